This is an optimization exercise on Yosys and OpenROAD, whose aim is small area, not a production implementation.
Where RTL was checked, it was by simulation tests only, not by an equivalence proof against the original.
Order is by start time. A run may have started before the one above it ended, and the first run may already hold edits.
Not every run is shown, and edits may drop behaviour that the tests do not exercise.
The RTL of run 1 was laid out without a check of its function.

`flow/config.mk`:
```
export PLATFORM = sky130hd
export DESIGN_NAME = silent_top
export DESIGN_NICKNAME = silent_top
export VERILOG_FILES = /design/flow/design.v
export SDC_FILE = /design/flow/constraint.sdc
export NUM_CORES = 4
export LEC_CHECK = 0
export CAP_MARGIN = 20
export CORE_MARGIN = 2
export CORE_UTILIZATION = 40
export SLEW_MARGIN = 20
```
`flow/constraint.sdc`:
```
create_clock -name core_clock -period 6.0 [get_ports {CLK}]
set_input_delay 1.2000 -clock core_clock [delete_from_list [all_inputs] [get_ports {CLK}]]
set_output_delay 1.2000 -clock core_clock [all_outputs]
set_load 0.01 [all_outputs]
```
`flow/design.v`:
```
`default_nettype none
package silent_array_pkg;
  localparam int num_trans = 32;
  localparam int trans_idx_w = $clog2(num_trans);
  localparam int duty_w = 9;
  localparam int phase_w = 9;
  localparam int step_w = 9;   
endpackage
`default_nettype wire
`default_nettype none
package silent_timing_pkg;
  localparam int pwm_period = 512;
  localparam int half_period = pwm_period / 2;
  localparam int addsub_latency = 2;   
  localparam int calc_w = 11;   
endpackage
`default_nettype wire
`timescale 1ns/1ps
`default_nettype none
import silent_timing_pkg::*;
module addsub (
  input  logic                                     CLK,
  input  logic signed [silent_timing_pkg::calc_w-1:0] a,
  input  logic signed [silent_timing_pkg::calc_w-1:0] b,
  input  logic                                     add,
  output logic signed [silent_timing_pkg::calc_w-1:0] s
);
  logic signed [calc_w-1:0] a_q;
  logic signed [calc_w-1:0] b_q;
  logic                     add_q;
  always_ff @(posedge CLK) begin
    a_q   <= a;
    b_q   <= b;
    add_q <= add;
    s     <= add_q ? a_q + b_q : a_q - b_q;   
  end
endmodule
`default_nettype wire
`timescale 1ns/1ps
`default_nettype none
import silent_array_pkg::*;
module target_ram (
  input  logic                                     CLK,
  input  logic                                     rst_n,
  input  logic                                     update,
  input  logic                                     busy,
  input  logic                                     wr_en,
  input  logic [silent_array_pkg::trans_idx_w-1:0] wr_idx,
  input  logic [silent_array_pkg::duty_w-1:0]      wr_duty,
  input  logic [silent_array_pkg::phase_w-1:0]     wr_phase,
  output logic                                     din_valid,
  output logic [silent_array_pkg::duty_w-1:0]      din_duty,
  output logic [silent_array_pkg::phase_w-1:0]     din_phase
);
  logic [duty_w-1:0]      duty_mem   [num_trans];
  logic [phase_w-1:0]     phase_mem  [num_trans];
  logic [duty_w-1:0]      duty_snap  [num_trans];
  logic [phase_w-1:0]     phase_snap [num_trans];
  logic [trans_idx_w-1:0] rd_idx;
  logic [trans_idx_w-1:0] last_idx;
  logic                   accept;
  assign accept   = update && !busy;
  assign last_idx = trans_idx_w'(num_trans - 1);
  always_ff @(posedge CLK) begin
    if (wr_en) begin
      duty_mem[wr_idx]  <= wr_duty;
      phase_mem[wr_idx] <= wr_phase;
    end
    if (accept) begin
      for (int i = 0; i < num_trans; i++) begin
        duty_snap[i]  <= duty_mem[i];
        phase_snap[i] <= phase_mem[i];
      end
    end
  end
  always_ff @(posedge CLK) begin
    if (!rst_n) begin
      din_valid <= 1'b0;
      rd_idx    <= last_idx;
    end else begin
      din_valid <= accept;   
      if (accept) begin
        rd_idx <= '0;
      end else if (rd_idx != last_idx) begin
        rd_idx <= rd_idx + 1'b1;
      end
    end
  end
  assign din_duty  = duty_snap[rd_idx];
  assign din_phase = phase_snap[rd_idx];
endmodule
`default_nettype wire
`timescale 1ns/1ps
`default_nettype none
import silent_array_pkg::*;
import silent_timing_pkg::*;
module silencer (
  input  logic                                 CLK,
  input  logic                                 rst_n,
  input  logic                                 start,
  input  logic [silent_array_pkg::step_w-1:0]  step,
  input  logic                                 din_valid,
  input  logic [silent_array_pkg::duty_w-1:0]  din_duty,
  input  logic [silent_array_pkg::phase_w-1:0] din_phase,
  output logic                                 dout_valid,
  output logic [silent_array_pkg::duty_w-1:0]  dout_duty,
  output logic [silent_array_pkg::phase_w-1:0] dout_phase,
  output logic                                 busy
);
  typedef enum logic {
    WAITING,
    RUNNING
  } state_t;
  state_t state;
  logic [duty_w-1:0]             cur_duty  [num_trans];
  logic [phase_w-1:0]            cur_phase [num_trans];
  logic [duty_w-1:0]             tgt_duty;
  logic [phase_w-1:0]            tgt_phase;
  logic signed [calc_w-1:0]      step_pos, step_neg;
  logic signed [calc_w-1:0]      period_s, half_s;
  logic signed [calc_w-1:0]      duty_diff, phase_diff, phase_short;
  logic signed [calc_w-1:0]      duty_sum, phase_sum, phase_folded;
  logic signed [calc_w-1:0]      dir_b, fold_b;
  logic                          dir_add, fold_add;
  logic signed [calc_w-1:0]      duty_diff_q [addsub_latency];
  logic signed [calc_w-1:0]      duty_sum_q  [addsub_latency];
  logic [4*addsub_latency-1:0]   vpipe;   
  logic                          step_active;
  logic [trans_idx_w-1:0]        step_idx, calc_idx, set_idx, last_idx;
  logic                          calc_en, set_en;
  function automatic logic signed [calc_w-1:0] clamp(
    input logic signed [calc_w-1:0] d,
    input logic signed [calc_w-1:0] hi,
    input logic signed [calc_w-1:0] lo
  );
    if (d > hi) clamp = hi;
    else if (d < lo) clamp = lo;
    else clamp = d;
  endfunction
  assign period_s = signed'(calc_w'(pwm_period));
  assign half_s   = signed'(calc_w'(half_period));
  assign last_idx = trans_idx_w'(num_trans - 1);
  assign calc_en  = vpipe[2*addsub_latency-1];
  assign set_en   = vpipe[4*addsub_latency-1];
  addsub sub_duty_step (.CLK(CLK), .a(signed'(calc_w'(tgt_duty))),
    .b(signed'(calc_w'(cur_duty[step_idx]))), .add(1'b0), .s(duty_diff));
  addsub sub_phase_step (.CLK(CLK), .a(signed'(calc_w'(tgt_phase))),
    .b(signed'(calc_w'(cur_phase[step_idx]))), .add(1'b0), .s(phase_diff));
  addsub dir_phase (.CLK(CLK), .a(phase_diff), .b(dir_b), .add(dir_add), .s(phase_short));
  addsub add_duty (.CLK(CLK), .a(signed'(calc_w'(cur_duty[calc_idx]))),
    .b(clamp(duty_diff_q[addsub_latency-1], step_pos, step_neg)), .add(1'b1), .s(duty_sum));
  addsub add_phase (.CLK(CLK), .a(signed'(calc_w'(cur_phase[calc_idx]))),
    .b(clamp(phase_short, step_pos, step_neg)), .add(1'b1), .s(phase_sum));
  addsub fold_phase (.CLK(CLK), .a(phase_sum), .b(fold_b), .add(fold_add), .s(phase_folded));
  always_comb begin
    dir_b   = '0;
    dir_add = 1'b1;
    if (phase_diff > half_s) begin
      dir_b   = period_s;
      dir_add = 1'b0;
    end else if (phase_diff < -half_s) begin
      dir_b = period_s;
    end
  end
  always_comb begin
    fold_b   = '0;
    fold_add = 1'b1;
    if (phase_sum >= period_s) begin
      fold_b   = period_s;
      fold_add = 1'b0;
    end else if (phase_sum[calc_w-1]) begin
      fold_b = period_s;   
    end
  end
  always_ff @(posedge CLK) begin
    tgt_duty       <= din_duty;
    tgt_phase      <= din_phase;
    duty_diff_q[0] <= duty_diff;
    duty_sum_q[0]  <= duty_sum;
    for (int i = 1; i < addsub_latency; i++) begin
      duty_diff_q[i] <= duty_diff_q[i-1];
      duty_sum_q[i]  <= duty_sum_q[i-1];
    end
    if (start && !busy) begin
      step_pos <= signed'(calc_w'(step));
      step_neg <= -signed'(calc_w'(step));
    end
    if (set_en) begin
      dout_duty  <= duty_sum_q[addsub_latency-1][duty_w-1:0];
      dout_phase <= phase_folded[phase_w-1:0];
    end
  end
  always_ff @(posedge CLK) begin
    if (!rst_n) begin
      state       <= WAITING;
      busy        <= 1'b0;
      dout_valid  <= 1'b0;
      step_active <= 1'b0;
      vpipe       <= '0;
      step_idx    <= '0;
      calc_idx    <= '0;
      set_idx     <= '0;
      for (int i = 0; i < num_trans; i++) begin
        cur_duty[i]  <= '0;
        cur_phase[i] <= '0;
      end
    end else begin
      vpipe      <= {vpipe[4*addsub_latency-2:0], step_active};
      dout_valid <= set_en;
      if (start && !busy) begin
        busy <= 1'b1;
      end else if (state == WAITING && dout_valid) begin
        busy <= 1'b0;   
      end
      case (state)
        WAITING: begin
          if (din_valid) begin
            state       <= RUNNING;
            step_active <= 1'b1;
            step_idx    <= '0;
            calc_idx    <= '0;
            set_idx     <= '0;
          end
        end
        RUNNING: begin
          if (step_active) begin
            step_idx <= step_idx + 1'b1;
            if (step_idx == last_idx) step_active <= 1'b0;
          end
          if (calc_en) calc_idx <= calc_idx + 1'b1;
          if (set_en) begin
            cur_duty[set_idx]  <= duty_sum_q[addsub_latency-1][duty_w-1:0];
            cur_phase[set_idx] <= phase_folded[phase_w-1:0];
            set_idx            <= set_idx + 1'b1;
            if (set_idx == last_idx) state <= WAITING;
          end
        end
        default: state <= WAITING;
      endcase
    end
  end
endmodule
`default_nettype wire
`timescale 1ns/1ps
`default_nettype none
import silent_array_pkg::*;
import silent_timing_pkg::*;
module pwm_array (
  input  logic                                 CLK,
  input  logic                                 rst_n,
  input  logic                                 dout_valid,
  input  logic [silent_array_pkg::duty_w-1:0]  dout_duty,
  input  logic [silent_array_pkg::phase_w-1:0] dout_phase,
  output logic [silent_array_pkg::num_trans-1:0] pwm_out
);
  logic [duty_w-1:0]      shd_duty  [num_trans];
  logic [phase_w-1:0]     shd_phase [num_trans];
  logic [duty_w-1:0]      act_duty  [num_trans];
  logic [phase_w-1:0]     act_phase [num_trans];
  logic [trans_idx_w-1:0] wr_idx;
  logic [phase_w-1:0]     cnt;
  logic                   cnt_last;
  assign cnt_last = (cnt == phase_w'(pwm_period - 1));
  always_ff @(posedge CLK) begin
    if (!rst_n) begin
      cnt       <= '0;
      wr_idx    <= '0;
      for (int i = 0; i < num_trans; i++) begin
        shd_duty[i]  <= '0;
        shd_phase[i] <= '0;
        act_duty[i]  <= '0;
        act_phase[i] <= '0;
      end
    end else begin
      cnt <= cnt_last ? '0 : cnt + 1'b1;
      if (dout_valid) begin
        shd_duty[wr_idx]  <= dout_duty;
        shd_phase[wr_idx] <= dout_phase;
        wr_idx <= (wr_idx == trans_idx_w'(num_trans - 1)) ? '0 : wr_idx + 1'b1;
      end
      if (cnt_last) begin
        for (int i = 0; i < num_trans; i++) begin
          act_duty[i]  <= shd_duty[i];
          act_phase[i] <= shd_phase[i];
        end
      end
    end
  end
  always_comb begin
    for (int i = 0; i < num_trans; i++) begin
      pwm_out[i] = (phase_w'(cnt - act_phase[i]) < act_duty[i]);
    end
  end
endmodule
`default_nettype wire
`timescale 1ns/1ps
`default_nettype none
import silent_array_pkg::*;
module silent_top (
  input  logic                                     CLK,
  input  logic                                     rst_n,
  input  logic                                     update,
  input  logic [silent_array_pkg::step_w-1:0]      step,
  input  logic                                     wr_en,
  input  logic [silent_array_pkg::trans_idx_w-1:0] wr_idx,
  input  logic [silent_array_pkg::duty_w-1:0]      wr_duty,
  input  logic [silent_array_pkg::phase_w-1:0]     wr_phase,
  output logic                                     busy,
  output logic                                     drive_valid,
  output logic [silent_array_pkg::duty_w-1:0]      drive_duty,
  output logic [silent_array_pkg::phase_w-1:0]     drive_phase,
  output logic [silent_array_pkg::num_trans-1:0]   pwm_out
);
  logic               din_valid;
  logic [duty_w-1:0]  din_duty;
  logic [phase_w-1:0] din_phase;
  target_ram target_ram_inst (
    .CLK(CLK), .rst_n(rst_n), .update(update), .busy(busy),
    .wr_en(wr_en), .wr_idx(wr_idx), .wr_duty(wr_duty), .wr_phase(wr_phase),
    .din_valid(din_valid), .din_duty(din_duty), .din_phase(din_phase)
  );
  silencer silencer_inst (
    .CLK(CLK), .rst_n(rst_n), .start(update), .step(step),
    .din_valid(din_valid), .din_duty(din_duty), .din_phase(din_phase),
    .dout_valid(drive_valid), .dout_duty(drive_duty), .dout_phase(drive_phase),
    .busy(busy)
  );
  pwm_array pwm_array_inst (
    .CLK(CLK), .rst_n(rst_n), .dout_valid(drive_valid),
    .dout_duty(drive_duty), .dout_phase(drive_phase), .pwm_out(pwm_out)
  );
endmodule
`default_nettype wire
```
`flow/run.sh`:
```
#!/bin/bash
# synth_recipe.tcl (not shown) runs the flow's synth.tcl, then flattens the netlist and writes it again
# the make line also repeats each setting of config.mk as NAME=value (left out here)
make -C /OpenROAD-flow-scripts/flow DESIGN_CONFIG=/design/flow/config.mk WORK_HOME=/design/flow/orfs CLKGATE_MAP_FILE= SYNTH_SCRIPT=/design/flow/synth_recipe.tcl finish
```
==> results.sh, run 1 <==
export IMPL_syn_inst=10077
export IMPL_clockBufferDepth=4
export IMPL_pin_count=88
export IMPL_critPathMaxFanout=17
export IMPL_synth_area_sq_um=138000
export IMPL_design_area_sq_um=157000
export IMPL_hold_path_depth=0
export IMPL_fp_dieW_um=592
export IMPL_post_route_cells_drive_above_1_share=0.136
export IMPL_critPathArrivalTime_ns=4.64
export IMPL_post_route_period_util=0.973
export IMPL_cap_viol_max_count=0
export IMPL_setup_violations=0
export IMPL_synth_top_area_share=0.509
export IMPL_path_clk_slew_ns=0.06
export IMPL_cp_required_ns=4.80
export IMPL_max_freq_mhz=171
export IMPL_initial_core_util=0.402
export IMPL_ys_seq_elements=3171
export IMPL_hold_class="flip-flop to flip-flop"
export IMPL_synth_fp_nets=10755
export IMPL_yosys_most_used_dff="edfxtp_1"
export IMPL_vias_per_cell=5.41
export IMPL_reg2reg_depth=9
export IMPL_post_route_drc_count=0
export IMPL_area_growth_pct=13.7
export IMPL_cts_buffers=331
export IMPL_wl_per_cell_um=25.1
export IMPL_synth_area_leaders="edfxtp_1 51%, dfxtp_1 12%, mux4_2 5.9%"
export IMPL_die_h_um=592
export IMPL_timing_hold_ws_ns=0.315
export IMPL_fin_skew_ns=0.0965
export IMPL_grt_max_degree=160
export IMPL_routed_via_count=81963
export IMPL_status="finished clean"
export IMPL_drt_total_wl_um=379000
export IMPL_track_usage=0.213
export IMPL_cts_root_buf="clkbuf_16"
export IMPL_yosysWarnings=10
export IMPL_clock_sinks=3171
export IMPL_insertion_delay_ns=0.99
export IMPL_grt_pass1_vias=82023
export IMPL_max_slew_margin=0.184
export IMPL_tightest_slew_ns=1.22
export IMPL_crit_path_end_kind="output pin"
export IMPL_synth_top_area_cell="edfxtp_1"
export IMPL_async_flop_share=0
export IMPL_synth_distinct_cells=75
export IMPL_hold_viol=0
export IMPL_grt_pass1_wl_um=550000
export IMPL_io_buffers=87
export IMPL_yosysSeqAreaShare=0.629
export IMPL_core_area_sq_um=344000
export IMPL_routabilityCongestion=0.849
export IMPL_reg2reg_setup_slack_ns=1.68
export IMPL_final_core_util=0.457
export IMPL_final_nets=10965
export IMPL_period_minus_slack_ns=5.84
export IMPL_syn_avg_cell_area_sq_um=13.7
export IMPL_final_common_cell="edfxtp_1"
export IMPL_start_kind="flip-flop"
export IMPL_drtIter0Drc=8809
export IMPL_dpl_hpwl_um=229000
export IMPL_die_area_sq_um=350000
export IMPL_rows=215
export IMPL_antenna_found_initial=30
export IMPL_overflow=0
export IMPL_cts_htree_levels=5
export IMPL_critPathKind="flip-flop to output pin"
export IMPL_firstDrtPassIters=6
export IMPL_maxSlewViolCount=0
export IMPL_detail_route_antenna_nets=0
export IMPL_placedInstanceArea_sq_um=146000
export IMPL_synth_edf_count=2341
export IMPL_mostFrequentLayoutCells="2341 x edfxtp_1, 1166 x and2_1, 972 x nor2_1, 800 x dfxtp_1, 654 x inv_1"
export IMPL_cts_tree="done"
## per-stage QoR
stage          setup TNS (ns)  worst slack, ns  std cells
2_1_floorplan        -2742.83            -4.56      10077
3_3_place_gp                0            0.346      14497
3_5_place_dp                0            0.356      14498
4_1_cts                     0          0.00465      15118
5_1_grt               -0.0123          -0.0123      15125
6_report                    0            0.161      15139
## logic make-up (layout without fill, tap and decap cells)
family,after synthesis,count (layout),synth area share
buf+inv,1154,1641,0.0323
fa+ha+maj,642,642,0.0601
mux,1068,1068,0.111
simple gates,2779,2779,0.103
xor+xnor,254,254,0.0161
other cells,0,18,0
compound gates,1009,1009,0.0494
flops,3171,3171,0.629
## state kept, by name, indices dropped and copies added (netlist names), 10 cells and up
register,flops
pwm_array_inst.act_duty,288
pwm_array_inst.act_phase,288
pwm_array_inst.shd_duty,288
pwm_array_inst.shd_phase,288
silencer_inst.cur_duty,288
silencer_inst.cur_phase,288
target_ram_inst.duty_mem,288
target_ram_inst.duty_snap,288
target_ram_inst.phase_mem,288
target_ram_inst.phase_snap,288
silencer_inst.duty_diff_q,20
silencer_inst.duty_sum_q,18
silencer_inst.dir_phase.s,11
silencer_inst.step_neg,11
silencer_inst.dir_phase.a_q,10
silencer_inst.sub_duty_step.s,10
silencer_inst.sub_phase_step.s,10
## worst max-delay path, stage by stage (launching register included)
cell and delay [ns]:
dfxtp_4 0.49, buf_16 0.25, ha_1 0.26, nor2b_1 0.13, o21ai_0 0.20, a21boi_0 0.16
o21ai_1 0.21, nor2b_2 0.20, xnor2_1 0.16, ha_1 0.29, a2111o_1 0.37, a31oi_1 0.23
buf_4 0.22, clkdlybuf4s50_1 0.55
## metal layers
metal	track usage	wire [um]	vias to the layer above
met5	0	0	-
met4	0.0694	13300	0
met3	0.0318	29100	664
met2	0.350	179000	3227
met1	0.289	158000	41288
li1	-	-	36784
## cell usage after synthesis, types with 86 or more instances
cell      number
and2_1      1166
o21ai_0      292
mux2i_1      650
nor2_1      1052
nor3_1        86
nor2b_1       91
inv_1        657
clkbuf_1     370
a21oi_1      162
xnor2_1      178
ha_1         606
mux4_2       364
dfxtp_1      830
nand2_1      195
edfxtp_1    2341
a22oi_1       92
## what timing repair did
| item | in CTS | in global routing |
|---|---|---|
| endpoints found under the setup margin | 32 | 29 |
| setup buffers | 10 | 1 |
| resized for setup | 25 | 52 |
| hold buffers | 0 | 0 |
| gates cloned | 0 | 1 |
| pin swaps | 1 | 3 |
## worst paths after layout
kind	start	endpoint
setup / recovery	pwm_array_inst.cnt[1]	pwm_out[10]
hold / removal	silencer_inst.add_phase.s[5]	silencer_inst.fold_phase.a_q[5]
setup reg to reg	target_ram_inst.rd_idx[2]	silencer_inst.tgt_phase[4]
hold reg to reg	silencer_inst.add_phase.s[5]	silencer_inst.fold_phase.a_q[5]
## layout make-up
type                       count  area [sq um]
clock buffer                 449          9280
tap                         4557          5700
inverter                     657          2500
timing repair buffer         374          3440
fill                       29924        186000
multi-input combinational   5752         47600
antenna                       18          45.0
sequential                  3171         87000
clock inverter               161          1560
Power of run 1 is not shown: the default activity estimate is doubtful for this run.
==> run 2: changes to the inputs <==
==> flow/design.v (replaced) <==
`default_nettype none
package silent_array_pkg;
  localparam int num_trans = 32;
  localparam int trans_idx_w = $clog2(num_trans);
  localparam int duty_w = 9;
  localparam int phase_w = 9;
  localparam int step_w = 9;   
endpackage
`default_nettype wire
`default_nettype none
package silent_timing_pkg;
  localparam int pwm_period = 512;
  localparam int half_period = pwm_period / 2;
  localparam int addsub_latency = 2;   
  localparam int calc_w = 11;   
endpackage
`default_nettype wire
`timescale 1ns/1ps
`default_nettype none
module addsub (
  input  logic [8:0] cd,
  input  logic [8:0] cp,
  input  logic [8:0] td,
  input  logic [8:0] tp,
  input  logic [8:0] step,
  output logic [8:0] nd,
  output logic [8:0] np
);
  logic [9:0] dd;
  logic       d_up;
  logic [8:0] d_mag;
  logic [9:0] pd;
  logic [8:0] e;
  logic       p_up;
  logic [8:0] p_mag;
  assign dd    = {1'b0, td} - {1'b0, cd};
  assign d_up  = ~dd[9];
  assign d_mag = d_up ? dd[8:0] : 9'(-dd[8:0]);
  assign nd    = (d_mag > step) ? (d_up ? cd + step : cd - step) : td;
  assign pd    = {1'b0, tp} - {1'b0, cp};
  assign e     = pd[8:0];
  assign p_up  = ~e[8] | (e == 9'd256 && !pd[9]);
  assign p_mag = p_up ? e : 9'(-e);
  assign np    = (p_mag > step) ? (p_up ? cp + step : cp - step) : tp;
endmodule
`default_nettype wire
`timescale 1ns/1ps
`default_nettype none
module target_ram (
  input  logic       CLK,
  input  logic       accept,
  input  logic       wr_en,
  input  logic [4:0] wr_idx,
  input  logic [8:0] wr_duty,
  input  logic [8:0] wr_phase,
  output logic [8:0] tgt_duty,
  output logic [8:0] tgt_phase
);
  logic [17:0] mem  [32];
  logic [17:0] ring [32];
  always_ff @(posedge CLK) begin
    for (int i = 0; i < 32; i++) begin
      if (wr_en && wr_idx == 5'(i)) mem[i] <= {wr_duty, wr_phase};
      ring[i] <= accept ? mem[i] : ring[(i + 1) % 32];
    end
  end
  assign tgt_duty  = ring[22][17:9];
  assign tgt_phase = ring[22][8:0];
endmodule
`default_nettype wire
`timescale 1ns/1ps
`default_nettype none
module silencer (
  input  logic         CLK,
  input  logic         rst_n,
  input  logic         update,
  input  logic [8:0]   step,
  input  logic [8:0]   tgt_duty,
  input  logic [8:0]   tgt_phase,
  output logic         accept,
  output logic         busy,
  output logic         dout_valid,
  output logic [8:0]   dout_duty,
  output logic [8:0]   dout_phase,
  output logic [287:0] shd_duty,
  output logic [287:0] shd_phase,
  output logic [31:0]  shd_zero
);
  logic [5:0] seq;
  logic [8:0] step_q;
  logic [4:0] k;
  logic [8:0] cd, cp;
  assign busy       = |seq;
  assign accept     = rst_n && update && !busy;
  assign dout_valid = seq[5];
  assign k          = seq[4:0];
  always_ff @(posedge CLK) begin
    if (!rst_n)      seq <= '0;
    else if (accept) seq <= 6'd22;
    else if (busy)   seq <= seq + 1'b1;
    if (accept) step_q <= step;
  end
  assign cd = shd_zero[k] ? 9'd0 : shd_duty[k*9 +: 9];
  assign cp = shd_zero[k] ? 9'd0 : shd_phase[k*9 +: 9];
  addsub calc (.cd(cd), .cp(cp), .td(tgt_duty), .tp(tgt_phase), .step(step_q),
    .nd(dout_duty), .np(dout_phase));
  always_ff @(posedge CLK) begin
    for (int i = 0; i < 32; i++) begin
      if (!rst_n) begin
        shd_zero[i] <= 1'b1;
      end else if (dout_valid && k == 5'(i)) begin
        shd_zero[i] <= 1'b0;
      end
      if (dout_valid && k == 5'(i)) begin
        shd_duty[i*9 +: 9]  <= dout_duty;
        shd_phase[i*9 +: 9] <= dout_phase;
      end
    end
  end
endmodule
`default_nettype wire
`timescale 1ns/1ps
`default_nettype none
module pwm_array (
  input  logic         CLK,
  input  logic         rst_n,
  input  logic [287:0] shd_duty,
  input  logic [287:0] shd_phase,
  input  logic [31:0]  shd_zero,
  output logic [31:0]  pwm_out
);
  logic [8:0]  act_duty  [32];
  logic [8:0]  act_phase [32];
  logic [31:0] act_zero;
  logic [8:0]  cnt;
  logic        cnt_last;
  assign cnt_last = &cnt;
  always_ff @(posedge CLK) begin
    if (!rst_n) cnt <= '0;
    else        cnt <= cnt + 1'b1;
    if (!rst_n)        act_zero <= '1;
    else if (cnt_last) act_zero <= shd_zero;
    for (int i = 0; i < 32; i++) begin
      if (cnt_last) begin
        act_duty[i]  <= shd_duty[i*9 +: 9];
        act_phase[i] <= shd_phase[i*9 +: 9];
      end
    end
  end
  always_comb begin
    for (int i = 0; i < 32; i++) begin
      pwm_out[i] = !act_zero[i] && (9'(cnt - act_phase[i]) < act_duty[i]);
    end
  end
endmodule
`default_nettype wire
`timescale 1ns/1ps
`default_nettype none
module silent_top (
  input  logic        CLK,
  input  logic        rst_n,
  input  logic        update,
  input  logic [8:0]  step,
  input  logic        wr_en,
  input  logic [4:0]  wr_idx,
  input  logic [8:0]  wr_duty,
  input  logic [8:0]  wr_phase,
  output logic        busy,
  output logic        drive_valid,
  output logic [8:0]  drive_duty,
  output logic [8:0]  drive_phase,
  output logic [31:0] pwm_out
);
  logic         accept;
  logic [8:0]   tgt_duty, tgt_phase;
  logic [287:0] shd_duty, shd_phase;
  logic [31:0]  shd_zero;
  target_ram target_ram_inst (
    .CLK(CLK), .accept(accept),
    .wr_en(wr_en), .wr_idx(wr_idx), .wr_duty(wr_duty), .wr_phase(wr_phase),
    .tgt_duty(tgt_duty), .tgt_phase(tgt_phase)
  );
  silencer silencer_inst (
    .CLK(CLK), .rst_n(rst_n), .update(update), .step(step),
    .tgt_duty(tgt_duty), .tgt_phase(tgt_phase), .accept(accept), .busy(busy),
    .dout_valid(drive_valid), .dout_duty(drive_duty), .dout_phase(drive_phase),
    .shd_duty(shd_duty), .shd_phase(shd_phase), .shd_zero(shd_zero)
  );
  pwm_array pwm_array_inst (
    .CLK(CLK), .rst_n(rst_n), .shd_duty(shd_duty), .shd_phase(shd_phase),
    .shd_zero(shd_zero), .pwm_out(pwm_out)
  );
endmodule
`default_nettype wire
==> results.sh, run 2 <==
export IMPL_status="complete, but fails checks"
export IMPL_check_failures="setup timing"
export IMPL_core_area_sq_um=243000
export IMPL_mostFrequentLayoutCells="1737 x edfxtp_1, 782 x buf_4, 733 x inv_1, 642 x dfxtp_1, 580 x mux2_2"
export IMPL_ys_seq_elements=2392
export IMPL_initial_core_util=0.401
export IMPL_routabilityCongestion=0.900
export IMPL_synth_most_common_cell="edfxtp_1"
export IMPL_maxSlewViolCount=0
export IMPL_detail_route_antenna_nets=0
export IMPL_synthXorXnorAreaFrac=0.0270
export IMPL_cts_root_buf="clkbuf_16"
export IMPL_critPathMaxFanout=8
export IMPL_insertion_delay_ns=0.90
export IMPL_io_buffers=87
export IMPL_wl_per_cell_um=24.0
export IMPL_synth_area_mux_share=0.114
export IMPL_post_route_cells_drive_above_1_share=0.288
export IMPL_design_area_sq_um=118000
export IMPL_clock_sinks=2392
export IMPL_critPathKind="flip-flop to output pin"
export IMPL_grt_max_degree=120
export IMPL_grt_pass1_wl_um=373000
export IMPL_setup_violations=621
export IMPL_async_flop_share=0
export IMPL_area_growth_pct=21.2
export IMPL_synth_distinct_cells=58
export IMPL_cp_required_ns=4.80
export IMPL_critPathArrivalTime_ns=7.18
export IMPL_drt_total_wl_um=257000
export IMPL_cap_viol_max_count=0
export IMPL_synth_area_sq_um=97400
export IMPL_yosysSeqAreaShare=0.670
export IMPL_final_common_cell="edfxtp_1"
export IMPL_timing_hold_ws_ns=0.405
export IMPL_synth_adder_area_share=0.0815
export IMPL_routed_via_count=53867
export IMPL_start_kind="flip-flop"
export IMPL_pin_count=88
export IMPL_grt_pass1_vias=54829
export IMPL_die_h_um=498
export IMPL_fp_dieW_um=498
export IMPL_grt_setup_unrepaired="true"
export IMPL_crit_path_end_kind="output pin"
export IMPL_die_area_sq_um=248000
export IMPL_clockBufferDepth=3
export IMPL_firstDrtPassIters=6
export IMPL_synth_comb_area_leader="multiplexers"
export IMPL_setup_slack_ns=-2.38
export IMPL_cts_hold_buf=0
export IMPL_cts_buffers=237
export IMPL_yosys_top_cells_count="1737 x edfxtp_1, 736 x inv_1, 655 x dfxtp_1, 593 x mux2_2, 577 x ha_1"
export IMPL_fin_cells=10721
export IMPL_antenna_found_initial=20
export IMPL_synth_area_leaders="edfxtp_1 54%, dfxtp_1 13%, ha_1 7.4%"
export IMPL_post_route_drc_count=0
export IMPL_syn_avg_cell_area_sq_um=15.6
export IMPL_syn_inst=6249
export IMPL_overflow=0
export IMPL_dpl_hpwl_um=175000
export IMPL_largestRegisters="target_ram_inst.mem x576, target_ram_inst.ring x576"
export IMPL_yosys_most_used_dff="edfxtp_1"
export IMPL_hold_class="flip-flop to flip-flop"
export IMPL_yosysWarnings=7
export IMPL_track_usage=0.205
export IMPL_cts_tree="done"
export IMPL_fin_skew_ns=0.0869
export IMPL_post_route_period_util=1.40
export IMPL_synth_fp_nets=6898
export IMPL_rr_startpoint="silencer_inst.seq[0]"
export IMPL_final_nets=7950
export IMPL_rows=181
export IMPL_synthSimpleGateAreaFrac=0.0234
export IMPL_placedInstanceArea_sq_um=109000
export IMPL_hold_viol=0
export IMPL_synth_top_area_cell="edfxtp_1"
export IMPL_max_freq_mhz=119
export IMPL_vias_per_cell=5.02
export IMPL_drtIter0Drc=4906
export IMPL_hold_start="target_ram_inst.ring[31][16]"
export IMPL_path_clk_slew_ns=0.06
export IMPL_dp_cells=10210
export IMPL_synth_edf_count=1737
export IMPL_tightest_slew_ns=0.978
export IMPL_synth_top_area_share=0.535
export IMPL_crit_path_start="silencer_inst.seq[0]"
export IMPL_synth_compound_area_frac=0.0489
export IMPL_reg2reg_setup_slack_ns=-0.91
export IMPL_period_minus_slack_ns=8.38
export IMPL_max_slew_margin=0.348
export IMPL_cts_htree_levels=4
## run 2: cell types whose count changed after synthesis, sizes merged, moves of 80 or more
cell / delta
a22oi: -91
and2: -1127
clkbuf: -311
dfxtp: -175
edfxtp: -604
mux2: +539
mux2i: -603
mux4: -188
nor2: -943
o21ai: -144
o21bai: +80
## run 2: path summary, 6_finish.rpt
check,endpoint,cells past startpoint
worst max register to register,silencer_inst.shd_phase[152],28
worst min-delay path,target_ram_inst.ring[30][16],1
worst min register to register,target_ram_inst.ring[30][16],1
worst max-delay path,drive_phase[8],26
## run 2: cell families after synthesis
group,after synthesis
simple gates,503
xor+xnor,297
mux,816
flops,2392
fa+ha+maj,613
compound gates,747
buf+inv,881
## run 2: final cells by class
class,count,area [sq um]
well taps,3202,4010
repair buffers,957,8320
flip-flops and latches,2392,65300
multi-input cells,2976,29500
inverters,737,2770
diodes,2,5.00
clock buffers,324,6620
fillers,20659,125000
clock inverters,131,1530
## run 2: layer usage
| layer | wire length, um | GRT usage | vias to the layer above |
|---|---|---|---|
| met1 | 114000 | 0.284 | 27098 |
| met3 | 15100 | 0.0327 | 383 |
| met5 | 72 | 0 | - |
| met4 | 8640 | 0.0693 | 12 |
| li1 | - | - | 24825 |
| met2 | 119000 | 0.328 | 1549 |
## run 2: worst max-delay path, cell delays in order (launching register included)
cell and delay (ns):
dfxtp_4 0.37, buf_12 0.17, buf_6 0.12, mux4_2 0.54, mux4_2 0.59, nand2_2 0.12, a21oi_4 0.07, ha_4 0.16
inv_2 0.05, fa_2 0.46, inv_2 0.10, ha_4 0.13, nand2_2 0.04, or3b_4 0.40, nor4b_4 0.25, a21o_1 0.19
buf_6 0.12, mux2_4 0.31, fa_2 0.36, a21o_1 0.20, a21oi_2 0.20, o21ai_2 0.11, o41ai_2 0.32, xnor3_1 0.28
xnor2_1 0.13, mux2_4 0.33, buf_6 0.14
## run 2: through the flow
| stage | worst slack, ns | util | TNS, ns |
|---|---|---|---|
| after global placement | -1.96 | 0.447 | -482.65 |
| final | -2.38 | 0.486 | -380.44 |
| after global routing | -2.61 | 0.486 | -491.74 |
| after detailed placement | -2.00 | 0.447 | -506.13 |
| after CTS | -2.47 | 0.484 | -415.79 |
| after floorplan | -1.37 | - | -170.22 |
## run 2: timing repair
item                       4_1_cts  5_1_grt
setup buffers                   30       18
gates cloned                     5        3
pin swaps                       22       33
setup endpoints to repair      626      626
gates resized for setup        158      120
Power of run 2 is not shown: the default activity estimate is doubtful for this run.
==> run 3: changes to the inputs <==
--- a/flow/design.v
+++ b/flow/design.v
@@ -62,8 +62,8 @@
     for (int i = 0; i < 32; i++) begin
-      if (wr_en && wr_idx == 5'(i)) mem[i] <= {wr_duty, wr_phase};
-      ring[i] <= accept ? mem[i] : ring[(i + 1) % 32];
-    end
-  end
-  assign tgt_duty  = ring[22][17:9];
-  assign tgt_phase = ring[22][8:0];
+      if (wr_en && wr_idx == 5'(i)) mem[i] <= (i % 2 == 0) ? ~{wr_duty, wr_phase} : {wr_duty, wr_phase};
+      ring[i] <= ~(accept ? mem[i] : ring[(i + 1) % 32]);
+    end
+  end
+  assign tgt_duty  = ~ring[23][17:9];   
+  assign tgt_phase = ~ring[23][8:0];
 endmodule
@@ -84,10 +84,15 @@
   output logic [8:0]   dout_phase,
-  output logic [287:0] shd_duty,
-  output logic [287:0] shd_phase,
+  output logic [287:0] shd_start,
+  output logic [287:0] shd_end,
+  output logic [31:0]  shd_init,
   output logic [31:0]  shd_zero
 );
-  logic [5:0] seq;
-  logic [8:0] step_q;
-  logic [4:0] k;
-  logic [8:0] cd, cp;
+  logic [5:0]  seq;
+  logic [8:0]  step_q;
+  logic [31:0] dec, rd_sel;
+  logic [8:0]  sp, se;
+  logic [8:0]  cd, cp;
+  logic [8:0]  nd, np;
+  logic [8:0]  new_end;
+  logic        new_init;
   assign busy       = |seq;
@@ -95,3 +100,2 @@
   assign dout_valid = seq[5];
-  assign k          = seq[4:0];
   always_ff @(posedge CLK) begin
@@ -102,6 +106,26 @@
   end
-  assign cd = shd_zero[k] ? 9'd0 : shd_duty[k*9 +: 9];
-  assign cp = shd_zero[k] ? 9'd0 : shd_phase[k*9 +: 9];
+  always_comb begin
+    for (int i = 0; i < 32; i++) begin
+      dec[i]    = seq[4:0] == 5'(i);
+      rd_sel[i] = dec[(i + 30) % 32] && !shd_zero[i];
+    end
+  end
+  always_comb begin
+    sp = '0;
+    se = '0;
+    for (int i = 0; i < 32; i++) begin
+      sp = sp | ({9{rd_sel[i]}} & shd_start[i*9 +: 9]);
+      se = se | ({9{rd_sel[i]}} & shd_end[i*9 +: 9]);
+    end
+  end
+  always_ff @(posedge CLK) begin
+    cp         <= sp;
+    cd         <= 9'(se - sp);
+    dout_duty  <= nd;
+    dout_phase <= np;
+  end
   addsub calc (.cd(cd), .cp(cp), .td(tgt_duty), .tp(tgt_phase), .step(step_q),
-    .nd(dout_duty), .np(dout_phase));
+    .nd(nd), .np(np));
+  assign new_end  = 9'(dout_phase + dout_duty);
+  assign new_init = 9'(-dout_phase) < dout_duty;   
   always_ff @(posedge CLK) begin
@@ -110,8 +134,9 @@
         shd_zero[i] <= 1'b1;
-      end else if (dout_valid && k == 5'(i)) begin
+      end else if (dout_valid && dec[i]) begin
         shd_zero[i] <= 1'b0;
       end
-      if (dout_valid && k == 5'(i)) begin
-        shd_duty[i*9 +: 9]  <= dout_duty;
-        shd_phase[i*9 +: 9] <= dout_phase;
+      if (dout_valid && dec[i]) begin
+        shd_start[i*9 +: 9] <= dout_phase;
+        shd_end[i*9 +: 9]   <= new_end;
+        shd_init[i]         <= new_init;
       end
@@ -126,4 +151,5 @@
   input  logic         rst_n,
-  input  logic [287:0] shd_duty,
-  input  logic [287:0] shd_phase,
+  input  logic [287:0] shd_start,
+  input  logic [287:0] shd_end,
+  input  logic [31:0]  shd_init,
   input  logic [31:0]  shd_zero,
@@ -131,11 +157,12 @@
 );
-  logic [8:0]  act_duty  [32];
-  logic [8:0]  act_phase [32];
+  logic [8:0]  act_start [32];
+  logic [8:0]  act_end   [32];
   logic [31:0] act_zero;
-  logic [8:0]  cnt;
+  logic [8:0]  cnt, cnt_n;
   logic        cnt_last;
   assign cnt_last = &cnt;
+  assign cnt_n    = cnt + 1'b1;
   always_ff @(posedge CLK) begin
     if (!rst_n) cnt <= '0;
-    else        cnt <= cnt + 1'b1;
+    else        cnt <= cnt_n;
     if (!rst_n)        act_zero <= '1;
@@ -144,10 +171,12 @@
       if (cnt_last) begin
-        act_duty[i]  <= shd_duty[i*9 +: 9];
-        act_phase[i] <= shd_phase[i*9 +: 9];
+        act_start[i] <= shd_start[i*9 +: 9];
+        act_end[i]   <= shd_end[i*9 +: 9];
       end
-    end
-  end
-  always_comb begin
-    for (int i = 0; i < 32; i++) begin
-      pwm_out[i] = !act_zero[i] && (9'(cnt - act_phase[i]) < act_duty[i]);
+      if (!rst_n)
+        pwm_out[i] <= 1'b0;
+      else if (cnt_last)
+        pwm_out[i] <= shd_init[i] && !shd_zero[i];
+      else
+        pwm_out[i] <= (pwm_out[i] || (!act_zero[i] && cnt_n == act_start[i]))
+                      && cnt_n != act_end[i];
     end
@@ -175,3 +204,4 @@
   logic [8:0]   tgt_duty, tgt_phase;
-  logic [287:0] shd_duty, shd_phase;
+  logic [287:0] shd_start, shd_end;
+  logic [31:0]  shd_init;
   logic [31:0]  shd_zero;
@@ -186,6 +216,6 @@
     .dout_valid(drive_valid), .dout_duty(drive_duty), .dout_phase(drive_phase),
-    .shd_duty(shd_duty), .shd_phase(shd_phase), .shd_zero(shd_zero)
+    .shd_start(shd_start), .shd_end(shd_end), .shd_init(shd_init), .shd_zero(shd_zero)
   );
   pwm_array pwm_array_inst (
-    .CLK(CLK), .rst_n(rst_n), .shd_duty(shd_duty), .shd_phase(shd_phase),
+    .CLK(CLK), .rst_n(rst_n), .shd_start(shd_start), .shd_end(shd_end), .shd_init(shd_init),
     .shd_zero(shd_zero), .pwm_out(pwm_out)
--- a/flow/config.mk
+++ b/flow/config.mk
@@ -9,3 +9,5 @@
 export CORE_MARGIN = 2
-export CORE_UTILIZATION = 40
+export CORE_UTILIZATION = 55
+export CTS_CLUSTER_DIAMETER = 80
+export CTS_CLUSTER_SIZE = 20
 export SLEW_MARGIN = 20
==> results.sh, run 3 <==
export IMPL_status="finished clean"
export IMPL_r2r_end="silencer_inst.cd[8]"
export IMPL_holdPathEnd="target_ram_inst.ring[29][1]"
export IMPL_fp_dieW_um=408
export IMPL_routed_via_count=48391
export IMPL_cts_root_buf="clkbuf_16"
export IMPL_post_route_cells_drive_above_1_share=0.0925
export IMPL_initial_core_util=0.553
export IMPL_crit_chain="nor2b_2 > and4_1 > buf_4 > a22oi_1 > nand4_1 > nor4_1 > buf_4 > inv_1 > fa_1 > nor2b_1 > o21ai_0 > nand2b_1 > a21o_1 > a21oi_1 > o21ai_0 > xnor2_1"
export IMPL_firstDrtPassIters=6
export IMPL_critPathArrivalTime_ns=5.48
export IMPL_final_nets=5775
export IMPL_period_minus_slack_ns=4.78
export IMPL_largestRegisters="target_ram_inst.mem x576, target_ram_inst.ring x576"
export IMPL_multi_input_area_sq_um=21400
export IMPL_cp_required_ns=6.71
export IMPL_drt_total_wl_um=271000
export IMPL_syn_avg_cell_area_sq_um=16.6
export IMPL_dpl_hpwl_um=184000
export IMPL_grt_setup_unrepaired="false"
export IMPL_slowest_delay_ns=0.79
export IMPL_hold_viol=0
export IMPL_max_slew_margin=0.212
export IMPL_track_usage=0.323
export IMPL_ys_seq_elements=2492
export IMPL_regArea_sq_um=67600
export IMPL_detail_route_antenna_nets=0
export IMPL_rows=148
export IMPL_mostFrequentLayoutCells="1769 x edfxtp_1, 711 x dfxtp_1, 619 x mux2i_1, 370 x xor2_1, 272 x xnor2_1"
export IMPL_yosysSeqAreaShare=0.752
export IMPL_synth_distinct_cells=74
export IMPL_maxSlewViolCount=0
export IMPL_dp_cells=7670
export IMPL_rr_startpoint="silencer_inst.seq[3]"
export IMPL_reg2reg_depth=16
export IMPL_yosys_top_cells_count="1769 x edfxtp_1, 723 x dfxtp_1, 619 x mux2i_1, 377 x xor2_1, 278 x xnor2_1"
export IMPL_final_common_cell="edfxtp_1"
export IMPL_critPathMaxFanout=18
export IMPL_grt_pass1_wl_um=374000
export IMPL_hold_start="target_ram_inst.ring[30][1]"
export IMPL_critPathKind="flip-flop to flip-flop"
export IMPL_syn_inst=5427
export IMPL_clockBufferDepth=3
export IMPL_yosysWarnings=7
export IMPL_synth_fp_nets=5558
export IMPL_cts_resized=0
export IMPL_path_buf_inv=3
export IMPL_fin_setup_tns_ns=0
export IMPL_die_h_um=408
export IMPL_fin_skew_ns=0.0402
export IMPL_post_route_period_util=0.796
export IMPL_synth_area_sq_um=89900
export IMPL_antenna_found_initial=10
export IMPL_design_area_sq_um=99200
export IMPL_overflow=0
export IMPL_cts_buffers=147
export IMPL_synth_area_leaders="edfxtp_1 59%, dfxtp_1 16%, mux2i_1 6.9%"
export IMPL_tightest_slew_ns=1.17
export IMPL_cts_htree_levels=4
export IMPL_synth_most_common_cell="edfxtp_1"
export IMPL_core_area_sq_um=163000
export IMPL_synth_top_area_cell="edfxtp_1"
export IMPL_crit_family="simple AND/OR/NAND/NOR gates"
export IMPL_wl_per_cell_um=34.1
export IMPL_area_growth_pct=10.3
export IMPL_reg2reg_setup_slack_ns=1.22
export IMPL_cap_viol_max_count=0
export IMPL_cpMaxStageDelayCell="dfxtp_1"
export IMPL_clock_sinks=2492
export IMPL_insertion_delay_ns=0.82
export IMPL_setup_violations=0
export IMPL_cts_tree="done"
export IMPL_path_clk_slew_ns=0.08
export IMPL_post_cts_setup_buffers=0
export IMPL_placedInstanceArea_sq_um=94700
export IMPL_timing_hold_ws_ns=0.401
export IMPL_drtIter0Drc=6464
export IMPL_synth_top_area_share=0.591
export IMPL_start_kind="flip-flop"
export IMPL_grt_pass1_vias=46731
export IMPL_synth_edf_count=1769
export IMPL_fin_cells=7942
export IMPL_routabilityCongestion=1.02
export IMPL_hold_path_depth=1
export IMPL_pin_count=88
export IMPL_yosys_most_used_dff="edfxtp_1"
export IMPL_max_freq_mhz=209
export IMPL_post_route_drc_count=0
export IMPL_io_buffers=87
export IMPL_die_area_sq_um=167000
export IMPL_vias_per_cell=6.09
export IMPL_fillers=12204
export IMPL_hold_class="flip-flop to flip-flop"
export IMPL_cts_hold_buf=0
export IMPL_async_flop_share=0
export IMPL_grt_max_degree=161
export IMPL_crit_path_end_kind="flip-flop"
-- run 3: cell types whose count changed in the layout (fill, tap and decap cells not counted), sizes merged, moves of 105 or more --
cell	change
nor4	+105
xor2	+295
mux2i	+572
inv	-617
o21a	-122
ha	-488
mux2	-591
a22oi	+181
nand2	-123
a21oi	-105
mux4	-176
buf	-686
-- run 3: cell type report --
class	count	share of cell area
inverters	112	0.00424
clock inverters	27	0.00392
well taps	2175	0.0274
diodes	2	0.0000504
multi-input cells	2603	0.216
repair buffers	288	0.0260
flip-flops and latches	2492	0.681
clock buffers	243	0.0412
-- run 3: kinds of logic after synthesis --
kind of cell             Yosys count  synth area share
AND/OR/NAND/NOR                  738            0.0454
multiplexers                     621            0.0691
flip-flops                      2492             0.752
AO/OA/AOI/OAI                    494            0.0386
adder cells (fa/ha/maj)           95            0.0137
buffers and inverters            332            0.0177
XOR/XNOR                         655            0.0638
-- run 3: worst max-delay path by stage --
stage | startpoint | end | cells after the start
4_1_cts | target_ram_inst.ring[23][0] | silencer_inst.dout_phase[8] | 16
5_1_grt | target_ram_inst.ring[23][0] | silencer_inst.dout_phase[8] | 16
6_report | silencer_inst.seq[3] | silencer_inst.cd[8] | 16
2_1_floorplan | pwm_array_inst.cnt[2] | pwm_array_inst.pwm_out[10] | 12
3_3_place_gp | target_ram_inst.ring[23][0] | silencer_inst.dout_phase[8] | 16
3_5_place_dp | target_ram_inst.ring[23][0] | silencer_inst.dout_phase[8] | 16
-- run 3: metal layers --
layer / global-route usage / vias up / wire length, um
li1: - / 20740 / -
met3: 0.0648 / 510 / 24000
met1: 0.431 / 24747 / 106000
met4: 0.139 / 8 / 13600
met2: 0.518 / 2386 / 127000
met5: 0 / - / 54
-- run 3: metrics by stage --
stage	util	setup slack, ns
2_1_floorplan	-	-0.0847
3_3_place_gp	0.583	1.31
3_5_place_dp	0.583	1.29
4_1_cts	0.610	1.21
5_1_grt	0.610	0.899
6_report	0.610	1.22
-- run 3: worst reg2reg max path: stages, from the launching register on --
cell and delay (ns):
dfxtp_1 0.79, nor2b_2 0.28, and4_1 0.31, buf_4 0.27, a22oi_1 0.49, nand4_1 0.24, nor4_1 0.52, buf_4 0.26
inv_1 0.14, fa_1 0.48, nor2b_1 0.13, o21ai_0 0.08, nand2b_1 0.11, a21o_1 0.12, a21oi_1 0.08, o21ai_0 0.22
xnor2_1 0.15
Power of run 3 is not shown: the default activity estimate is doubtful for this run.
==> run 4: changes to the inputs <==
--- a/flow/config.mk
+++ b/flow/config.mk
@@ -7,3 +7,3 @@
 export LEC_CHECK = 0
-export CAP_MARGIN = 20
+export CAP_MARGIN = 5
 export CORE_MARGIN = 2
@@ -12,2 +12,2 @@
 export CTS_CLUSTER_SIZE = 20
-export SLEW_MARGIN = 20
+export SLEW_MARGIN = 5
==> results.sh, run 4 <==
export IMPL_crit_path_end_kind="flip-flop"
export IMPL_setup_violations=0
export IMPL_dp_slack_ns=1.29
export IMPL_mostFrequentLayoutCells="1769 x edfxtp_1, 711 x dfxtp_1, 619 x mux2i_1, 370 x xor2_1, 272 x xnor2_1"
export IMPL_die_h_um=408
export IMPL_clock_sinks=2492
export IMPL_fin_setup_tns_ns=0
export IMPL_critPathMaxFanout=16
export IMPL_synth_area_leaders="edfxtp_1 59%, dfxtp_1 16%, mux2i_1 6.9%"
export IMPL_maxSlewViolCount=0
export IMPL_cts_resized=0
export IMPL_hold_class="flip-flop to flip-flop"
export IMPL_syn_inst=5427
export IMPL_yosys_most_used_dff="edfxtp_1"
export IMPL_fin_skew_ns=0.0413
export IMPL_critPathKind="flip-flop to flip-flop"
export IMPL_max_slew_margin=0.212
export IMPL_synth_top_area_share=0.591
export IMPL_crit_family="simple AND/OR/NAND/NOR gates"
export IMPL_synth_most_common_cell="edfxtp_1"
export IMPL_cts_htree_levels=4
export IMPL_synth_area_sq_um=89900
export IMPL_critPathArrivalTime_ns=5.47
export IMPL_status="finished clean"
export IMPL_tightest_slew_ns=1.17
export IMPL_synth_distinct_cells=74
export IMPL_grt_pass1_vias=46731
export IMPL_yosysWarnings=7
export IMPL_initial_core_util=0.553
export IMPL_syn_avg_cell_area_sq_um=16.6
export IMPL_grt_setup_unrepaired="false"
export IMPL_grt_pass1_wl_um=374000
export IMPL_cts_root_buf="clkbuf_16"
export IMPL_post_route_period_util=0.799
export IMPL_fp_dieW_um=408
export IMPL_drt_total_wl_um=271000
export IMPL_synth_top_area_cell="edfxtp_1"
export IMPL_detail_route_antenna_nets=0
export IMPL_rows=148
export IMPL_final_common_cell="edfxtp_1"
export IMPL_start_kind="flip-flop"
export IMPL_cts_hold_buf=0
export IMPL_max_freq_mhz=209
export IMPL_cp_required_ns=6.67
export IMPL_routabilityCongestion=1.02
export IMPL_area_growth_pct=10.3
export IMPL_post_route_drc_count=0
export IMPL_firstDrtPassIters=10
export IMPL_routed_via_count=48435
export IMPL_vias_per_cell=6.10
export IMPL_io_buffers=87
export IMPL_setup_slack_ns=1.20
export IMPL_clockBufferDepth=3
export IMPL_drtIter0Drc=6485
export IMPL_post_cts_setup_buffers=0
export IMPL_post_route_cells_drive_above_1_share=0.0926
export IMPL_cap_viol_max_count=0
export IMPL_dpl_hpwl_um=184000
export IMPL_track_usage=0.323
export IMPL_largestRegisters="target_ram_inst.mem x576, target_ram_inst.ring x576"
export IMPL_async_flop_share=0
export IMPL_yosys_top_cells_count="1769 x edfxtp_1, 723 x dfxtp_1, 619 x mux2i_1, 377 x xor2_1, 278 x xnor2_1"
export IMPL_synth_edf_count=1769
export IMPL_yosysSeqAreaShare=0.752
export IMPL_core_area_sq_um=163000
export IMPL_pin_count=88
export IMPL_hold_viol=0
export IMPL_crit_chain="inv_1 > ha_1 > and3b_1 > and2_1 > a22o_1 > a221oi_1 > nand3_1 > nor4_1 > buf_4 > ha_1 > nor2b_1 > o21ai_0 > nand2b_1 > a21o_1 > a21oi_1 > o21ai_0 > xnor2_1"
export IMPL_grt_max_degree=161
export IMPL_path_clk_slew_ns=0.09
export IMPL_final_nets=5776
export IMPL_wl_per_cell_um=34.1
export IMPL_ys_seq_elements=2492
export IMPL_cts_buffers=147
export IMPL_cts_tree="done"
export IMPL_cpMaxStageDelayCell="nor4_1"
export IMPL_die_area_sq_um=167000
export IMPL_insertion_delay_ns=0.82
export IMPL_period_minus_slack_ns=4.80
export IMPL_overflow=0
export IMPL_antenna_found_initial=10
export IMPL_slowest_delay_ns=0.54
export IMPL_synth_fp_nets=5558
export IMPL_final_core_util=0.610
export IMPL_path_buf_inv=2
[run 4: final timing paths]
kind / start / endpoint / slack [ns] / depth (start not counted)
worst max register to register: silencer_inst.seq[0] / silencer_inst.cd[8] / 1.20 / 17
worst max-delay path: silencer_inst.seq[0] / silencer_inst.cd[8] / 1.20 / 17
worst min-delay path: target_ram_inst.ring[5][10] / target_ram_inst.ring[4][10] / 0.40 / 1
worst min register to register: target_ram_inst.ring[5][10] / target_ram_inst.ring[4][10] / 0.40 / 1
[run 4: cell type report]
cell class,instances,area [sq um]
diodes,2,5.00
clock buffers,243,4090
clock inverters,27,389
fillers,12202,63400
inverters,112,420
multi-input cells,2603,21400
flip-flops and latches,2492,67600
well taps,2175,2720
repair buffers,289,2580
[run 4: kinds of logic after synthesis]
group,synth area share
DFF,0.752
and+or+nand+nor,0.0454
xor gates and xnor gates,0.0638
muxes,0.0691
AOI/OAI and AO/OA,0.0386
buffers and inverters,0.0177
adders and majority gates,0.0137
[run 4: worst reg2reg max path, stage by stage (launching register included)]
cell and delay, ns:
dfxtp_1 0.43, inv_1 0.09, ha_1 0.36, and3b_1 0.30
and2_1 0.51, a22o_1 0.36, a221oi_1 0.33, nand3_1 0.14
nor4_1 0.54, buf_4 0.26, ha_1 0.28, nor2b_1 0.15
o21ai_0 0.14, nand2b_1 0.10, a21o_1 0.18, a21oi_1 0.20
o21ai_0 0.14, xnor2_1 0.15
[run 4: through the flow]
stage	instances	hold slack, ns	instance area, sq um
2_1_floorplan	5427	0.387	90100
3_3_place_gp	7670	0.388	94700
3_5_place_dp	7670	0.392	94700
4_1_cts	7940	0.390	99200
5_1_grt	7941	0.406	99200
6_report	7943	0.400	99200
[run 4: metal layers]
metal / global-route usage / routed length, um
met4: 0.139 / 13600
met1: 0.431 / 106000
met3: 0.0648 / 24400
met2: 0.518 / 127000
met5: 0 / 54
Power of run 4 is not shown: the default activity estimate is doubtful for this run.
==> run 5: changes to the inputs <==
--- a/flow/design.v
+++ b/flow/design.v
@@ -87,3 +87,4 @@
   output logic [31:0]  shd_init,
-  output logic [31:0]  shd_zero
+  output logic         zmode,
+  output logic [4:0]   zpos
 );
@@ -109,3 +110,3 @@
       dec[i]    = seq[4:0] == 5'(i);
-      rd_sel[i] = dec[(i + 30) % 32] && !shd_zero[i];
+      rd_sel[i] = dec[(i + 30) % 32];
     end
@@ -121,4 +122,4 @@
   always_ff @(posedge CLK) begin
-    cp         <= sp;
-    cd         <= 9'(se - sp);
+    cp         <= zmode ? 9'd0 : sp;   
+    cd         <= zmode ? 9'd0 : 9'(se - sp);
     dout_duty  <= nd;
@@ -128,2 +129,3 @@
     .nd(nd), .np(np));
+  assign zpos = dout_valid ? seq[4:0] : 5'd0;
   assign new_end  = 9'(dout_phase + dout_duty);
@@ -131,8 +133,5 @@
   always_ff @(posedge CLK) begin
-    for (int i = 0; i < 32; i++) begin
-      if (!rst_n) begin
-        shd_zero[i] <= 1'b1;
-      end else if (dout_valid && dec[i]) begin
-        shd_zero[i] <= 1'b0;
-      end
+    if (!rst_n)                      zmode <= 1'b1;
+    else if (dout_valid && dec[31]) zmode <= 1'b0;
+    for (int i = 0; i < 32; i++) begin
       if (dout_valid && dec[i]) begin
@@ -154,3 +153,4 @@
   input  logic [31:0]  shd_init,
-  input  logic [31:0]  shd_zero,
+  input  logic         zmode,
+  input  logic [4:0]   zpos,
   output logic [31:0]  pwm_out
@@ -159,3 +159,5 @@
   logic [8:0]  act_end   [32];
-  logic [31:0] act_zero;
+  logic [31:0] shd_zero, act_zero;
+  logic        azmode;
+  logic [4:0]  apos;
   logic [8:0]  cnt, cnt_n;
@@ -164,2 +166,8 @@
   assign cnt_n    = cnt + 1'b1;
+  always_comb begin
+    for (int i = 0; i < 32; i++) begin
+      shd_zero[i] = zmode && 5'(i) >= zpos;
+      act_zero[i] = azmode && 5'(i) >= apos;
+    end
+  end
   always_ff @(posedge CLK) begin
@@ -167,4 +175,9 @@
     else        cnt <= cnt_n;
-    if (!rst_n)        act_zero <= '1;
-    else if (cnt_last) act_zero <= shd_zero;
+    if (!rst_n) begin
+      azmode <= 1'b1;
+      apos   <= '0;
+    end else if (cnt_last) begin
+      azmode <= zmode;
+      apos   <= zpos;
+    end
     for (int i = 0; i < 32; i++) begin
@@ -206,3 +219,4 @@
   logic [31:0]  shd_init;
-  logic [31:0]  shd_zero;
+  logic         zmode;
+  logic [4:0]   zpos;
   target_ram target_ram_inst (
@@ -216,3 +230,3 @@
     .dout_valid(drive_valid), .dout_duty(drive_duty), .dout_phase(drive_phase),
-    .shd_start(shd_start), .shd_end(shd_end), .shd_init(shd_init), .shd_zero(shd_zero)
+    .shd_start(shd_start), .shd_end(shd_end), .shd_init(shd_init), .zmode(zmode), .zpos(zpos)
   );
@@ -220,3 +234,3 @@
     .CLK(CLK), .rst_n(rst_n), .shd_start(shd_start), .shd_end(shd_end), .shd_init(shd_init),
-    .shd_zero(shd_zero), .pwm_out(pwm_out)
+    .zmode(zmode), .zpos(zpos), .pwm_out(pwm_out)
   );
--- a/flow/config.mk
+++ b/flow/config.mk
@@ -7,3 +7,3 @@
 export LEC_CHECK = 0
-export CAP_MARGIN = 5
+export CAP_MARGIN = 20
 export CORE_MARGIN = 2
@@ -12,2 +12,2 @@
 export CTS_CLUSTER_SIZE = 20
-export SLEW_MARGIN = 5
+export SLEW_MARGIN = 20
==> results.sh, run 5 <==
export IMPL_largestRegisters="target_ram_inst.mem x576, target_ram_inst.ring x576"
export IMPL_max_freq_mhz=188
export IMPL_hold_class="flip-flop to flip-flop"
export IMPL_yosysWarnings=7
export IMPL_final_common_cell="edfxtp_1"
export IMPL_cap_viol_max_count=0
export IMPL_cts_resized=0
export IMPL_period_minus_slack_ns=5.31
export IMPL_die_h_um=408
export IMPL_cts_hold_buf=0
export IMPL_status="finished clean"
export IMPL_start_kind="flip-flop"
export IMPL_synth_area_leaders="edfxtp_1 59%, dfxtp_1 15%, mux2i_1 6.7%"
export IMPL_yosys_most_used_dff="edfxtp_1"
export IMPL_grt_pass1_wl_um=409000
export IMPL_die_area_sq_um=166000
export IMPL_synth_most_common_cell="edfxtp_1"
export IMPL_grt_setup_unrepaired="false"
export IMPL_hold_viol=0
export IMPL_highest_layer="met5"
export IMPL_clock_sinks=2435
export IMPL_maxSlewViolCount=0
export IMPL_setup_violations=0
export IMPL_insertion_delay_ns=0.84
export IMPL_wl_per_cell_um=38.1
export IMPL_syn_inst=5423
export IMPL_dpl_hpwl_um=218000
export IMPL_antenna_found_initial=14
export IMPL_track_usage=0.364
export IMPL_routabilityCongestion=1.05
export IMPL_fp_dieW_um=408
export IMPL_area_growth_pct=10.7
export IMPL_synth_fp_nets=5554
export IMPL_detail_route_antenna_nets=0
export IMPL_yosysSeqAreaShare=0.742
export IMPL_fin_skew_ns=0.0497
export IMPL_mostFrequentLayoutCells="1769 x edfxtp_1, 657 x dfxtp_1, 601 x mux2i_1, 352 x xnor2_1, 260 x xor2_1"
export IMPL_grt_max_degree=158
export IMPL_cts_buffers=146
export IMPL_vias_per_cell=6.25
export IMPL_path_clk_slew_ns=0.09
export IMPL_routed_via_count=49916
export IMPL_io_buffers=87
export IMPL_ys_seq_elements=2435
export IMPL_critPathArrivalTime_ns=5.99
export IMPL_clockBufferDepth=3
export IMPL_final_nets=5814
export IMPL_wl_met3_um=25000
export IMPL_cts_root_buf="clkbuf_16"
export IMPL_synth_top_area_share=0.593
export IMPL_synth_distinct_cells=93
export IMPL_dr_wl_met2_um=143000
export IMPL_firstDrtPassIters=6
export IMPL_post_route_drc_count=0
export IMPL_cts_htree_levels=4
export IMPL_drt_total_wl_um=304000
export IMPL_cp_required_ns=6.69
export IMPL_overflow=0
export IMPL_drtIter0Drc=6093
export IMPL_post_route_cells_drive_above_1_share=0.103
export IMPL_critPathKind="flip-flop to flip-flop"
export IMPL_synth_top_area_cell="edfxtp_1"
export IMPL_grt_pass1_vias=47728
export IMPL_synth_edf_count=1769
export IMPL_post_route_period_util=0.885
export IMPL_core_area_sq_um=162000
export IMPL_pin_count=88
export IMPL_yosys_top_cells_count="1769 x edfxtp_1, 666 x dfxtp_1, 601 x mux2i_1, 358 x xnor2_1, 263 x xor2_1"
export IMPL_synth_area_sq_um=89600
export IMPL_fillers=12029
export IMPL_syn_avg_cell_area_sq_um=16.5
export IMPL_post_cts_setup_buffers=0
export IMPL_critPathMaxFanout=14
export IMPL_tightest_slew_ns=1.23
export IMPL_final_core_util=0.611
export IMPL_met1_length_um=114000
export IMPL_cts_tree="done"
export IMPL_initial_core_util=0.552
export IMPL_crit_path_end_kind="flip-flop"
export IMPL_async_flop_share=0
export IMPL_rows=148
export IMPL_max_slew_margin=0.179
==> run 5: cell types whose count changed after synthesis, moves of 51 or more <==
cell     delta
buf_4      +82
a22oi_1    -62
xor2_1    -114
xnor2_1    +80
dfxtp_1    -57
a21oi_1    -51
==> run 5: per-stage QoR <==
| stage | instance area, sq um | setup TNS [ns] | worst slack, ns | instances | hold WS (ns) |
|---|---|---|---|---|---|
| after global routing | 99100 | 0 | 0.521 | 7978 | 0.384 |
| after global placement | 94500 | 0 | 0.741 | 7707 | 0.389 |
| after CTS | 99100 | 0 | 0.796 | 7974 | 0.375 |
| after floorplan | 89700 | -0.789 | -0.0558 | 5423 | 0.387 |
| final | 99100 | 0 | 0.691 | 7984 | 0.377 |
| after detailed placement | 94600 | 0 | 0.942 | 7710 | 0.392 |
==> run 5: routing by layer <==
metal  track usage  vias to the layer above
met2         0.583                     2579
met5             0                        -
met4         0.212                       14
li1              -                    20993
met3        0.0699                      602
met1         0.465                    25728
==> run 5: area by class of cell <==
type | instances | area, sq um | share of cell area
inverters | 98 | 375 | 0.00379
clock buffers | 235 | 3990 | 0.0402
repair buffers | 356 | 3180 | 0.0320
well taps | 2175 | 2720 | 0.0274
clock inverters | 29 | 504 | 0.00509
diodes | 10 | 25.0 | 0.000252
multi-input cells | 2646 | 21900 | 0.221
flip-flops and latches | 2435 | 66500 | 0.670
==> run 5: critical path: stages (launching register included) <==
cell	delay, ns
dfxtp_1	0.70
ha_1	0.63
nand2_1	0.19
nor2_1	0.65
buf_4	0.33
buf_4	0.18
a22o_1	0.15
a221oi_1	0.05
nand4_1	0.15
nor3_1	0.09
ha_1	0.24
fa_1	0.42
nor2b_1	0.16
o21ai_0	0.14
a21boi_0	0.29
o21ai_0	0.20
a21o_1	0.23
a211oi_1	0.28
nor3b_2	0.08
==> run 5: cell families (layout without fill, tap and decap cells) <==
kind of cell	Yosys count	count (layout)	synth area share
flops	2435	2435	0.742
simple gates	657	657	0.0389
compound gates	643	643	0.0533
xor+xnor	626	626	0.0620
mux	625	625	0.0703
buf+inv	342	718	0.0197
fa+ha+maj	95	95	0.0138
other cells	0	10	0
==> run 5: final timing paths <==
check                              startpoint                     endpoint  slack (ns)  cells after the start
hold / removal    target_ram_inst.ring[26][4]  target_ram_inst.ring[25][4]        0.38                      1
setup / recovery         silencer_inst.seq[0]          silencer_inst.cd[8]        0.69                     18
setup reg to reg         silencer_inst.seq[0]          silencer_inst.cd[8]        0.69                     18
hold reg to reg   target_ram_inst.ring[26][4]  target_ram_inst.ring[25][4]        0.38                      1
Power of run 5 is not shown: the default activity estimate is doubtful for this run.
==> run 6: changes to the inputs <==
--- a/flow/config.mk
+++ b/flow/config.mk
@@ -9,5 +9,5 @@
 export CORE_MARGIN = 2
-export CORE_UTILIZATION = 55
+export CORE_UTILIZATION = 70
 export CTS_CLUSTER_DIAMETER = 80
-export CTS_CLUSTER_SIZE = 20
+export CTS_CLUSTER_SIZE = 26
 export SLEW_MARGIN = 20
==> results.sh, run 6 <==
export IMPL_critPathMaxFanout=19
export IMPL_track_usage=0.495
export IMPL_initial_core_util=0.703
export IMPL_crit_path_end_kind="flip-flop"
export IMPL_fp_dieW_um=362
export IMPL_area_growth_pct=8.80
export IMPL_cts_tree="done"
export IMPL_synth_area_sq_um=89600
export IMPL_post_cts_setup_buffers=0
export IMPL_vias_per_cell=7.38
export IMPL_crit_family="adder cells"
export IMPL_pin_count=88
export IMPL_hold_class="flip-flop to flip-flop"
export IMPL_synth_top_area_share=0.593
export IMPL_detail_route_antenna_nets=0
export IMPL_highest_layer="met5"
export IMPL_final_core_util=0.765
export IMPL_max_freq_mhz=188
export IMPL_reg2reg_setup_slack_ns=0.68
export IMPL_yosys_top_cells_count="1769 x edfxtp_1, 666 x dfxtp_1, 601 x mux2i_1, 358 x xnor2_1, 263 x xor2_1"
export IMPL_final_nets=5765
export IMPL_drtIter0Drc=10316
export IMPL_rr_startpoint="silencer_inst.seq[0]"
export IMPL_met1_length_um=104000
export IMPL_cap_viol_max_count=0
export IMPL_io_buffers=87
export IMPL_dpl_hpwl_um=215000
export IMPL_cts_resized=0
export IMPL_post_route_cells_drive_above_1_share=0.0950
export IMPL_crit_chain="ha_1 > and3_1 > ha_1 > a222oi_1 > o2111ai_1 > nor3_1 > ha_1 > fa_1 > nor2b_1 > o21ai_0 > a21boi_0 > o21ai_0 > a21o_1 > a211oi_1 > nor3b_2"
export IMPL_path_clk_slew_ns=0.10
export IMPL_antenna_found_initial=20
export IMPL_reg2reg_depth=15
export IMPL_tightest_slew_ns=1.35
export IMPL_clock_sinks=2435
export IMPL_synth_top_area_cell="edfxtp_1"
export IMPL_core_area_sq_um=127000
export IMPL_wl_per_cell_um=43.8
export IMPL_mostFrequentLayoutCells="1769 x edfxtp_1, 661 x dfxtp_1, 601 x mux2i_1, 352 x xnor2_1, 260 x xor2_1"
export IMPL_ys_seq_elements=2435
export IMPL_dr_wl_met2_um=147000
export IMPL_maxSlewViolCount=0
export IMPL_rows=131
export IMPL_overflow=0
export IMPL_routed_via_count=54570
export IMPL_path_buf_inv=0
export IMPL_grt_pass1_vias=52423
export IMPL_hold_start="target_ram_inst.ring[26][12]"
export IMPL_clockBufferDepth=3
export IMPL_die_h_um=362
export IMPL_synth_distinct_cells=93
export IMPL_critPathKind="flip-flop to flip-flop"
export IMPL_post_route_drc_count=0
export IMPL_hold_viol=0
export IMPL_firstDrtPassIters=9
export IMPL_syn_inst=5423
export IMPL_cts_htree_levels=3
export IMPL_status="finished clean"
export IMPL_synth_area_leaders="edfxtp_1 59%, dfxtp_1 15%, mux2i_1 6.7%"
export IMPL_grt_pass1_wl_um=436000
export IMPL_crit_path_frequent_cell="ha_1"
export IMPL_max_slew_margin=0.0939
export IMPL_yosys_most_used_dff="edfxtp_1"
export IMPL_cts_hold_buf=0
export IMPL_synth_edf_count=1769
export IMPL_synth_most_common_cell="edfxtp_1"
export IMPL_grt_max_degree=147
export IMPL_cpMaxStageDelayCell="ha_1"
export IMPL_yosysWarnings=7
export IMPL_routabilityCongestion=1.07
export IMPL_start_kind="flip-flop"
export IMPL_cts_root_buf="clkbuf_16"
export IMPL_syn_avg_cell_area_sq_um=16.5
export IMPL_cts_buffers=112
export IMPL_period_minus_slack_ns=5.32
export IMPL_slowest_delay_ns=0.89
export IMPL_yosysSeqAreaShare=0.742
export IMPL_die_area_sq_um=131000
export IMPL_cp_required_ns=6.63
export IMPL_largestRegisters="target_ram_inst.mem x576, target_ram_inst.ring x576"
export IMPL_final_common_cell="edfxtp_1"
export IMPL_holdPathEnd="target_ram_inst.ring[25][12]"
export IMPL_synth_fp_nets=5554
export IMPL_drt_total_wl_um=324000
export IMPL_r2r_end="silencer_inst.cd[8]"
export IMPL_wl_met3_um=40700
export IMPL_async_flop_share=0
export IMPL_fin_skew_ns=0.0754
export IMPL_insertion_delay_ns=0.83
export IMPL_setup_violations=0
export IMPL_grt_setup_unrepaired="false"
export IMPL_post_route_period_util=0.886
export IMPL_hold_path_depth=1
export IMPL_critPathArrivalTime_ns=5.95
-- run 6: worst max-delay path by stage --
stage | start | endpoint | slack [ns] | cells past startpoint
after floorplan | pwm_array_inst.cnt[0] | pwm_array_inst.pwm_out[6] | -0.06 | 12
after global placement | silencer_inst.seq[0] | silencer_inst.cd[8] | 1.01 | 17
after detailed placement | silencer_inst.seq[0] | silencer_inst.cd[8] | 1.01 | 14
after CTS | silencer_inst.seq[0] | busy | 0.84 | 7
after global routing | target_ram_inst.ring[23][2] | silencer_inst.dout_phase[8] | 0.54 | 17
final | silencer_inst.seq[0] | silencer_inst.cd[8] | 0.68 | 15
-- run 6: cell type report --
| type | instances | area, sq um |
|---|---|---|
| antenna | 7 | 17.5 |
| fill | 6564 | 29900 |
| multi-input combinational | 2646 | 21900 |
| sequential | 2435 | 66500 |
| clock buffer | 182 | 3080 |
| timing repair buffer | 341 | 3010 |
| clock inverter | 27 | 549 |
| tap | 1662 | 2080 |
| inverter | 98 | 375 |
-- run 6: through the flow --
step / worst slack [ns] / area (sq um) / TNS [ns] / instances / hold slack [ns]
2_1_floorplan: -0.0558 / 89700 / -0.789 / 5423 / 0.387
3_3_place_gp: 1.01 / 93700 / 0 / 7177 / 0.388
3_5_place_dp: 1.01 / 93700 / 0 / 7180 / 0.392
4_1_cts: 0.842 / 97400 / 0 / 7389 / 0.396
5_1_grt: 0.535 / 97400 / 0 / 7391 / 0.415
6_report: 0.682 / 97500 / 0 / 7398 / 0.405
-- run 6: metal layers --
metal,vias up,GRT usage
li1,20854,-
met1,27057,0.612
met2,5353,0.771
met4,32,0.366
met5,-,0
met3,1274,0.116
-- run 6: cells by family (layout without fill, tap and decap cells) --
family / after synthesis / after routing / synth area share
AND/OR/NAND/NOR: 657 / 657 / 0.0389
multiplexers: 625 / 625 / 0.0703
adder cells (fa/ha/maj): 95 / 95 / 0.0138
XOR/XNOR: 626 / 626 / 0.0620
AO/OA/AOI/OAI: 643 / 643 / 0.0533
buffers and inverters: 342 / 648 / 0.0197
other: 0 / 7 / 0
flip-flops: 2435 / 2435 / 0.742
-- run 6: worst register-to-register path, stage by stage, from the launching register on --
cell	delay, ns
dfxtp_1	0.72
ha_1	0.72
and3_1	0.29
ha_1	0.89
a222oi_1	0.27
o2111ai_1	0.18
nor3_1	0.13
ha_1	0.23
fa_1	0.41
nor2b_1	0.15
o21ai_0	0.13
a21boi_0	0.27
o21ai_0	0.19
a21o_1	0.23
a211oi_1	0.26
nor3b_2	0.08
Power of run 6 is not shown: the default activity estimate is doubtful for this run.
==> run 7: changes to the inputs <==
==> flow/flow/run.sh (new file) <==
#!/bin/bash
# The standard layout (standard.sh, unchanged synthesis and steps)
# with one change: the buffers buffer_ports puts on every input and output
# port are sky130_fd_sc_hd__buf_1 cells instead of the default choice.
# ORFS writes each step's full log under orfs/logs; the make output goes to
# standard.log in this folder.
set -euo pipefail
here=$(pwd)
export BUFFER_PORTS_ARGS="-buffer_cell sky130_fd_sc_hd__buf_1"
bash "$here/standard.sh" > "$here/standard.log" 2>&1
==> flow/standard.sh (new file) <==
#!/bin/bash
# synth_recipe.tcl (not shown) runs the flow's synth.tcl, then flattens the netlist and writes it again
# the make line also repeats each setting of config.mk as NAME=value (left out here)
make -C /OpenROAD-flow-scripts/flow DESIGN_CONFIG=/design/flow/config.mk WORK_HOME=/design/flow/orfs CLKGATE_MAP_FILE= SYNTH_SCRIPT=/design/flow/synth_recipe.tcl "${@:-finish}"
removed: flow/run.sh
==> results.sh, run 7 <==
export IMPL_status="finished clean"
export IMPL_routed_via_count=53754
export IMPL_cts_resized=0
export IMPL_fillers=6634
export IMPL_yosysSeqAreaShare=0.742
export IMPL_crit_path_end_kind="flip-flop"
export IMPL_hold_start="target_ram_inst.ring[6][1]"
export IMPL_post_cts_setup_buffers=0
export IMPL_cts_tree="done"
export IMPL_largestRegisters="target_ram_inst.mem x576, target_ram_inst.ring x576"
export IMPL_grt_max_degree=167
export IMPL_firstDrtPassIters=7
export IMPL_routabilityCongestion=1.09
export IMPL_vias_per_cell=7.27
export IMPL_final_core_util=0.759
export IMPL_regArea_sq_um=66500
export IMPL_yosys_most_used_dff="edfxtp_1"
export IMPL_synth_top_area_share=0.593
export IMPL_cts_buffers=109
export IMPL_grt_setup_unrepaired="false"
export IMPL_post_route_period_util=0.848
export IMPL_rr_startpoint="silencer_inst.seq[1]"
export IMPL_fin_skew_ns=0.0671
export IMPL_critPathMaxFanout=14
export IMPL_post_route_cells_drive_above_1_share=0.0928
export IMPL_pin_count=88
export IMPL_crit_path_start="silencer_inst.seq[1]"
export IMPL_synth_adder_area_share=0.0138
export IMPL_grt_pass1_vias=51261
export IMPL_ys_seq_elements=2435
export IMPL_synthXorXnorAreaFrac=0.0620
export IMPL_dp_cells=7180
export IMPL_setup_violations=0
export IMPL_synth_edf_count=1769
export IMPL_timing_hold_ws_ns=0.408
export IMPL_reg2reg_setup_slack_ns=0.91
export IMPL_clock_sinks=2435
export IMPL_cts_htree_levels=3
export IMPL_async_flop_share=0
export IMPL_die_h_um=362
export IMPL_overflow=0
export IMPL_maxSlewViolCount=0
export IMPL_yosys_top_cells_count="1769 x edfxtp_1, 666 x dfxtp_1, 601 x mux2i_1, 358 x xnor2_1, 263 x xor2_1"
export IMPL_rows=131
export IMPL_cts_hold_buf=0
export IMPL_final_common_cell="edfxtp_1"
export IMPL_critPathKind="flip-flop to flip-flop"
export IMPL_hold_viol=0
export IMPL_synth_area_sq_um=89600
export IMPL_cts_root_buf="clkbuf_16"
export IMPL_antenna_found_initial=21
export IMPL_drtIter0Drc=8811
export IMPL_core_area_sq_um=127000
export IMPL_tightest_slew_ns=1.28
export IMPL_mostFrequentLayoutCells="1769 x edfxtp_1, 661 x dfxtp_1, 601 x mux2i_1, 352 x xnor2_1, 260 x xor2_1"
export IMPL_synth_comb_area_leader="multiplexers"
export IMPL_syn_inst=5423
export IMPL_cap_viol_max_count=0
export IMPL_track_usage=0.475
export IMPL_synth_most_common_cell="edfxtp_1"
export IMPL_period_minus_slack_ns=5.09
export IMPL_synthSimpleGateAreaFrac=0.0389
export IMPL_synth_compound_area_frac=0.0533
export IMPL_synth_fp_nets=5554
export IMPL_synth_area_mux_share=0.0703
export IMPL_final_nets=5761
export IMPL_area_growth_pct=7.92
export IMPL_hold_class="flip-flop to flip-flop"
export IMPL_clockBufferDepth=3
export IMPL_synth_distinct_cells=93
export IMPL_max_slew_margin=0.150
export IMPL_post_route_drc_count=0
export IMPL_max_freq_mhz=196
export IMPL_io_buffers=87
export IMPL_die_area_sq_um=131000
export IMPL_fin_cells=7398
export IMPL_multi_input_area_sq_um=21900
export IMPL_grt_pass1_wl_um=421000
export IMPL_fp_dieW_um=362
export IMPL_drt_total_wl_um=317000
export IMPL_initial_core_util=0.703
export IMPL_path_clk_slew_ns=0.10
export IMPL_insertion_delay_ns=0.83
export IMPL_yosysWarnings=7
export IMPL_syn_avg_cell_area_sq_um=16.5
export IMPL_detail_route_antenna_nets=0
export IMPL_synth_area_leaders="edfxtp_1 59%, dfxtp_1 15%, mux2i_1 6.7%"
export IMPL_cp_required_ns=6.67
export IMPL_dpl_hpwl_um=210000
export IMPL_synth_top_area_cell="edfxtp_1"
export IMPL_start_kind="flip-flop"
export IMPL_critPathArrivalTime_ns=5.76
export IMPL_wl_per_cell_um=42.9
## run 7: routing by layer
layer / GRT usage / up-vias / wire length, um
met5: 0 / - / 142
met2: 0.759 / 4901 / 145000
met1: 0.595 / 26740 / 104000
li1: - / 20860 / -
met4: 0.313 / 20 / 30300
met3: 0.100 / 1233 / 38000
## run 7: kinds of logic after synthesis
logic type                 after synthesis
AOI/OAI and AO/OA                      643
muxes                                  625
DFF                                   2435
and+or+nand+nor                        657
xor gates and xnor gates               626
adders and majority gates               95
buffers and inverters                  342
## run 7: layout make-up
type / count / area share
tap: 1662 / 0.0215
multi-input combinational: 2646 / 0.226
clock buffer: 184 / 0.0311
timing repair buffer: 340 / 0.0253
inverter: 98 / 0.00388
sequential: 2435 / 0.688
clock inverter: 22 / 0.00409
antenna: 11 / 0.000285
## run 7: stage by stage
step                      setup TNS (ns)  instance area (sq um)  worst slack [ns]
final                                  0                  96700             0.911
after global routing                   0                  96600             0.728
after CTS                              0                  96600              1.06
after detailed placement               0                  93200              1.05
after global placement                 0                  93200              1.14
after floorplan                   -0.789                  89700           -0.0558
## run 7: worst paths after layout
kind,endpoint,cells past startpoint
min reg2reg,target_ram_inst.ring[5][1],1
max,silencer_inst.cd[8],18
min,target_ram_inst.ring[5][1],1
max reg2reg,silencer_inst.cd[8],18
## run 7: worst max-delay path, stage by stage, from the launching register on
cell and delay (ns):
dfxtp_1 0.34, buf_4 0.19, ha_1 0.29, and3_1 0.24, ha_1 0.48, buf_4 0.32
a22oi_1 0.36, o221ai_1 0.22, nor2_1 0.13, o21ai_0 0.11, nor3_1 0.51, ha_1 0.37
nor2b_1 0.15, o21ai_0 0.27, a21boi_0 0.18, o21ai_0 0.34, a21o_1 0.19, o211ai_1 0.09
nor3b_2 0.16
Power of run 7 is not shown: the default activity estimate is doubtful for this run.
==> run 8: changes to the inputs <==
==> flow/flow/run.sh (replaced) <==
#!/bin/bash
# The standard layout (standard.sh, unchanged synthesis and steps)
# with two changes: the buffers buffer_ports puts on every input and output
# port are sky130_fd_sc_hd__buf_1 cells instead of the default choice, and
# before detailed placement flow/recover.tcl sizes down cells on paths that
# have slack to spare. ORFS writes each step's full log under orfs/logs;
# the make output goes to standard.log in this folder.
set -euo pipefail
here=$(pwd)
export BUFFER_PORTS_ARGS="-buffer_cell sky130_fd_sc_hd__buf_1"
export PRE_DETAIL_PLACE_TCL="$here/flow/recover.tcl"
bash "$here/standard.sh" > "$here/standard.log" 2>&1
==> flow/flow/recover.tcl (new file) <==
# Runs inside ORFS's detailed placement step, before detailed placement:
# size down cells on paths with positive setup slack
estimate_parasitics -placement
report_design_area
repair_timing -recover_power 100 -verbose
report_design_area
report_worst_slack
==> results.sh, run 8 <==
export IMPL_vias_per_cell=7.23
export IMPL_cts_hold_buf=0
export IMPL_critPathKind="flip-flop to flip-flop"
export IMPL_syn_inst=5423
export IMPL_pin_count=88
export IMPL_final_common_cell="edfxtp_1"
export IMPL_synth_area_leaders="edfxtp_1 59%, dfxtp_1 15%, mux2i_1 6.7%"
export IMPL_timing_hold_ws_ns=0.411
export IMPL_period_minus_slack_ns=5.31
export IMPL_detail_route_antenna_nets=0
export IMPL_synth_edf_count=1769
export IMPL_final_nets=5781
export IMPL_crit_path_end_kind="flip-flop"
export IMPL_track_usage=0.472
export IMPL_tightest_slew_ns=1.25
export IMPL_rr_startpoint="silencer_inst.seq[0]"
export IMPL_cts_htree_levels=3
export IMPL_cp_required_ns=6.60
export IMPL_start_kind="flip-flop"
export IMPL_grt_setup_unrepaired="false"
export IMPL_hold_class="flip-flop to flip-flop"
export IMPL_holdPathEnd="target_ram_inst.ring[4][10]"
export IMPL_max_freq_mhz=188
export IMPL_firstDrtPassIters=6
export IMPL_async_flop_share=0
export IMPL_grt_busiest_layer="met2"
export IMPL_synth_area_sq_um=89600
export IMPL_hold_path_depth=1
export IMPL_maxSlewViolCount=0
export IMPL_status="finished clean"
export IMPL_io_buffers=87
export IMPL_dpl_hpwl_um=209000
export IMPL_cpMaxStageDelayCell="mux2i_1"
export IMPL_grt_max_degree=167
export IMPL_post_route_period_util=0.885
export IMPL_post_cts_setup_buffers=0
export IMPL_insertion_delay_ns=0.81
export IMPL_synth_top_area_cell="edfxtp_1"
export IMPL_fp_dieW_um=362
export IMPL_synth_fp_nets=5554
export IMPL_crit_chain="inv_1 > ha_1 > nand2b_1 > nor3_1 > clkbuf_1 > nand3_1 > inv_8 > buf_12 > clkbuf_1 > mux2i_1"
export IMPL_core_area_sq_um=127000
export IMPL_routed_via_count=53627
export IMPL_initial_core_util=0.703
export IMPL_rows=131
export IMPL_wl_per_cell_um=42.7
export IMPL_die_h_um=362
export IMPL_critPathArrivalTime_ns=5.91
export IMPL_path_clk_slew_ns=0.11
export IMPL_post_route_drc_count=0
export IMPL_yosysWarnings=7
export IMPL_hold_start="target_ram_inst.ring[5][10]"
export IMPL_cts_tree="done"
export IMPL_yosys_top_cells_count="1769 x edfxtp_1, 666 x dfxtp_1, 601 x mux2i_1, 358 x xnor2_1, 263 x xor2_1"
export IMPL_r2r_end="target_ram_inst.ring[15][6]"
export IMPL_synth_distinct_cells=93
export IMPL_grt_use_met1=0.593
export IMPL_yosys_most_used_dff="edfxtp_1"
export IMPL_grt_util_met2=0.741
export IMPL_yosysSeqAreaShare=0.742
export IMPL_ys_seq_elements=2435
export IMPL_grt_pass1_vias=51096
export IMPL_cts_buffers=109
export IMPL_syn_avg_cell_area_sq_um=16.5
export IMPL_area_growth_pct=8.00
export IMPL_post_route_cells_drive_above_1_share=0.0865
export IMPL_drtIter0Drc=8936
export IMPL_synth_top_area_share=0.593
export IMPL_routabilityCongestion=1.09
export IMPL_die_area_sq_um=131000
export IMPL_mostFrequentLayoutCells="1769 x edfxtp_1, 661 x dfxtp_1, 601 x mux2i_1, 353 x xnor2_1, 260 x xor2_1"
export IMPL_antenna_found_initial=21
export IMPL_max_slew_margin=0.165
export IMPL_overflow=0
export IMPL_fillers=6647
export IMPL_critPathMaxFanout=76
export IMPL_grt_pass1_wl_um=419000
export IMPL_cts_resized=0
export IMPL_clock_sinks=2435
export IMPL_crit_path_frequent_cell="clkbuf_1"
export IMPL_cap_viol_max_count=0
export IMPL_hold_viol=0
export IMPL_synth_most_common_cell="edfxtp_1"
export IMPL_reg2reg_depth=10
export IMPL_setup_violations=0
export IMPL_fin_skew_ns=0.0619
export IMPL_drt_total_wl_um=317000
export IMPL_slowest_delay_ns=0.79
export IMPL_reg2reg_setup_slack_ns=0.69
export IMPL_clockBufferDepth=3
export IMPL_largestRegisters="target_ram_inst.mem x576, target_ram_inst.ring x576"
export IMPL_met3_usage=0.101
export IMPL_cts_root_buf="clkbuf_16"
==> run 8: cell counts after synthesis <==
Identical to the previous run, type by type.
==> run 8: cell families after synthesis <==
family	Yosys count	synth area share
AOI/OAI and AO/OA	643	0.0533
xor gates and xnor gates	626	0.0620
adders and majority gates	95	0.0138
buffers and inverters	342	0.0197
DFF	2435	0.742
muxes	625	0.0703
and+or+nand+nor	657	0.0389
==> run 8: worst max-delay path by stage <==
stage                     depth (start not counted)                          end                   from  slack, ns
after floorplan                                  12    pwm_array_inst.pwm_out[6]  pwm_array_inst.cnt[0]      -0.06
after global placement                           16          silencer_inst.cd[8]   silencer_inst.seq[0]       1.14
after detailed placement                          9   pwm_array_inst.pwm_out[10]  pwm_array_inst.cnt[0]       0.37
after CTS                                         9   pwm_array_inst.pwm_out[10]  pwm_array_inst.cnt[0]       0.15
after global routing                             10  target_ram_inst.ring[15][6]   silencer_inst.seq[0]       0.68
final                                            10  target_ram_inst.ring[15][6]   silencer_inst.seq[0]       0.69
==> run 8: final cells by class <==
class                   count  area, sq um  area share
diodes                     11         27.5    0.000285
clock buffers             185         3030      0.0314
clock inverters            19          410     0.00424
inverters                  98          375     0.00388
multi-input cells        2646        21900       0.226
flip-flops and latches   2435        66500       0.687
well taps                1662         2080      0.0215
repair buffers            360         2490      0.0257
==> run 8: through the flow <==
step                       util  setup TNS (ns)  cell area [sq um]  std cells  setup WS, ns
after floorplan               -          -0.789              89700       5423       -0.0558
after global placement    0.732               0              93200       7180          1.14
after detailed placement  0.728               0              92700       7180         0.369
after CTS                 0.755               0              96100       7384         0.149
after global routing      0.759               0              96700       7405         0.676
final                     0.760               0              96700       7416         0.689
==> run 8: metal layers <==
layer	wire length, um	vias up
met5	158	-
met1	104000	26694
met3	37700	1206
met2	144000	4816
li1	-	20887
met4	31000	24
==> run 8: worst max-delay path, delay by kind of cell (launching register included) <==
kind | cells | cell delay (ns)
adder cells (fa/ha/maj) | 1 | 0.67
AND/OR/NAND/NOR | 3 | 1.03
flip-flops | 1 | 0.32
buffers and inverters | 5 | 2.24
multiplexers | 1 | 0.79
Power of run 8 is not shown: the default activity estimate is doubtful for this run.
==> run 9: changes to the inputs <==
==> flow/flow/run.sh (replaced) <==
#!/bin/bash
# The standard layout (standard.sh, unchanged synthesis and steps)
# with one change: the buffers buffer_ports puts on every input and output
# port are sky130_fd_sc_hd__buf_1 cells instead of the default choice.
# ORFS writes each step's full log under orfs/logs; the make output goes to
# standard.log in this folder.
set -euo pipefail
here=$(pwd)
export BUFFER_PORTS_ARGS="-buffer_cell sky130_fd_sc_hd__buf_1"
bash "$here/standard.sh" > "$here/standard.log" 2>&1
--- a/flow/config.mk
+++ b/flow/config.mk
@@ -9,5 +9,5 @@
 export CORE_MARGIN = 2
-export CORE_UTILIZATION = 70
-export CTS_CLUSTER_DIAMETER = 80
-export CTS_CLUSTER_SIZE = 26
+export CORE_UTILIZATION = 73
+export CTS_CLUSTER_DIAMETER = 75
+export CTS_CLUSTER_SIZE = 24
 export SLEW_MARGIN = 20
removed: flow/flow/recover.tcl
==> results.sh, run 9 <==
export IMPL_max_freq_mhz=165
export IMPL_routabilityCongestion=1.08
export IMPL_synth_top_area_cell="edfxtp_1"
export IMPL_yosysWarnings=7
export IMPL_post_route_drc_count=0
export IMPL_wl_per_cell_um=47.0
export IMPL_firstDrtPassIters=21
export IMPL_final_nets=5748
export IMPL_path_clk_slew_ns=0.12
export IMPL_area_growth_pct=8.17
export IMPL_synth_area_sq_um=89600
export IMPL_regArea_sq_um=66500
export IMPL_final_core_util=0.796
export IMPL_grt_pass1_wl_um=447000
export IMPL_status="complete, but fails checks"
export IMPL_dp_cells=7122
export IMPL_routed_via_count=57613
export IMPL_synth_distinct_cells=93
export IMPL_crit_family="compound AO/OA/AOI/OAI gates"
export IMPL_period_minus_slack_ns=6.07
export IMPL_detail_route_antenna_nets=0
export IMPL_cts_root_buf="clkbuf_16"
export IMPL_fin_skew_ns=0.0725
export IMPL_initial_core_util=0.736
export IMPL_hold_class="flip-flop to flip-flop"
export IMPL_core_area_sq_um=122000
export IMPL_maxSlewViolCount=0
export IMPL_check_failures="setup timing"
export IMPL_cts_tree="done"
export IMPL_grt_pass1_vias=54201
export IMPL_grt_max_degree=174
export IMPL_cts_hold_buf=0
export IMPL_crit_chain="inv_1 > ha_1 > o21ai_0 > a211oi_1 > a211oi_2 > a21boi_0 > a41oi_4 > nand2_1 > o21ai_0 > fa_1 > a21o_1 > a211oi_1 > nor2_1 > o41ai_1 > xnor2_1 > nand3_1 > a31oi_1"
export IMPL_max_slew_margin=0.0586
export IMPL_cp_required_ns=6.68
export IMPL_synth_top_area_share=0.593
export IMPL_setup_slack_ns=-0.0694
export IMPL_largestRegisters="target_ram_inst.mem x576, target_ram_inst.ring x576"
export IMPL_async_flop_share=0
export IMPL_dpl_hpwl_um=216000
export IMPL_track_usage=0.527
export IMPL_post_cts_setup_buffers=0
export IMPL_drtIter0Drc=11537
export IMPL_post_route_cells_drive_above_1_share=0.0920
export IMPL_setup_violations=2
export IMPL_cts_htree_levels=3
export IMPL_syn_avg_cell_area_sq_um=16.5
export IMPL_ys_seq_elements=2435
export IMPL_cts_resized=0
export IMPL_path_buf_inv=1
export IMPL_cts_buffers=118
export IMPL_die_area_sq_um=126000
export IMPL_fin_setup_tns_ns=-0.0847
export IMPL_pin_count=88
export IMPL_antenna_found_initial=25
export IMPL_fillers=5542
export IMPL_rows=128
export IMPL_mostFrequentLayoutCells="1769 x edfxtp_1, 661 x dfxtp_1, 601 x mux2i_1, 352 x xnor2_1, 260 x xor2_1"
export IMPL_critPathKind="flip-flop to flip-flop"
export IMPL_tightest_slew_ns=1.37
export IMPL_yosys_top_cells_count="1769 x edfxtp_1, 666 x dfxtp_1, 601 x mux2i_1, 358 x xnor2_1, 263 x xor2_1"
export IMPL_critPathMaxFanout=15
export IMPL_post_route_period_util=1.01
export IMPL_drt_total_wl_um=347000
export IMPL_fp_dieW_um=354
export IMPL_yosysSeqAreaShare=0.742
export IMPL_slowest_delay_ns=0.74
export IMPL_cpMaxStageDelayCell="o21ai_0"
export IMPL_multi_input_area_sq_um=22000
export IMPL_yosys_most_used_dff="edfxtp_1"
export IMPL_synth_area_leaders="edfxtp_1 59%, dfxtp_1 15%, mux2i_1 6.7%"
export IMPL_die_h_um=354
export IMPL_synth_fp_nets=5554
export IMPL_overflow=0
export IMPL_syn_inst=5423
export IMPL_final_common_cell="edfxtp_1"
export IMPL_timing_hold_ws_ns=0.406
export IMPL_io_buffers=87
export IMPL_synth_most_common_cell="edfxtp_1"
export IMPL_clockBufferDepth=3
export IMPL_start_kind="flip-flop"
export IMPL_fin_cells=7377
export IMPL_clock_sinks=2435
export IMPL_synth_edf_count=1769
export IMPL_vias_per_cell=7.81
export IMPL_hold_viol=0
export IMPL_insertion_delay_ns=0.81
export IMPL_crit_path_end_kind="flip-flop"
export IMPL_cap_viol_max_count=0
export IMPL_critPathArrivalTime_ns=6.75
-- run 9: cell types whose count changed in the layout (fill, tap and decap cells not counted), sizes merged --
cell and delta:
clkbuf -97, clkinv -3, diode +21, buf +75, inv +2
-- run 9: stage by stage --
stage,area [sq um],setup WS [ns]
2_1_floorplan,89700,-0.0558
3_3_place_gp,92900,0.968
3_5_place_dp,93000,0.829
4_1_cts,96700,0.782
5_1_grt,96800,-0.0139
6_report,96900,-0.0694
-- run 9: worst register-to-register path: cells and delay by family (launching register included) --
family	cells	cell delay, ns
XOR/XNOR	1	0.21
AND/OR/NAND/NOR	3	0.50
flip-flops	1	0.47
AO/OA/AOI/OAI	10	3.83
adder cells (fa/ha/maj)	2	0.89
buffers and inverters	1	0.09
-- run 9: routing by layer --
layer  wire (um)  global-route usage  up-vias
li1            -                   -    20864
met1      103000               0.627    27501
met2      150000               0.809     6993
met3       50700               0.145     2243
met4       43500               0.434       12
met5          77                   0        -
-- run 9: final timing paths --
path,startpoint,end,slack [ns],cells past startpoint
setup reg to reg,target_ram_inst.ring[23][2],silencer_inst.dout_phase[8],-0.07,17
hold reg to reg,target_ram_inst.ring[17][2],target_ram_inst.ring[16][2],0.41,1
setup / recovery,target_ram_inst.ring[23][2],silencer_inst.dout_phase[8],-0.07,17
hold / removal,target_ram_inst.ring[17][2],target_ram_inst.ring[16][2],0.41,1
-- run 9: layout make-up --
type                            count  share of cell area
Antenna cell                       32            0.000826
Clock inverter                     18             0.00373
Sequential cell                  2435               0.686
Clock buffer                      205              0.0348
Tap cell                         1625              0.0210
Timing Repair Buffer              318              0.0232
Multi-Input combinational cell   2646               0.227
Inverter                           98             0.00387
-- run 9: cell families after synthesis --
kind of cell / count (synthesis) / synth area share
AO/OA/AOI/OAI: 643 / 0.0533
XOR/XNOR: 626 / 0.0620
adder cells (fa/ha/maj): 95 / 0.0138
buffers and inverters: 342 / 0.0197
flip-flops: 2435 / 0.742
multiplexers: 625 / 0.0703
AND/OR/NAND/NOR: 657 / 0.0389
Power of run 9 is not shown: the default activity estimate is doubtful for this run.

[afterwards: timing with drivers on the ports]
The flow's constraints put no driver on any port. The routed layouts listed below were extracted and timed again, unchanged, in two steps. Step 1 sets driving cells, clkbuf_16 on the clock port and buf_2 on the other inputs (assumed; they add their load-dependent delay and slew). Step 2, shift: input delay + t, output delay - t, t = (earliest + latest rising clock arrival at the registers) / 2. This alone moves slack from input paths to output paths. a / b / c = ideal / step 1 / step 2; a / b = the first two.
run	t, ns	setup WS [ns]	worst setup path at the end	worst data-port slew with drivers (ns)
run 1	1.027	0.161 / 0.060 / 1.087	register to output	0.05
run 2	0.946	-2.378 / -2.465 / -1.519	register to output	0.07
run 3	0.881	1.225 / 1.225 / 1.225	register to register	0.07
run 4	0.883	1.204 / 1.204 / 1.204	register to register	0.07
run 5	0.905	0.691 / 0.613 / 0.691	register to register	0.06
run 6	0.881	0.682 / 0.669 / 0.682	register to register	0.06
run 7	0.880	0.911 / 0.911 / 0.911	register to register	0.07
run 8	0.867	0.689 / 0.689 / 0.689	register to register	0.08
run 9	0.861	-0.069 / -0.069 / -0.069	register to register	0.07
